This is an optimization exercise on Yosys and OpenROAD, whose aim is small area, a short achievable clock period and few clock cycles per item, not a production implementation.
Order is by start time. A run may have started before the one above it ended, and the first run may already hold edits.
The series may have gaps, and a smaller design here may also do less where the tests do not look.
No run shown here included a check of the RTL's function; only the layout flow was run.
No activity file was given, so power comes from the tool's default toggle rates.

==> design.v <==
`timescale 1ns/1ps
package rv_exec_pkg;
  localparam logic [6:0] opc_op     = 7'b0110011;   
  localparam logic [6:0] opc_op_imm = 7'b0010011;   
  localparam logic [6:0] opc_lui    = 7'b0110111;
  localparam logic [6:0] opc_auipc  = 7'b0010111;
  localparam logic [6:0] opc_branch = 7'b1100011;
  localparam logic [6:0] opc_jal    = 7'b1101111;
  localparam logic [6:0] opc_jalr   = 7'b1100111;
  localparam logic [6:0] opc_system = 7'b1110011;   
  localparam logic [31:0] ebreak_word = 32'h00100073;
  localparam logic [6:0] f7_base = 7'b0000000;
  localparam logic [6:0] f7_alt  = 7'b0100000;   
endpackage
`timescale 1ns/1ps
module exec_decode (
  input  logic [31:0] i_instr,
  output logic        o_is_branch,
  output logic        o_is_jal,
  output logic        o_is_jalr,
  output logic        o_is_lui,
  output logic        o_is_auipc,
  output logic        o_writes,
  output logic        o_illegal,
  output logic        o_halt
);
  logic [6:0] opc;
  logic [2:0] f3;
  logic [6:0] f7;
  logic       is_op;
  logic       is_op_imm;
  logic       is_system;
  assign opc = i_instr[6:0];
  assign f3  = i_instr[14:12];
  assign f7  = i_instr[31:25];
  assign is_op       = opc == rv_exec_pkg::opc_op;
  assign is_op_imm   = opc == rv_exec_pkg::opc_op_imm;
  assign o_is_lui    = opc == rv_exec_pkg::opc_lui;
  assign o_is_auipc  = opc == rv_exec_pkg::opc_auipc;
  assign o_is_branch = opc == rv_exec_pkg::opc_branch;
  assign o_is_jal    = opc == rv_exec_pkg::opc_jal;
  assign o_is_jalr   = opc == rv_exec_pkg::opc_jalr;
  assign is_system   = opc == rv_exec_pkg::opc_system;
  assign o_halt   = i_instr == rv_exec_pkg::ebreak_word;
  assign o_writes = is_op | is_op_imm | o_is_lui | o_is_auipc | o_is_jal | o_is_jalr;
  always_comb begin
    o_illegal = 1'b0;
    if (is_op)
      o_illegal = !(f7 == rv_exec_pkg::f7_base ||
                    (f7 == rv_exec_pkg::f7_alt && (f3 == 3'd0 || f3 == 3'd5)));
    else if (is_op_imm)
      o_illegal = (f3 == 3'd1 && f7 != rv_exec_pkg::f7_base) ||
                  (f3 == 3'd5 && f7 != rv_exec_pkg::f7_base && f7 != rv_exec_pkg::f7_alt);
    else if (o_is_branch)
      o_illegal = f3[2:1] == 2'b01;
    else if (o_is_jalr)
      o_illegal = f3 != 3'd0;
    else if (is_system)
      o_illegal = !o_halt;
    else if (!(o_is_lui || o_is_auipc || o_is_jal))
      o_illegal = 1'b1;
  end
endmodule
`timescale 1ns/1ps
module exec_alu (
  input  logic [31:0] i_instr,
  input  logic [31:0] i_rs1,
  input  logic [31:0] i_rs2,
  output logic [31:0] o_result,
  output logic        o_cond
);
  logic [2:0]  f3;
  logic [31:0] imm_i;
  logic [31:0] op_b;
  logic        use_rs2;
  logic        is_branch;
  logic        sub;
  logic [31:0] sum;
  logic        carry;
  logic        ltu;
  logic        lt;
  logic        eq;
  logic [31:0] x;
  logic        left;
  logic [31:0] sh_in;
  logic [31:0] sh_out;
  logic [31:0] sll_res;
  logic [32:0] sh_wide;
  logic [31:0] rs1_rev;
  assign f3        = i_instr[14:12];
  assign imm_i     = {{20{i_instr[31]}}, i_instr[31:20]};
  assign use_rs2   = i_instr[5] & ~i_instr[2];
  assign is_branch = i_instr[6] & ~i_instr[2];
  assign op_b      = use_rs2 ? i_rs2 : imm_i;
  assign sub = is_branch | (~i_instr[6] & ((f3[2:1] == 2'b01) |
                                          (i_instr[5] & i_instr[30] & (f3 == 3'b000))));
  assign {carry, sum} = {1'b0, i_rs1} + {1'b0, op_b ^ {32{sub}}} + {32'd0, sub};
  assign ltu = ~carry;
  assign lt  = (i_rs1[31] ^ op_b[31]) ? i_rs1[31] : ltu;
  assign x   = i_rs1 ^ op_b;
  assign eq  = ~|x;
  assign left  = ~f3[2];
  always_comb begin
    for (int k = 0; k < 32; k++) begin
      rs1_rev[k] = i_rs1[31 - k];
      sll_res[k] = sh_out[31 - k];
    end
  end
  assign sh_in   = left ? rs1_rev : i_rs1;
  assign sh_wide = $signed({i_instr[30] & ~left & i_rs1[31], sh_in}) >>> op_b[4:0];
  assign sh_out  = sh_wide[31:0];
  always_comb begin
    case (f3)
      3'd0: o_result = sum;
      3'd1: o_result = sll_res;
      3'd2: o_result = {31'd0, lt};
      3'd3: o_result = {31'd0, ltu};
      3'd4: o_result = x;
      3'd5: o_result = sh_out;
      3'd6: o_result = i_rs1 | op_b;
      default: o_result = i_rs1 & op_b;
    endcase
  end
  assign o_cond = (f3[2] ? (f3[1] ? ltu : lt) : eq) ^ f3[0];
endmodule
`timescale 1ns/1ps
module exec_branch (
  input  logic [31:0] i_instr,
  input  logic [31:0] i_pc,
  input  logic [31:0] i_alu,      
  input  logic        i_cond,
  input  logic        i_is_branch,
  input  logic        i_is_jal,
  input  logic        i_is_jalr,
  output logic [31:0] o_pc_rel,   
  output logic [31:0] o_link,     
  output logic [31:0] o_target,
  output logic        o_taken,
  output logic        o_misaligned
);
  logic [31:0] imm;
  logic        tgt1;
  always_comb begin
    if (i_is_jal)
      imm = {{12{i_instr[31]}}, i_instr[19:12], i_instr[20], i_instr[30:21], 1'b0};
    else if (i_is_branch)
      imm = {{20{i_instr[31]}}, i_instr[7], i_instr[30:25], i_instr[11:8], 1'b0};
    else
      imm = {i_instr[31:12], 12'b0};
  end
  assign o_pc_rel = i_pc + imm;
  assign o_link   = i_pc + 32'd4;
  assign o_target = i_is_jalr ? {i_alu[31:1], 1'b0} : o_pc_rel;
  assign o_taken  = i_is_jal | i_is_jalr | (i_is_branch & i_cond);
  assign tgt1         = i_is_jalr ? i_alu[1] : (i_pc[1] ^ imm[1]);
  assign o_misaligned = o_taken & tgt1;
endmodule
`timescale 1ns/1ps
module exec_retire (
  input  logic [31:0] i_instr,
  input  logic [31:0] i_pc,
  input  logic [31:0] i_alu,
  input  logic        i_cond,
  output logic [31:0] o_next_pc,
  output logic [4:0]  o_rd_addr,
  output logic [31:0] o_rd_data,
  output logic        o_trap,
  output logic        o_halt
);
  logic        is_branch;
  logic        is_jal;
  logic        is_jalr;
  logic        is_lui;
  logic        is_auipc;
  logic        writes;
  logic        illegal;
  logic [31:0] pc_rel;
  logic [31:0] link;
  logic [31:0] target;
  logic        taken;
  logic        misaligned;
  exec_decode exec_decode_inst (
    .i_instr     (i_instr),
    .o_is_branch (is_branch),
    .o_is_jal    (is_jal),
    .o_is_jalr   (is_jalr),
    .o_is_lui    (is_lui),
    .o_is_auipc  (is_auipc),
    .o_writes    (writes),
    .o_illegal   (illegal),
    .o_halt      (o_halt)
  );
  exec_branch exec_branch_inst (
    .i_instr      (i_instr),
    .i_pc         (i_pc),
    .i_alu        (i_alu),
    .i_cond       (i_cond),
    .i_is_branch  (is_branch),
    .i_is_jal     (is_jal),
    .i_is_jalr    (is_jalr),
    .o_pc_rel     (pc_rel),
    .o_link       (link),
    .o_target     (target),
    .o_taken      (taken),
    .o_misaligned (misaligned)
  );
  assign o_trap    = illegal | misaligned;
  assign o_next_pc = (taken & ~o_trap) ? target : link;
  assign o_rd_addr = (writes & ~o_trap) ? i_instr[11:7] : 5'd0;
  always_comb begin
    if (is_lui) o_rd_data = {i_instr[31:12], 12'b0};
    else if (is_auipc) o_rd_data = pc_rel;
    else if (is_jal | is_jalr) o_rd_data = link;
    else o_rd_data = i_alu;
  end
endmodule
`timescale 1ns/1ps
module rv_exec_top (
  input  logic        i_clk,
  input  logic        i_rst,
  input  logic        i_in_valid,
  output logic        o_in_ready,
  input  logic [31:0] i_in_instr,
  input  logic [31:0] i_in_pc,
  input  logic [31:0] i_in_rs1_data,
  input  logic [31:0] i_in_rs2_data,
  output logic        o_out_valid,
  input  logic        i_out_ready,
  output logic [31:0] o_out_instr,
  output logic [31:0] o_out_pc,
  output logic [31:0] o_out_next_pc,
  output logic [4:0]  o_out_rd_addr,
  output logic [31:0] o_out_rd_data,
  output logic        o_out_trap,
  output logic        o_out_halt
);
  logic        advance;
  logic [31:0] alu_d;
  logic        cond_d;
  logic [31:0] instr_q;
  logic [31:0] pc_q;
  logic [31:0] alu_q;
  logic        cond_q;
  assign advance    = !o_out_valid | i_out_ready;
  assign o_in_ready = advance;
  exec_alu exec_alu_inst (
    .i_instr  (i_in_instr),
    .i_rs1    (i_in_rs1_data),
    .i_rs2    (i_in_rs2_data),
    .o_result (alu_d),
    .o_cond   (cond_d)
  );
  always_ff @(posedge i_clk) begin
    if (i_rst) o_out_valid <= 1'b0;
    else if (advance) o_out_valid <= i_in_valid;
  end
  always_ff @(posedge i_clk) begin
    if (advance) begin   
      instr_q <= i_in_instr;
      pc_q    <= i_in_pc;
      alu_q   <= alu_d;
      cond_q  <= cond_d;
    end
  end
  exec_retire exec_retire_inst (
    .i_instr   (instr_q),
    .i_pc      (pc_q),
    .i_alu     (alu_q),
    .i_cond    (cond_q),
    .o_next_pc (o_out_next_pc),
    .o_rd_addr (o_out_rd_addr),
    .o_rd_data (o_out_rd_data),
    .o_trap    (o_out_trap),
    .o_halt    (o_out_halt)
  );
  assign o_out_instr = instr_q;
  assign o_out_pc    = pc_q;
endmodule
`timescale 1ns/1ps
module rv_exec (
  input  logic        i_clk,
  input  logic        i_rst,
  input  logic        i_in_valid,
  output logic        o_in_ready,
  input  logic [31:0] i_in_instr,
  input  logic [31:0] i_in_pc,
  input  logic [31:0] i_in_rs1_data,
  input  logic [31:0] i_in_rs2_data,
  output logic        o_out_valid,
  input  logic        i_out_ready,
  output logic [31:0] o_out_instr,
  output logic [31:0] o_out_pc,
  output logic [31:0] o_out_next_pc,
  output logic [4:0]  o_out_rd_addr,
  output logic [31:0] o_out_rd_data,
  output logic        o_out_trap,
  output logic        o_out_halt
);
  rv_exec_top rv_exec_top_inst (
    .i_clk         (i_clk),
    .i_rst         (i_rst),
    .i_in_valid    (i_in_valid),
    .o_in_ready    (o_in_ready),
    .i_in_instr    (i_in_instr),
    .i_in_pc       (i_in_pc),
    .i_in_rs1_data (i_in_rs1_data),
    .i_in_rs2_data (i_in_rs2_data),
    .o_out_valid   (o_out_valid),
    .i_out_ready   (i_out_ready),
    .o_out_instr   (o_out_instr),
    .o_out_pc      (o_out_pc),
    .o_out_next_pc (o_out_next_pc),
    .o_out_rd_addr (o_out_rd_addr),
    .o_out_rd_data (o_out_rd_data),
    .o_out_trap    (o_out_trap),
    .o_out_halt    (o_out_halt)
  );
endmodule
==> run.sh <==
#!/bin/bash
# synth_recipe.tcl (not shown) runs the flow's synth.tcl, then flattens the netlist and writes it again
# the make line also repeats each setting of config.mk as NAME=value (left out here)
make -C /OpenROAD-flow-scripts/flow DESIGN_CONFIG=/design/flow/config.mk WORK_HOME=/design/flow/orfs CLKGATE_MAP_FILE= SYNTH_SCRIPT=/design/flow/synth_recipe.tcl finish
==> config.mk <==
export PLATFORM = sky130hd
export DESIGN_NAME = rv_exec
export DESIGN_NICKNAME = rv_exec
export VERILOG_FILES = /design/flow/design.v
export SDC_FILE = /design/flow/constraint.sdc
export NUM_CORES = 4
export LEC_CHECK = 0
export CAP_MARGIN = 20
export CORE_MARGIN = 2
export CORE_UTILIZATION = 40
export SLEW_MARGIN = 20
==> constraint.sdc <==
create_clock -name core_clock -period 4.2 [get_ports {i_clk}]
set_input_delay 0.8400 -clock core_clock [delete_from_list [all_inputs] [get_ports {i_clk}]]
set_output_delay 0.8400 -clock core_clock [all_outputs]
set_load 0.01 [all_outputs]
==> flow_metrics.tcl, run 1 <==
set metrics [dict create \
    drt_first_pass_iters 6 \
    synth_flop_cell "edfxtp_1" \
    tightest_slew_ns 0.933 \
    synth_area_per_cell_sq_um 8.04 \
    drt_wl_total_um 70600 \
    yosys.area.top_type "edfxtp_1" \
    synthTopCellsByArea "edfxtp_1, ha_1, a21oi_1, mux4_2, mux2i_1" \
    cp.buffers_inverters 1 \
    ys_warn_count 5 \
    powerDensity_nw_per_um2 258 \
    slew_headroom_pct 37.6 \
    row_count 68 \
    max_freq_ghz 0.186 \
    r2r_cells 2 \
    maxCapViolations 0 \
    viasPerCell 5.93 \
    power.total_mw 5.68 \
    syn-num-nets 1996 \
    p_int_mw 3.36 \
    crit_required_ns 3.36 \
    seqPwrFrac_pct 23.2 \
    diodes 0 \
    vias 17200 \
    dp_hpwl_um 56900 \
    switchingPower_mw 2.32 \
    synth.distinct_cells 78 \
    path_max_fanout 8 \
    layout.nets 2701 \
    fill_cells 3037 \
    worst-r2r-setup-slack_ns 2.85 \
    cts_buffers 9 \
    postSynthCellCount 1735 \
    fp.dieW_um 191 \
    postRouteAntennaNets 0 \
    cts_max_level 3 \
    multiInputGateArea_sq_um 11300 \
    grt_pass1_wl_um 103000 \
    initial_core_util_pct 40.5 \
    io_buffers 268 \
    crit_type "reg -> out" \
    status "finished with violations" \
    drive_gt1_share_pct 33.4 \
    min_period_over_period_pct 128 \
    rsz0062_at_grt "true" \
    clk_path_buf_depth 2 \
    synth_area_sq_um 14000 \
    ff_latch_area_sq_um 2930 \
    synth.top_cell.area_share_pct 20.9 \
    synth_edf_count 97 \
    failed_checks "setup timing" \
    grt_pass1_vias 16600 \
    wl_per_cell_um 24.4 \
    clkPwrFrac_pct 15.5 \
    finalCriticalPeriod_ns 5.39 \
    drt_iter0_markers 1599 \
    slowest_stage "or4_4" \
    cp_common_cell "or4_4" \
    slew_viol_final 0 \
    power_frac_comb_pct 61.3 \
    setup_viol 65 \
    cts.clk_slew.worst_paths_ns 0.07 \
    cts_tree "built" \
    place_area_sq_um 20700 \
    grt_max_degree 99 \
    ys_ff_latch 98 \
    critPathTopFamily "simple AND/OR/NAND/NOR gates" \
    cp.depth 18 \
    pre_cts_ws_ns -1.27 \
    syn_to_final_growth_pct 57.6 \
    vdd_ir_drop_max_v 0.000191 \
    cp.arrival_ns 4.55 \
    dieArea_sq_um 36400 \
    io_pins 269 \
    antenna_found_initial 0 \
    critical_path.max_stage_delay_ns 0.51 \
    skew_ns 0.0145 \
    end_kind "output port" \
    path_cells "nand2_2, or4_4, nor2_4, a21oi_4, nor2b_2, a21o_1, ha_4, a22o_1, or4_4, a21oi_2, o211ai_1, a221o_1, a31o_2, or4_4, nand3_2, o21ai_1, o21a_1, buf_2" \
    core_sq_um 34500 \
    hold_viol 0 \
    grt_usage_pct 38.0 \
    clock_sinks 98 \
    design_area_sq_um 22000 \
    cts-root-buf "clkbuf_16" \
    setup_slack_ns -1.19 \
    drc 0 \
    ys_seq_area_share_pct 21.0 \
    overflow 0 \
    p_sw_share_pct 40.8 \
    gp_congestion 1.02 \
    fp.dieH_um 191 \
    whs_path_depth 1 \
    setup.worst_path.start_class "register" \
    p_leak_nw 9.86 \
    async_reset_ff_share_pct 0 \
    clkLatencyLatePin_ns 0.38 \
    holdCritPathClass "in -> reg" \
]
layout by cell type (no fill, tap or decap), types with 21 or more instances in the layout:
cell type        netlist  final
a21oi_1              189    151
o21ai_0              102     81
xnor2_1               68     54
a21oi_2                1     36
nand3_1               32     30
nand2_1              147    142
mux2i_1               69     63
ha_1                 127    113
a21o_1                55     55
edfxtp_1              97     97
o211ai_1              22     22
inv_1                 91     90
nor2_1               168    162
xor2_1                43     38
buf_4                  0    502
mux4_2                31     31
buf_2                  8     59
a31oi_1               32     25
o21ai_1                6     21
nor3_1                29     24
clkdlybuf4s50_1        0    193
path summary, 6_finish.rpt:
kind	from	end
max	rv_exec_top_inst.instr_q[0]$_DFFE_PP_	o_out_next_pc[31]
min	i_in_instr[5]	rv_exec_top_inst.instr_q[5]$_DFFE_PP_
max reg2reg	rv_exec_top_inst.o_out_valid$_SDFFE_PP0P_	rv_exec_top_inst.pc_q[29]$_DFFE_PP_
min reg2reg	rv_exec_top_inst.o_out_valid$_SDFFE_PP0P_	rv_exec_top_inst.instr_q[11]$_DFFE_PP_
layout make-up:
class / instances / area share [%]
clock inverters: 7 / 0.387
clock buffers: 9 / 1.02
flip-flops and latches: 98 / 13.3
inverters: 95 / 1.63
well taps: 455 / 2.59
multi-input cells: 1439 / 51.3
repair buffers: 797 / 29.7
per-stage QoR:
stage	hold WS, ns	TNS (ns)	instances	util, %
final	0.698	-42.09	2900	63.8
after global routing	0.689	-52.43	2900	63.8
after CTS	0.788	-39.57	2878	62.8
after detailed placement	1.01	-60.66	2822	60.0
after global placement	0.997	-56.85	2822	60.0
after floorplan	0.909	-6.75	1735	-
timing repair:
action | CTS | global route
setup buffers | 42 | 23
cloned | 0 | 0
pin swaps | 71 | 37
endpoints found under the setup margin | 101 | 89
gates resized for setup | 377 | 54
endpoints found under the hold margin | 0 | 0
hold buffers | 0 | 0
logic make-up after synthesis:
| family | Yosys count | share of synthesized area (%) |
|---|---|---|
| adders and majority gates | 129 | 11.7 |
| AOI/OAI and AO/OA | 582 | 26.4 |
| DFF | 98 | 21.0 |
| muxes | 114 | 11.7 |
| buffers and inverters | 198 | 5.60 |
| xor gates and xnor gates | 111 | 6.97 |
| and+or+nand+nor | 503 | 16.6 |
per-layer routing:
metal | track usage, % | wire length, um
met2 | 64.0 | 32900
met5 | 0 | 0
met4 | 21.3 | 4440
met1 | 47.1 | 27900
met3 | 4.42 | 5370
synth_stat cells, types with 11 or more instances:
cell type and count:
and2_1 21, o21ai_0 102, nand4_1 17, mux4_2 31, nor4_1 13, edfxtp_1 97, nand3_1 32, and3_1 22
mux2i_1 69, nand2b_1 11, a21o_1 55, a31oi_1 32, xor2_1 43, a22oi_1 18, o21bai_1 11, xnor2_1 68
nand2_1 147, nor3_1 29, o211ai_1 22, inv_1 91, buf_1 12, a21oi_1 189, clkbuf_1 80, o22ai_1 23
nor2_1 168, ha_1 127, a211oi_1 23, nor2b_1 15
flip-flops by register name, indices dropped and copies added, names as in the netlist:
register,flops
rv_exec_top_inst.alu_q,32
rv_exec_top_inst.instr_q,32
rv_exec_top_inst.pc_q,32
rv_exec_top_inst.cond_q,1
rv_exec_top_inst.o_out_valid,1
power by group through the flow:
stage / Sequential (mW) / Combinational (mW) / Clock, mW
final: 1.32 / 3.48 / 0.884
after global placement: 1.33 / 3.18 / 0
after CTS: 1.31 / 3.33 / 0.902
after global routing: 1.32 / 3.70 / 0.930
after detailed placement: 1.33 / 3.20 / 0
after floorplan: 1.31 / 1.56 / 0
==> run 2, diff against run 1 <==
--- a/design.v
+++ b/design.v
@@ -67,6 +67,7 @@
   input  logic [31:0] i_rs1,
   input  logic [31:0] i_rs2,
   output logic [31:0] o_result,
+  output logic [31:0] o_sum,
   output logic        o_cond
 );
   logic [2:0]  f3;
@@ -75,7 +76,6 @@
   logic        use_rs2;
   logic        is_branch;
   logic        sub;
-  logic [31:0] sum;
   logic        carry;
   logic        ltu;
   logic        lt;
@@ -94,24 +94,24 @@
   assign op_b      = use_rs2 ? i_rs2 : imm_i;
   assign sub = is_branch | (~i_instr[6] & ((f3[2:1] == 2'b01) |
                                           (i_instr[5] & i_instr[30] & (f3 == 3'b000))));
-  assign {carry, sum} = {1'b0, i_rs1} + {1'b0, op_b ^ {32{sub}}} + {32'd0, sub};
+  assign {carry, o_sum} = {1'b0, i_rs1} + {1'b0, op_b ^ {32{sub}}} + {32'd0, sub};
   assign ltu = ~carry;
   assign lt  = (i_rs1[31] ^ op_b[31]) ? i_rs1[31] : ltu;
   assign x   = i_rs1 ^ op_b;
   assign eq  = ~|x;
-  assign left  = ~f3[2];
   always_comb begin
     for (int k = 0; k < 32; k++) begin
       rs1_rev[k] = i_rs1[31 - k];
       sll_res[k] = sh_out[31 - k];
     end
   end
+  assign left    = ~f3[2];
   assign sh_in   = left ? rs1_rev : i_rs1;
   assign sh_wide = $signed({i_instr[30] & ~left & i_rs1[31], sh_in}) >>> op_b[4:0];
   assign sh_out  = sh_wide[31:0];
   always_comb begin
     case (f3)
-      3'd0: o_result = sum;
+      3'd0: o_result = o_sum;
       3'd1: o_result = sll_res;
       3'd2: o_result = {31'd0, lt};
       3'd3: o_result = {31'd0, ltu};
@@ -127,7 +127,7 @@
 module exec_branch (
   input  logic [31:0] i_instr,
   input  logic [31:0] i_pc,
-  input  logic [31:0] i_alu,      
+  input  logic [31:0] i_sum,      
   input  logic        i_cond,
   input  logic        i_is_branch,
   input  logic        i_is_jal,
@@ -141,28 +141,28 @@
   logic [31:0] imm;
   logic        tgt1;
   always_comb begin
-    if (i_is_jal)
+    if (i_instr[3])
       imm = {{12{i_instr[31]}}, i_instr[19:12], i_instr[20], i_instr[30:21], 1'b0};
-    else if (i_is_branch)
+    else if (i_instr[6])
       imm = {{20{i_instr[31]}}, i_instr[7], i_instr[30:25], i_instr[11:8], 1'b0};
     else
       imm = {i_instr[31:12], 12'b0};
   end
   assign o_pc_rel = i_pc + imm;
   assign o_link   = i_pc + 32'd4;
-  assign o_target = i_is_jalr ? {i_alu[31:1], 1'b0} : o_pc_rel;
+  assign o_target = i_is_jalr ? {i_sum[31:1], 1'b0} : o_pc_rel;
   assign o_taken  = i_is_jal | i_is_jalr | (i_is_branch & i_cond);
-  assign tgt1         = i_is_jalr ? i_alu[1] : (i_pc[1] ^ imm[1]);
+  assign tgt1         = i_is_jalr ? i_sum[1] : (i_pc[1] ^ imm[1]);
   assign o_misaligned = o_taken & tgt1;
 endmodule
 `timescale 1ns/1ps
 module exec_retire (
   input  logic [31:0] i_instr,
   input  logic [31:0] i_pc,
-  input  logic [31:0] i_alu,
-  input  logic        i_cond,
+  input  logic [31:0] i_rs1,
+  input  logic [31:0] i_rs2,
   output logic [31:0] o_next_pc,
-  output logic [4:0]  o_rd_addr,
+  output logic        o_rd_write,   
   output logic [31:0] o_rd_data,
   output logic        o_trap,
   output logic        o_halt
@@ -174,6 +174,9 @@
   logic        is_auipc;
   logic        writes;
   logic        illegal;
+  logic [31:0] alu;
+  logic [31:0] sum;
+  logic        cond;
   logic [31:0] pc_rel;
   logic [31:0] link;
   logic [31:0] target;
@@ -190,11 +193,19 @@
     .o_illegal   (illegal),
     .o_halt      (o_halt)
   );
+  exec_alu exec_alu_inst (
+    .i_instr  (i_instr),
+    .i_rs1    (i_rs1),
+    .i_rs2    (i_rs2),
+    .o_result (alu),
+    .o_sum    (sum),
+    .o_cond   (cond)
+  );
   exec_branch exec_branch_inst (
     .i_instr      (i_instr),
     .i_pc         (i_pc),
-    .i_alu        (i_alu),
-    .i_cond       (i_cond),
+    .i_sum        (sum),
+    .i_cond       (cond),
     .i_is_branch  (is_branch),
     .i_is_jal     (is_jal),
     .i_is_jalr    (is_jalr),
@@ -204,14 +215,14 @@
     .o_taken      (taken),
     .o_misaligned (misaligned)
   );
-  assign o_trap    = illegal | misaligned;
-  assign o_next_pc = (taken & ~o_trap) ? target : link;
-  assign o_rd_addr = (writes & ~o_trap) ? i_instr[11:7] : 5'd0;
+  assign o_trap     = illegal | misaligned;
+  assign o_next_pc  = (taken & ~o_trap) ? target : link;
+  assign o_rd_write = writes & ~o_trap;
   always_comb begin
     if (is_lui) o_rd_data = {i_instr[31:12], 12'b0};
     else if (is_auipc) o_rd_data = pc_rel;
     else if (is_jal | is_jalr) o_rd_data = link;
-    else o_rd_data = i_alu;
+    else o_rd_data = alu;
   end
 endmodule
 `timescale 1ns/1ps
@@ -235,20 +246,24 @@
   output logic        o_out_halt
 );
   logic        advance;
-  logic [31:0] alu_d;
-  logic        cond_d;
-  logic [31:0] instr_q;
-  logic [31:0] pc_q;
-  logic [31:0] alu_q;
-  logic        cond_q;
+  logic [31:0] next_pc_d;
+  logic        rd_write_d;
+  logic [31:0] rd_data_d;
+  logic        trap_d;
+  logic        halt_d;
+  logic        rd_write_q;
   assign advance    = !o_out_valid | i_out_ready;
   assign o_in_ready = advance;
-  exec_alu exec_alu_inst (
-    .i_instr  (i_in_instr),
-    .i_rs1    (i_in_rs1_data),
-    .i_rs2    (i_in_rs2_data),
-    .o_result (alu_d),
-    .o_cond   (cond_d)
+  exec_retire exec_retire_inst (
+    .i_instr    (i_in_instr),
+    .i_pc       (i_in_pc),
+    .i_rs1      (i_in_rs1_data),
+    .i_rs2      (i_in_rs2_data),
+    .o_next_pc  (next_pc_d),
+    .o_rd_write (rd_write_d),
+    .o_rd_data  (rd_data_d),
+    .o_trap     (trap_d),
+    .o_halt     (halt_d)
   );
   always_ff @(posedge i_clk) begin
     if (i_rst) o_out_valid <= 1'b0;
@@ -256,25 +271,16 @@
   end
   always_ff @(posedge i_clk) begin
     if (advance) begin   
-      instr_q <= i_in_instr;
-      pc_q    <= i_in_pc;
-      alu_q   <= alu_d;
-      cond_q  <= cond_d;
+      o_out_instr   <= i_in_instr;
+      o_out_pc      <= i_in_pc;
+      o_out_next_pc <= next_pc_d;
+      rd_write_q    <= rd_write_d;
+      o_out_rd_data <= rd_data_d;
+      o_out_trap    <= trap_d;
+      o_out_halt    <= halt_d;
     end
   end
-  exec_retire exec_retire_inst (
-    .i_instr   (instr_q),
-    .i_pc      (pc_q),
-    .i_alu     (alu_q),
-    .i_cond    (cond_q),
-    .o_next_pc (o_out_next_pc),
-    .o_rd_addr (o_out_rd_addr),
-    .o_rd_data (o_out_rd_data),
-    .o_trap    (o_out_trap),
-    .o_halt    (o_out_halt)
-  );
-  assign o_out_instr = instr_q;
-  assign o_out_pc    = pc_q;
+  assign o_out_rd_addr = rd_write_q ? o_out_instr[11:7] : 5'd0;
 endmodule
 `timescale 1ns/1ps
 module rv_exec (
==> run 2 against run 1 <==
Effect of this change:
- critical path depth is 2 higher
- worst setup slack better by 1.0 ns
- clock skew fell by 0.0039 ns
- combinational power is 32% higher
- via count grew 9.8%
- sequential power is 26% higher
- area after synthesis increased by 9.1%
- largest cell class unchanged
- still fails the layout checks on setup timing
- wire length up 17%
- final area rose by 13%
- utilization rose by 2.6 points
- first-iteration DRC count up 31%
==> flow_metrics.tcl, run 2 <==
set metrics [dict create \
    status "finished with violations" \
    failed_checks "setup timing" \
    yosys.area.top_type "edfxtp_1" \
    cp.arrival_ns 4.59 \
    setup_viol 37 \
    grtUsageMet1_pct 53.0 \
    antenna_found_initial 0 \
    crit_type "in -> reg" \
    wl_per_cell_um 25.9 \
    synthTopCellsByArea "edfxtp_1, ha_1, mux2i_1, a21oi_1, nand2_1" \
    dieArea_sq_um 39700 \
    drc 0 \
    gp_congestion 1.04 \
    whs_endpoint "rv_exec_top_inst.o_out_instr[6]$_DFFE_PP_" \
    grtUsageMet2_pct 64.8 \
    holdCritPathClass "in -> reg" \
    min_period_over_period_pct 105 \
    row_count 71 \
    io_pins 269 \
    path_cells "buf_6, nand3b_1, a221oi_4, buf_12, buf_12, buf_8, xnor2_1, ha_1, a211oi_2, nor2_1, a211oi_4, a211oi_4, o211ai_1, a21oi_2, buf_6, mux2i_4, o21ai_2, a21oi_4, buf_12, mux2_4" \
    diodes 0 \
    cts_buffers 17 \
    initial_core_util_pct 40.5 \
    mostFrequentLayoutCells "buf_4, clkdlybuf4s50_1, nand2_1" \
    async_reset_ff_share_pct 0 \
    hold_viol 0 \
    cts_tree "built" \
    setup_slack_ns -0.191 \
    clock_sinks 132 \
    hold_path_startpoint "i_in_instr[6]" \
    drt_wl_total_um 82300 \
    vias 18900 \
    grt_pass1_wl_um 117000 \
    cp.buffers_inverters 6 \
    power.total_mw 7.75 \
    whs_path_depth 1 \
    r2r-start "rv_exec_top_inst.o_out_valid$_SDFFE_PP0P_" \
    critPathTopFamily "compound AO/OA/AOI/OAI gates" \
    holdWs_ns 0.619 \
    drt_iter0_markers 2098 \
    synth_edf_count 131 \
    synth.top_cell.area_share_pct 25.8 \
    maxCapViolations 0 \
    synth.distinct_cells 79 \
    io_buffers 268 \
    grt_pass1_vias 18400 \
    path_max_fanout 8 \
    clk_path_buf_depth 2 \
    reg2reg_to "rv_exec_top_inst.o_out_next_pc[8]$_DFFE_PP_" \
    dp_hpwl_um 66600 \
    synth_area_sq_um 15200 \
    finalCriticalPeriod_ns 4.39 \
    crit_required_ns 4.40 \
    r2r_cells 2 \
    grt_max_degree 56 \
    rsz0062_at_grt "true" \
    syn_to_final_growth_pct 63.9 \
    end_kind "register" \
    ys_seq_area_share_pct 26.0 \
    fp.dieW_um 199 \
    synth_area_per_cell_sq_um 8.33 \
    postSynthCellCount 1829 \
    cts-root-buf "clkbuf_16" \
    powerDensity_nw_per_um2 310 \
    slew_headroom_pct 48.6 \
    core_sq_um 37600 \
    setup.worst_path.start_class "input pin" \
    skew_ns 0.0106 \
    top_usage_layer "met2" \
    cp_common_cell "buf_12" \
    max_freq_ghz 0.228 \
    synth_flop_cell "edfxtp_1" \
    p_leak_nw 10.9 \
    fill_cells 3190 \
    final_common_cell "buf_4" \
    tightest_slew_ns 0.766 \
    critical_path.max_stage_delay_ns 0.36 \
    vdd_ir_drop_max_v 0.000267 \
    synth_commonest_cells "nand2_1, a21oi_1, nor2_1" \
    viasPerCell 5.94 \
    drt_first_pass_iters 6 \
    dp_cells 3111 \
    yosysMostFrequentCell "nand2_1" \
    ys_ff_latch 132 \
    grtUsageMet3_pct 6.63 \
    cts_max_level 4 \
    overflow 0 \
    slowest_stage "ha_1" \
    worst-r2r-setup-slack_ns 2.49 \
    grt_usage_pct 40.8 \
    finalSetupTns_ns -5.02 \
    drive_gt1_share_pct 33.0 \
    fp.dieH_um 199 \
    fin_cells 3181 \
    postRouteAntennaNets 0 \
    clkLatencyLatePin_ns 0.44 \
    ys_warn_count 5 \
    slew_viol_final 0 \
    syn-num-nets 2089 \
    layout.nets 2917 \
    cts.clk_slew.worst_paths_ns 0.07 \
]
==> run 2: cell types whose count changed after synthesis, sizes merged, moves of 10 or more <==
cell    delta
a21o      -22
a21oi     -14
a22oi     -10
a31oi     -16
edfxtp    +34
mux2      +12
mux2i     +40
mux4      -16
nand2     +46
nand3     +10
nor2      -19
o21ai     +34
xnor2     +12
==> run 2: final cells by class <==
cell class | count | area, sq um | area share, %
flip-flops and latches | 132 | 3950 | 15.8
well taps | 511 | 639 | 2.56
multi-input cells | 1503 | 11500 | 45.9
repair buffers | 914 | 7990 | 32.0
inverters | 89 | 337 | 1.35
clock inverters | 14 | 154 | 0.617
clock buffers | 18 | 429 | 1.72
==> run 2: through the flow <==
step / area (sq um) / utilization [%] / setup slack [ns]
after floorplan: 15500 / - / -0.412
after global placement: 23100 / 61.5 / -1.56
after detailed placement: 23100 / 61.5 / -1.64
after CTS: 24300 / 64.6 / -0.102
after global routing: 25000 / 66.4 / -0.289
final: 25000 / 66.4 / -0.191
==> run 2: per-layer routing <==
layer / vias to the layer above / share of wire (%)
li1: 8477 / -
met1: 8944 / 39
met2: 1229 / 44
met3: 243 / 10
met4: 0 / 6.3
met5: - / 0
==> run 2: kinds of logic after synthesis <==
kind of cell	share of synthesized area, %
AOI/OAI and AO/OA	23.6
xor gates and xnor gates	6.73
adders and majority gates	10.6
buffers and inverters	5.00
DFF	26.0
muxes	11.8
and+or+nand+nor	16.3
==> run 2: what timing repair did <==
item                                    4_1_cts  5_1_grt
setup buffers                                23       19
resized for setup                           127      116
hold buffers                                  0        0
endpoints found under the setup margin       65       55
pin swaps                                    40       53
==> run 2: where the power goes <==
| group | internal [mW] | switching (mW) |
|---|---|---|
| Combinational | 2.21 | 2.37 |
| Clock | 0.879 | 0.624 |
| Sequential | 1.60 | 0.0575 |
==> run 2: how the worst max path moves through the flow <==
stage	start	end	slack, ns	depth (start not counted)
floorplan	i_in_instr[5]	rv_exec_top_inst.o_out_next_pc[3]$_DFFE_PP_	-0.41	18
global placement	i_in_instr[5]	rv_exec_top_inst.o_out_rd_data[22]$_DFFE_PP_	-1.56	17
detailed placement	i_in_instr[5]	rv_exec_top_inst.o_out_rd_data[22]$_DFFE_PP_	-1.64	17
CTS	i_in_instr[12]	rv_exec_top_inst.o_out_next_pc[31]$_DFFE_PP_	-0.10	19
global route	i_in_instr[12]	rv_exec_top_inst.o_out_next_pc[31]$_DFFE_PP_	-0.29	20
finish	i_in_instr[12]	rv_exec_top_inst.o_out_next_pc[31]$_DFFE_PP_	-0.19	20
==> run 3, diff against run 2 <==
--- a/config.mk
+++ b/config.mk
@@ -5,6 +5,7 @@
 export SDC_FILE = /design/flow/constraint.sdc
 export NUM_CORES = 4
 export LEC_CHECK = 0
+export ABC_CLOCK_PERIOD_IN_PS = 2000
 export CAP_MARGIN = 20
 export CORE_MARGIN = 2
 export CORE_UTILIZATION = 40
==> run 3 against run 2 <==
Effect of this change:
- largest power group unchanged
- synthesized cell count did not move
- the layout still fails its checks (setup timing)
- clock skew unchanged
- sequential power hardly changed
- largest cell class unchanged
==> flow_metrics.tcl, run 3 <==
set metrics [dict create \
    status "finished with violations" \
    failed_checks "setup timing" \
    cp.buffers_inverters 6 \
    dp_hpwl_um 66600 \
    fill_cells 3190 \
    fp.dieW_um 199 \
    cts.clk_slew.worst_paths_ns 0.07 \
    grt_usage_pct 40.8 \
    synthTopCellsByArea "edfxtp_1, ha_1, mux2i_1, a21oi_1, nand2_1" \
    synth_area_sq_um 15200 \
    max_freq_ghz 0.228 \
    slowest_stage "ha_1" \
    whs_endpoint "rv_exec_top_inst.o_out_instr[6]$_DFFE_PP_" \
    fin_cells 3181 \
    synth_commonest_cells "nand2_1, a21oi_1, nor2_1" \
    met1_length_um 32500 \
    overflow 0 \
    grt_pass1_wl_um 117000 \
    layout.nets 2917 \
    fp.dieH_um 199 \
    design_area_sq_um 25000 \
    initial_core_util_pct 40.5 \
    path_max_fanout 8 \
    slew_headroom_pct 48.6 \
    yosysMostFrequentCell "nand2_1" \
    skew_ns 0.0106 \
    drt_wl_total_um 82300 \
    grt_pass1_vias 18400 \
    ys_seq_area_share_pct 26.0 \
    setup_slack_ns -0.191 \
    clock_sinks 132 \
    slew_viol_final 0 \
    postSynthCellCount 1829 \
    cts_buffers 17 \
    yosys.area.top_type "edfxtp_1" \
    pre_cts_ws_ns -1.64 \
    drc 0 \
    core_sq_um 37600 \
    cp.arrival_ns 4.59 \
    dp_cells 3111 \
    grt_max_degree 56 \
    dieArea_sq_um 39700 \
    path_cells "buf_6, nand3b_1, a221oi_4, buf_12, buf_12, buf_8, xnor2_1, ha_1, a211oi_2, nor2_1, a211oi_4, a211oi_4, o211ai_1, a21oi_2, buf_6, mux2i_4, o21ai_2, a21oi_4, buf_12, mux2_4" \
    drt_first_pass_iters 6 \
    drt_iter0_markers 2098 \
    r2r_cells 2 \
    finalCriticalPeriod_ns 4.39 \
    holdWs_ns 0.619 \
    drive_gt1_share_pct 33.0 \
    setup.worst_path.start_class "input pin" \
    async_reset_ff_share_pct 0 \
    hold_viol 0 \
    r2r-start "rv_exec_top_inst.o_out_valid$_SDFFE_PP0P_" \
    syn-num-nets 2089 \
    reg2reg_to "rv_exec_top_inst.o_out_next_pc[8]$_DFFE_PP_" \
    final_common_cell "buf_4" \
    dr_wl_met3_um 8330 \
    maxCapViolations 0 \
    row_count 71 \
    setup_viol 37 \
    power.total_mw 7.75 \
    post-route-util_pct 66.4 \
    cp_common_cell "buf_12" \
    cp.depth 20 \
    diodes 0 \
    gp_congestion 1.04 \
    clk_path_buf_depth 2 \
    finalSetupTns_ns -5.02 \
    min_period_over_period_pct 105 \
    synth_area_per_cell_sq_um 8.33 \
    crit_type "in -> reg" \
    mostFrequentLayoutCells "buf_4, clkdlybuf4s50_1, nand2_1" \
    powerDensity_nw_per_um2 310 \
    synth.distinct_cells 79 \
    critPathTopFamily "compound AO/OA/AOI/OAI gates" \
    synth.top_cell.area_share_pct 25.8 \
    postCtsHoldBufs 0 \
    io_pins 269 \
    ys_warn_count 5 \
    syn_to_final_growth_pct 63.9 \
    dr_wl_met2_um 36300 \
    vdd_ir_drop_max_v 0.000267 \
    rsz0062_at_grt "true" \
    hold_path_startpoint "i_in_instr[6]" \
    vias 18900 \
    cts_tree "built" \
    tightest_slew_ns 0.766 \
    synth_flop_cell "edfxtp_1" \
    holdCritPathClass "in -> reg" \
    cts_max_level 4 \
    place_area_sq_um 23100 \
    ys_ff_latch 132 \
    cts-root-buf "clkbuf_16" \
    synth_edf_count 131 \
    io_buffers 268 \
    clkLatencyLatePin_ns 0.44 \
    whs_path_depth 1 \
    end_kind "register" \
    crit_required_ns 4.40 \
    worst-r2r-setup-slack_ns 2.49 \
    viasPerCell 5.94 \
    wl_per_cell_um 25.9 \
    antenna_found_initial 0 \
    top_layer_used "met4" \
    critical_path.max_stage_delay_ns 0.36 \
    p_leak_nw 10.9 \
    postRouteAntennaNets 0 \
]
==> run 3: timing repair <==
item,4_1_cts,5_1_grt
endpoints found under the setup margin,65,55
gates resized for setup,127,116
setup buffers,23,19
pin swaps,40,53
==> run 3: power breakdown <==
group          switching, mW  internal, mW
registers             0.0575          1.60
logic                   2.37          2.21
clock network          0.624         0.879
total                   3.05          4.69
==> run 3: layout make-up <==
cell class                      count  area, sq um  share of cell area (%)
Multi-Input combinational cell   1503        11500                    45.9
Timing Repair Buffer              914         7990                    32.0
Sequential cell                   132         3950                    15.8
Tap cell                          511          639                    2.56
Clock buffer                       18          429                    1.72
Inverter                           89          337                    1.35
Clock inverter                     14          154                   0.617
==> run 3: routing by layer <==
layer  vias up  track usage, %
met1      8944            53.0
met2      1229            64.8
met3       243            6.63
met4         0            22.3
li1       8477               -
met5         -               0
==> run 3: cell families after synthesis <==
logic type                 synth area share (%)
AOI/OAI and AO/OA                          23.6
xor gates and xnor gates                   6.73
adders and majority gates                  10.6
buffers and inverters                      5.00
DFF                                        26.0
muxes                                      11.8
and+or+nand+nor                            16.3
==> run 3: worst reg2reg max path: stages, from the launching register on <==
cell and delay (ns):
dfxtp_1 0.33, nand2b_4 0.29, buf_4 0.65
==> run 3: worst max-delay path by stage <==
stage                              start                                      endpoint
after floorplan            i_in_instr[5]   rv_exec_top_inst.o_out_next_pc[3]$_DFFE_PP_
after global placement     i_in_instr[5]  rv_exec_top_inst.o_out_rd_data[22]$_DFFE_PP_
after detailed placement   i_in_instr[5]  rv_exec_top_inst.o_out_rd_data[22]$_DFFE_PP_
after CTS                 i_in_instr[12]  rv_exec_top_inst.o_out_next_pc[31]$_DFFE_PP_
after global routing      i_in_instr[12]  rv_exec_top_inst.o_out_next_pc[31]$_DFFE_PP_
final                     i_in_instr[12]  rv_exec_top_inst.o_out_next_pc[31]$_DFFE_PP_
==> run 4, diff against run 3 <==
--- a/config.mk
+++ b/config.mk
@@ -5,8 +5,8 @@
 export SDC_FILE = /design/flow/constraint.sdc
 export NUM_CORES = 4
 export LEC_CHECK = 0
-export ABC_CLOCK_PERIOD_IN_PS = 2000
 export CAP_MARGIN = 20
 export CORE_MARGIN = 2
 export CORE_UTILIZATION = 40
+export SETUP_SLACK_MARGIN = 2.0
 export SLEW_MARGIN = 20
==> run 4 against run 3 <==
Effect of this change:
- the layout still fails its checks (setup timing)
- combinational power up 12%
- die area unchanged
- worst hold slack better by 0.086 ns
- utilization up 4.2 points
- sequential share of layout area down 0.95 points
- clock skew down 0.0035 ns
- critical path type unchanged
- highest routed layer is now met5
==> flow_metrics.tcl, run 4 <==
set metrics [dict create \
    powerDensity_nw_per_um2 318 \
    ys_warn_count 5 \
    path_max_fanout 8 \
    clkLatencyLatePin_ns 0.43 \
    reg2reg_to "rv_exec_top_inst.o_out_pc[31]$_DFFE_PP_" \
    whs_endpoint "rv_exec_top_inst.o_out_instr[2]$_DFFE_PP_" \
    whs_path_depth 2 \
    async_reset_ff_share_pct 0 \
    io_buffers 268 \
    cts.clk_slew.worst_paths_ns 0.06 \
    synth.distinct_cells 79 \
    setup.worst_path.start_class "input pin" \
    final_common_cell "buf_4" \
    vdd_ir_drop_max_v 0.000280 \
    synth_area_sq_um 15200 \
    cts_buffers 17 \
    ys_seq_area_share_pct 26.0 \
    io_pins 269 \
    postCtsHoldBufs 0 \
    p_leak_nw 11.5 \
    drive_gt1_share_pct 39.1 \
    holdCritPathClass "in -> reg" \
    syn-num-nets 2089 \
    core_sq_um 37600 \
    max_freq_ghz 0.227 \
    critPathTopFamily "compound AO/OA/AOI/OAI gates" \
    grt_max_degree 133 \
    r2r_cells 3 \
    crit_type "in -> reg" \
    clock_sinks 132 \
    drc 0 \
    dieArea_sq_um 39700 \
    worst-r2r-setup-slack_ns 2.60 \
    failed_checks "setup timing" \
    cp_common_cell "buf_12" \
    finalSetupTns_ns -4.42 \
    grt_pass1_wl_um 119000 \
    postSynthCellCount 1829 \
    status "finished with violations" \
    end_kind "register" \
    postRouteAntennaNets 0 \
    r2r-start "rv_exec_top_inst.o_out_valid$_SDFFE_PP0P_" \
    gp_congestion 1.09 \
    design_area_sq_um 26600 \
    wl_per_cell_um 26.2 \
    cts-root-buf "clkbuf_16" \
    drt_iter0_markers 1939 \
    maxCapViolations 0 \
    drt_wl_total_um 84100 \
    antenna_found_initial 1 \
    grt_usage_pct 41.5 \
    slew_viol_final 0 \
    power.total_mw 8.45 \
    ys_ff_latch 132 \
    fp.dieW_um 199 \
    setup_slack_ns -0.197 \
    vias 19300 \
    min_period_over_period_pct 105 \
    synth_area_per_cell_sq_um 8.33 \
    layout.nets 2947 \
    drt_first_pass_iters 6 \
    synth.top_cell.area_share_pct 25.8 \
    tightest_slew_ns 0.771 \
    hold_viol 0 \
    dp_hpwl_um 65800 \
    slowest_stage "a221oi_4" \
    synthTopCellsByArea "edfxtp_1, ha_1, mux2i_1, a21oi_1, nand2_1" \
    holdWs_ns 0.705 \
    cts_max_level 4 \
    synth_commonest_cells "nand2_1, a21oi_1, nor2_1" \
    row_count 71 \
    cp.arrival_ns 4.58 \
    finalCriticalPeriod_ns 4.40 \
    yosysMostFrequentCell "nand2_1" \
    clk_path_buf_depth 2 \
    place_area_sq_um 22900 \
    skew_ns 0.00710 \
    diodes 0 \
    slew_headroom_pct 48.6 \
    cts_tree "built" \
    setup_viol 41 \
    yosys.area.top_type "edfxtp_1" \
    overflow 0 \
    hold_path_startpoint "i_in_instr[2]" \
    path_cells "buf_6, nand3b_1, a221oi_4, buf_12, buf_12, buf_12, buf_16, xnor2_2, ha_1, nand2_2, nor2_4, o311ai_4, a211oi_4, o211ai_1, a21oi_2, mux2i_2, o21ai_2, a21oi_4, buf_12, mux2_4" \
    mostFrequentLayoutCells "buf_4, clkdlybuf4s50_1, nand2_1" \
    synth_edf_count 131 \
    grt_pass1_vias 18500 \
    syn_to_final_growth_pct 74.4 \
    fp.dieH_um 199 \
    crit_required_ns 4.38 \
    initial_core_util_pct 40.5 \
    rsz0062_at_grt "true" \
    critical_path.max_stage_delay_ns 0.39 \
    cp.buffers_inverters 6 \
    synth_flop_cell "edfxtp_1" \
    viasPerCell 6.01 \
]
==> run 4: cell types whose count changed in the layout (fill, tap and decap cells not counted), moves of 14 or more <==
cell	before	now
o21ai_0	123	107
clkdlybuf4s50_1	253	220
dlygate4sd2_1	5	21
nor2_1	141	127
buf_6	22	64
mux2i_1	97	75
==> run 4: kinds of logic after synthesis <==
kind of cell / count (synthesis) / synth area share [%]
buffers and inverters: 194 / 5.00
multiplexers: 150 / 11.8
flip-flops: 132 / 26.0
adder cells (fa/ha/maj): 128 / 10.6
AO/OA/AOI/OAI: 565 / 23.6
XOR/XNOR: 117 / 6.73
AND/OR/NAND/NOR: 543 / 16.3
==> run 4: worst max-delay path by stage <==
stage	start	end	depth (start not counted)
after floorplan	i_in_instr[5]	rv_exec_top_inst.o_out_next_pc[3]$_DFFE_PP_	18
after CTS	i_in_instr[12]	rv_exec_top_inst.o_out_next_pc[3]$_DFFE_PP_	19
after global placement	i_in_instr[6]	rv_exec_top_inst.o_out_next_pc[31]$_DFFE_PP_	18
after global routing	i_in_instr[12]	rv_exec_top_inst.o_out_next_pc[3]$_DFFE_PP_	19
final	i_in_instr[12]	rv_exec_top_inst.o_out_next_pc[3]$_DFFE_PP_	20
after detailed placement	i_in_instr[30]	rv_exec_top_inst.o_out_next_pc[29]$_DFFE_PP_	19
==> run 4: routing by layer <==
layer | share of wire [%] | track usage (%) | wire length (um)
met1 | 39 | 53.3 | 32800
met2 | 44 | 65.0 | 37000
met3 | 10 | 8.03 | 8500
met4 | 6.8 | 24.0 | 5690
met5 | 0.017 | 0 | 14
==> run 4: area by class of cell <==
class	count	area (sq um)
tap	511	639
clock inverter	14	223
sequential	132	3950
timing repair buffer	944	8390
fill	2910	11000
clock buffer	17	425
inverter	89	363
multi-input combinational	1503	12600
==> run 4: worst reg2reg max path, delay by kind of cell (launching register included) <==
| family | cells | cell delay (ns) |
|---|---|---|
| flops | 1 | 0.33 |
| buf+inv | 2 | 0.61 |
| simple gates | 1 | 0.12 |
==> run 4: where the power goes <==
| part | total (mW) | switching [mW] | internal, mW |
|---|---|---|---|
| combinational | 5.13 | 2.63 | 2.50 |
| sequential | 1.65 | 0.0496 | 1.60 |
| clock | 1.68 | 0.618 | 1.06 |
| total | 8.45 | 3.30 | 5.16 |
==> run 4: stage by stage <==
stage               utilization [%]  instances  setup slack (ns)
floorplan                         -       1829            -0.317
global placement               61.0       3077             -1.19
detailed placement             61.0       3077             -1.25
CTS                            67.6       3168            -0.110
global route                   70.7       3210            -0.298
finish                         70.7       3210            -0.197
==> run 4: repair_timing <==
action | in CTS | in global routing
pin swaps | 110 | 113
endpoints found under the setup margin | 88 | 77
gates resized for setup | 364 | 184
cloned | 4 | 1
setup buffers | 56 | 41
==> run 5, diff against run 4 <==
--- a/config.mk
+++ b/config.mk
@@ -8,5 +8,5 @@
 export CAP_MARGIN = 20
 export CORE_MARGIN = 2
 export CORE_UTILIZATION = 40
-export SETUP_SLACK_MARGIN = 2.0
+export SETUP_SLACK_MARGIN = 1.0
 export SLEW_MARGIN = 20
==> run 5 against run 4 <==
Effect of this change:
- still fails the layout checks on setup timing
- total power fell by 3.0%
- register-to-register slack improved by 0.19 ns
- clock power fell by 8%
- non-clock buffer count fell by 18
- wire length rose by 1.3%
- clock skew rose by 0.00075 ns
- sequential power barely moved
- combinational power fell by 3%
- global-route usage rose by 0.62 points
- flip-flop and latch count did not move
- via count fell by 0.64%
==> flow_metrics.tcl, run 5 <==
set metrics [dict create \
    status "finished with violations" \
    failed_checks "setup timing" \
    setup.worst_path.start_class "input pin" \
    vdd_ir_drop_max_v 0.000331 \
    pre_cts_ws_ns -1.27 \
    ys_ff_latch 132 \
    overflow 0 \
    skew_ns 0.00785 \
    vias 19200 \
    clk_path_buf_depth 2 \
    syn-num-nets 2089 \
    synth_area_sq_um 15200 \
    initial_core_util_pct 40.5 \
    grt_usage_pct 42.1 \
    synth.top_cell.area_share_pct 25.8 \
    drt_wl_total_um 85200 \
    yosysMostFrequentCell "nand2_1" \
    hold_path_startpoint "i_in_instr[5]" \
    powerDensity_nw_per_um2 316 \
    grt_pass1_vias 18700 \
    fin_cells 3193 \
    clkLatencyLatePin_ns 0.44 \
    synthTopCellsByArea "edfxtp_1, ha_1, mux2i_1, a21oi_1, nand2_1" \
    synth.distinct_cells 79 \
    fp.dieH_um 199 \
    drt_iter0_markers 1878 \
    max_freq_ghz 0.231 \
    async_reset_ff_share_pct 0 \
    slowest_stage "a221oi_4" \
    end_kind "register" \
    core_sq_um 37600 \
    min_period_over_period_pct 103 \
    crit_type "in -> reg" \
    cts_buffers 17 \
    cts.clk_slew.worst_paths_ns 0.06 \
    postRouteAntennaNets 0 \
    dieArea_sq_um 39700 \
    post-route-util_pct 69.1 \
    hold_viol 0 \
    finalCriticalPeriod_ns 4.34 \
    fp.dieW_um 199 \
    drive_gt1_share_pct 36.8 \
    tightest_slew_ns 0.657 \
    synth_flop_cell "edfxtp_1" \
    r2r-start "rv_exec_top_inst.o_out_valid$_SDFFE_PP0P_" \
    layout.nets 2929 \
    grt_pass1_wl_um 121000 \
    dp_hpwl_um 66900 \
    synth_edf_count 131 \
    design_area_sq_um 26000 \
    power.total_mw 8.20 \
    r2r_cells 2 \
    drc 0 \
    cts-root-buf "clkbuf_16" \
    crit_required_ns 4.40 \
    holdCritPathClass "in -> reg" \
    grt_max_degree 97 \
    critPathTopFamily "compound AO/OA/AOI/OAI gates" \
    maxCapViolations 0 \
    rsz0062_at_grt "true" \
    clock_sinks 132 \
    postCtsHoldBufs 0 \
    setup_viol 27 \
    io_pins 269 \
    mostFrequentLayoutCells "buf_4, clkdlybuf4s50_1, nand2_1" \
    viasPerCell 6.00 \
    worst-r2r-setup-slack_ns 2.79 \
    synth_area_per_cell_sq_um 8.33 \
    whs_endpoint "rv_exec_top_inst.o_out_instr[5]$_DFFE_PP_" \
    slew_viol_final 0 \
    ys_seq_area_share_pct 26.0 \
    critical_path.max_stage_delay_ns 0.31 \
    postSynthCellCount 1829 \
    whs_path_depth 1 \
    diodes 0 \
    cp.buffers_inverters 8 \
    p_leak_nw 11.1 \
    row_count 71 \
    cts_tree "built" \
    final_common_cell "buf_4" \
    gp_congestion 1.05 \
    io_buffers 268 \
    syn_to_final_growth_pct 70.5 \
    setup_slack_ns -0.136 \
    slew_headroom_pct 55.8 \
    yosys.area.top_type "edfxtp_1" \
    path_max_fanout 5 \
    synth_commonest_cells "nand2_1, a21oi_1, nor2_1" \
    antenna_found_initial 1 \
    cts_max_level 4 \
    dp_cells 3085 \
    path_cells "clkdlybuf4s15_2, nor2_2, a221oi_4, buf_6, buf_16, buf_4, xnor2_4, ha_4, o21ai_4, o21ai_2, a211oi_2, buf_4, a211oi_4, o211ai_1, a21oi_2, mux2i_2, buf_4, buf_6, buf_6, a21oi_2, o21bai_1, o21ba_4" \
    wl_per_cell_um 26.7 \
    reg2reg_to "rv_exec_top_inst.o_out_instr[4]$_DFFE_PP_" \
    ys_warn_count 5 \
    drt_first_pass_iters 6 \
    cp.arrival_ns 4.54 \
    place_area_sq_um 23000 \
]
run 5: area by class of cell:
class / instances / area [sq um]
timing repair buffer: 926 / 8200
inverter: 89 / 344
fill: 3016 / 11600
multi-input combinational: 1503 / 12200
tap: 511 / 639
clock buffer: 17 / 425
clock inverter: 15 / 183
sequential: 132 / 3950
run 5: how the worst max path moves through the flow:
stage | startpoint | endpoint | cells after the start
after floorplan | i_in_instr[5] | rv_exec_top_inst.o_out_next_pc[3]$_DFFE_PP_ | 18
after global placement | i_in_instr[5] | rv_exec_top_inst.o_out_next_pc[3]$_DFFE_PP_ | 18
after detailed placement | i_in_instr[5] | rv_exec_top_inst.o_out_next_pc[3]$_DFFE_PP_ | 18
after CTS | i_in_instr[12] | rv_exec_top_inst.rd_write_q$_DFFE_PP_ | 21
after global routing | i_in_instr[12] | rv_exec_top_inst.o_out_next_pc[3]$_DFFE_PP_ | 19
final | i_in_instr[13] | rv_exec_top_inst.rd_write_q$_DFFE_PP_ | 22
run 5: per-stage QoR:
stage / hold WS (ns) / TNS, ns
after detailed placement: 1.02 / -67.58
after CTS: 0.627 / 0
after floorplan: 0.909 / -6.09
after global routing: 0.644 / -4.44
after global placement: 1.00 / -62.57
final: 0.638 / -0.993
run 5: power by group:
group          total [mW]  internal (mW)  switching, mW
clock network        1.55          0.935          0.619
registers            1.66           1.60         0.0582
logic                4.99           2.42           2.57
total                8.20           4.95           3.25
run 5: worst reg2reg max path: stages, from the launching register on:
cell      delay [ns]
dfxtp_1         0.33
nand2b_4        0.14
buf_12          0.39
run 5: metal layers:
layer  wire length, um  global-route usage (%)
met1             32800                    52.5
met2             38000                    67.2
met3              8600                    9.00
met4              5820                    24.5
met5                11                       0
run 5: what timing repair did:
action | CTS | global route
pin swaps | 83 | 64
setup buffers | 48 | 25
cloned | 2 | 1
resized for setup | 273 | 125
setup endpoints to repair | 66 | 66
run 5: logic make-up after synthesis:
| kind of cell | share of synthesized area [%] |
|---|---|
| fa+ha+maj | 10.6 |
| xor+xnor | 6.73 |
| mux | 11.8 |
| simple gates | 16.3 |
| flops | 26.0 |
| compound gates | 23.6 |
| buf+inv | 5.00 |
==> run 6, diff against run 5 <==
--- a/design.v
+++ b/design.v
@@ -62,43 +62,109 @@
   end
 endmodule
 `timescale 1ns/1ps
+module exec_add #(
+  parameter int W = 32
+) (
+  input  logic [W-1:0] i_a,
+  input  logic [W-1:0] i_b,
+  input  logic         i_cin,
+  output logic [W-1:0] o_sum
+);
+  localparam int L = $clog2(W);
+  logic [W-1:0] g [0:L];
+  logic [W-1:0] p [0:L];
+  always_comb begin
+    g[0] = i_a & i_b;
+    p[0] = i_a ^ i_b;
+    g[0][0] = g[0][0] | (p[0][0] & i_cin);
+    for (int l = 0; l < L; l++) begin
+      for (int i = 0; i < W; i++) begin
+        if (((i >> l) & 1) == 1) begin
+          g[l+1][i] = g[l][i] | (p[l][i] & g[l][((i >> l) << l) - 1]);
+          p[l+1][i] = p[l][i] & p[l][((i >> l) << l) - 1];
+        end else begin
+          g[l+1][i] = g[l][i];
+          p[l+1][i] = p[l][i];
+        end
+      end
+    end
+  end
+  assign o_sum = p[0] ^ {g[L][W-2:0], i_cin};
+endmodule
+module exec_cmp (
+  input  logic [31:0] i_a,
+  input  logic [31:0] i_b,
+  output logic        o_eq,
+  output logic        o_ltu,
+  output logic        o_lt
+);
+  logic [31:0] lt [0:5];
+  logic [31:0] eq [0:5];
+  logic        ltu_low;
+  logic        eq_low;
+  always_comb begin
+    lt[0] = ~i_a & i_b;
+    eq[0] = ~(i_a ^ i_b);
+    lt[0][31] = 1'b0;
+    eq[0][31] = 1'b1;
+    for (int l = 0; l < 5; l++) begin
+      for (int i = 0; i < 32; i++) begin
+        if (((i >> l) & 1) == 1) begin
+          lt[l+1][i] = lt[l][i] | (eq[l][i] & lt[l][((i >> l) << l) - 1]);
+          eq[l+1][i] = eq[l][i] & eq[l][((i >> l) << l) - 1];
+        end else begin
+          lt[l+1][i] = lt[l][i];
+          eq[l+1][i] = eq[l][i];
+        end
+      end
+    end
+  end
+  assign ltu_low = lt[5][30];
+  assign eq_low  = eq[5][30];
+  assign o_eq    = eq_low & (i_a[31] == i_b[31]);
+  assign o_ltu   = (i_a[31] == i_b[31]) ? ltu_low : i_b[31];
+  assign o_lt    = (i_a[31] == i_b[31]) ? ltu_low : i_a[31];
+endmodule
 module exec_alu (
   input  logic [31:0] i_instr,
   input  logic [31:0] i_rs1,
   input  logic [31:0] i_rs2,
   output logic [31:0] o_result,
-  output logic [31:0] o_sum,
   output logic        o_cond
 );
   logic [2:0]  f3;
   logic [31:0] imm_i;
   logic [31:0] op_b;
   logic        use_rs2;
-  logic        is_branch;
   logic        sub;
-  logic        carry;
+  logic [31:0] sum;
   logic        ltu;
   logic        lt;
   logic        eq;
-  logic [31:0] x;
   logic        left;
   logic [31:0] sh_in;
   logic [31:0] sh_out;
   logic [31:0] sll_res;
   logic [32:0] sh_wide;
   logic [31:0] rs1_rev;
-  assign f3        = i_instr[14:12];
-  assign imm_i     = {{20{i_instr[31]}}, i_instr[31:20]};
-  assign use_rs2   = i_instr[5] & ~i_instr[2];
-  assign is_branch = i_instr[6] & ~i_instr[2];
-  assign op_b      = use_rs2 ? i_rs2 : imm_i;
-  assign sub = is_branch | (~i_instr[6] & ((f3[2:1] == 2'b01) |
-                                          (i_instr[5] & i_instr[30] & (f3 == 3'b000))));
-  assign {carry, o_sum} = {1'b0, i_rs1} + {1'b0, op_b ^ {32{sub}}} + {32'd0, sub};
-  assign ltu = ~carry;
-  assign lt  = (i_rs1[31] ^ op_b[31]) ? i_rs1[31] : ltu;
-  assign x   = i_rs1 ^ op_b;
-  assign eq  = ~|x;
+  assign f3      = i_instr[14:12];
+  assign imm_i   = {{20{i_instr[31]}}, i_instr[31:20]};
+  assign use_rs2 = i_instr[5] & ~i_instr[2];
+  assign op_b    = use_rs2 ? i_rs2 : imm_i;
+  assign sub = i_instr[5] & i_instr[30];
+  exec_add #(.W(32)) exec_add_inst (
+    .i_a   (i_rs1),
+    .i_b   (op_b ^ {32{sub}}),
+    .i_cin (sub),
+    .o_sum (sum)
+  );
+  exec_cmp exec_cmp_inst (
+    .i_a   (i_rs1),
+    .i_b   (op_b),
+    .o_eq  (eq),
+    .o_ltu (ltu),
+    .o_lt  (lt)
+  );
   always_comb begin
     for (int k = 0; k < 32; k++) begin
       rs1_rev[k] = i_rs1[31 - k];
@@ -111,11 +177,11 @@
   assign sh_out  = sh_wide[31:0];
   always_comb begin
     case (f3)
-      3'd0: o_result = o_sum;
+      3'd0: o_result = sum;
       3'd1: o_result = sll_res;
       3'd2: o_result = {31'd0, lt};
       3'd3: o_result = {31'd0, ltu};
-      3'd4: o_result = x;
+      3'd4: o_result = i_rs1 ^ op_b;
       3'd5: o_result = sh_out;
       3'd6: o_result = i_rs1 | op_b;
       default: o_result = i_rs1 & op_b;
@@ -127,33 +193,44 @@
 module exec_branch (
   input  logic [31:0] i_instr,
   input  logic [31:0] i_pc,
-  input  logic [31:0] i_sum,      
-  input  logic        i_cond,
-  input  logic        i_is_branch,
-  input  logic        i_is_jal,
-  input  logic        i_is_jalr,
-  output logic [31:0] o_pc_rel,   
-  output logic [31:0] o_link,     
-  output logic [31:0] o_target,
-  output logic        o_taken,
-  output logic        o_misaligned
+  input  logic [31:0] i_rs1,
+  output logic [31:0] o_sum,    
+  output logic [31:0] o_link    
 );
   logic [31:0] imm;
-  logic        tgt1;
+  logic [31:0] base;
+  logic        base_rs1;
+  logic        base_zero;
+  logic [29:0] run [0:5];   
   always_comb begin
     if (i_instr[3])
       imm = {{12{i_instr[31]}}, i_instr[19:12], i_instr[20], i_instr[30:21], 1'b0};
+    else if (i_instr[6] & i_instr[2])
+      imm = {{20{i_instr[31]}}, i_instr[31:20]};
     else if (i_instr[6])
       imm = {{20{i_instr[31]}}, i_instr[7], i_instr[30:25], i_instr[11:8], 1'b0};
     else
       imm = {i_instr[31:12], 12'b0};
   end
-  assign o_pc_rel = i_pc + imm;
-  assign o_link   = i_pc + 32'd4;
-  assign o_target = i_is_jalr ? {i_sum[31:1], 1'b0} : o_pc_rel;
-  assign o_taken  = i_is_jal | i_is_jalr | (i_is_branch & i_cond);
-  assign tgt1         = i_is_jalr ? i_sum[1] : (i_pc[1] ^ imm[1]);
-  assign o_misaligned = o_taken & tgt1;
+  assign base_rs1  = i_instr[6] & i_instr[2] & ~i_instr[3];
+  assign base_zero = ~i_instr[6] & i_instr[5];   
+  assign base      = base_rs1 ? i_rs1 : (base_zero ? 32'd0 : i_pc);
+  exec_add #(.W(32)) exec_add_inst (
+    .i_a   (base),
+    .i_b   (imm),
+    .i_cin (1'b0),
+    .o_sum (o_sum)
+  );
+  always_comb begin
+    run[0] = i_pc[31:2];
+    for (int l = 0; l < 5; l++) begin
+      for (int i = 0; i < 30; i++) begin
+        if (((i >> l) & 1) == 1) run[l+1][i] = run[l][i] & run[l][((i >> l) << l) - 1];
+        else run[l+1][i] = run[l][i];
+      end
+    end
+  end
+  assign o_link = {i_pc[31:3] ^ run[5][28:0], ~i_pc[2], i_pc[1:0]};
 endmodule
 `timescale 1ns/1ps
 module exec_retire (
@@ -175,11 +252,9 @@
   logic        writes;
   logic        illegal;
   logic [31:0] alu;
-  logic [31:0] sum;
   logic        cond;
-  logic [31:0] pc_rel;
+  logic [31:0] sum;
   logic [31:0] link;
-  logic [31:0] target;
   logic        taken;
   logic        misaligned;
   exec_decode exec_decode_inst (
@@ -198,29 +273,22 @@
     .i_rs1    (i_rs1),
     .i_rs2    (i_rs2),
     .o_result (alu),
-    .o_sum    (sum),
     .o_cond   (cond)
   );
   exec_branch exec_branch_inst (
-    .i_instr      (i_instr),
-    .i_pc         (i_pc),
-    .i_sum        (sum),
-    .i_cond       (cond),
-    .i_is_branch  (is_branch),
-    .i_is_jal     (is_jal),
-    .i_is_jalr    (is_jalr),
-    .o_pc_rel     (pc_rel),
-    .o_link       (link),
-    .o_target     (target),
-    .o_taken      (taken),
-    .o_misaligned (misaligned)
+    .i_instr (i_instr),
+    .i_pc    (i_pc),
+    .i_rs1   (i_rs1),
+    .o_sum   (sum),
+    .o_link  (link)
   );
+  assign taken      = is_jal | is_jalr | (is_branch & cond);
+  assign misaligned = taken & sum[1];
   assign o_trap     = illegal | misaligned;
-  assign o_next_pc  = (taken & ~o_trap) ? target : link;
+  assign o_next_pc  = (taken & ~o_trap) ? {sum[31:1], sum[0] & ~is_jalr} : link;
   assign o_rd_write = writes & ~o_trap;
   always_comb begin
-    if (is_lui) o_rd_data = {i_instr[31:12], 12'b0};
-    else if (is_auipc) o_rd_data = pc_rel;
+    if (is_lui | is_auipc) o_rd_data = sum;
     else if (is_jal | is_jalr) o_rd_data = link;
     else o_rd_data = alu;
   end
--- a/config.mk
+++ b/config.mk
@@ -8,5 +8,4 @@
 export CAP_MARGIN = 20
 export CORE_MARGIN = 2
 export CORE_UTILIZATION = 40
-export SETUP_SLACK_MARGIN = 1.0
 export SLEW_MARGIN = 20
==> run 6 against run 5 <==
Effect of this change:
- still fails the layout checks on setup timing
- final area decreased by 6.0%
- clock-buffer cell count unchanged
- critical path depth shrank 8
- clock power decreased by about 10%
- sequential share of layout area increased by 0.97 points
- highest routed layer unchanged
- area after synthesis grew 0.73%
- largest cell class unchanged
- worst hold slack better by 0.17 ns
- maximum frequency is 2.6% higher
- global-route usage shrank 2.0 points
==> flow_metrics.tcl, run 6 <==
set metrics [dict create \
    status "finished with violations" \
    failed_checks "setup timing" \
    cp_common_cell "o211ai_1" \
    vias 17800 \
    design_area_sq_um 24400 \
    ys_ff_latch 132 \
    cts-root-buf "clkbuf_16" \
    postSynthCellCount 1728 \
    initial_core_util_pct 40.6 \
    cts_buffers 17 \
    path_max_fanout 4 \
    dieArea_sq_um 39900 \
    grt_usage_pct 40.1 \
    synth_area_per_cell_sq_um 8.88 \
    yosysMostFrequentCell "nand2_1" \
    postRouteAntennaNets 0 \
    clkLatencyLatePin_ns 0.46 \
    cp.buffers_inverters 1 \
    tightest_slew_ns 1.12 \
    slew_headroom_pct 24.1 \
    synth_edf_count 131 \
    final_common_cell "buf_4" \
    mostFrequentLayoutCells "buf_4, clkdlybuf4s50_1, nand2_1" \
    drive_gt1_share_pct 33.0 \
    ff_latch_area_sq_um 3950 \
    pre_cts_ws_ns -1.11 \
    p_leak_nw 11.0 \
    skew_ns 0.00948 \
    clock_sinks 132 \
    drt_wl_total_um 81300 \
    setup_viol 3 \
    postCtsHoldBufs 0 \
    slew_viol_final 0 \
    crit_type "in -> reg" \
    synth.top_cell.area_share_pct 25.6 \
    layout.nets 2818 \
    slowest_stage "a211o_2" \
    vdd_ir_drop_max_v 0.000253 \
    fill_cells 3133 \
    ys_warn_count 12 \
    overflow 0 \
    synth.distinct_cells 76 \
    drt_iter0_markers 1789 \
    cts_tree "built" \
    dp_hpwl_um 66300 \
    powerDensity_nw_per_um2 273 \
    cts.clk_slew.worst_paths_ns 0.06 \
    maxCapViolations 0 \
    io_pins 269 \
    rsz0062_at_grt "true" \
    grt_pass1_vias 17400 \
    core_sq_um 37800 \
    end_kind "register" \
    multiInputGateArea_sq_um 11500 \
    synthTopCellsByArea "edfxtp_1, ha_1, mux2i_1, a21oi_1, nand2_1" \
    setup_slack_ns -0.0272 \
    drc 0 \
    path_cells "clkdlybuf4s50_1, and3b_1, a21o_1, xnor2_2, fa_2, a211oi_2, o211ai_1, a211o_2, o211a_4, o2111ai_4, nand2_2, o211ai_1, o21ai_1, or3b_1" \
    gp_congestion 1.18 \
    yosys.area.top_type "edfxtp_1" \
    io_buffers 268 \
    holdCritPathClass "in -> reg" \
    synth_area_sq_um 15300 \
    crit_required_ns 4.39 \
    antenna_found_initial 1 \
    async_reset_ff_share_pct 0 \
    setup.worst_path.start_class "input pin" \
    synth_flop_cell "edfxtp_1" \
    wl_per_cell_um 26.7 \
    place_area_sq_um 23100 \
    finalCriticalPeriod_ns 4.23 \
    fp.dieH_um 200 \
    syn-num-nets 2029 \
    ys_seq_area_share_pct 25.8 \
    fp.dieW_um 200 \
    row_count 71 \
    syn_to_final_growth_pct 59.1 \
    synth_commonest_cells "nand2_1, a21oi_1, ha_1" \
    min_period_over_period_pct 101 \
    critPathTopFamily "compound AO/OA/AOI/OAI gates" \
    critical_path.max_stage_delay_ns 0.48 \
    grt_pass1_wl_um 115000 \
    grt_max_degree 133 \
    hold_viol 0 \
    cp.arrival_ns 4.42 \
    clk_path_buf_depth 2 \
    viasPerCell 5.86 \
    max_freq_ghz 0.237 \
    cts_max_level 4 \
    drt_first_pass_iters 5 \
]
-- run 6: kinds of logic after synthesis --
kind of cell             after synthesis  share of synthesized area [%]
AND/OR/NAND/NOR                      447                           13.4
XOR/XNOR                             100                           5.71
buffers and inverters                198                           5.60
flip-flops                           132                           25.8
multiplexers                         181                           14.4
AO/OA/AOI/OAI                        501                           20.9
adder cells (fa/ha/maj)              169                           14.3
-- run 6: path summary, 6_finish.rpt --
kind                                                  endpoint  slack (ns)  depth (start not counted)                                 startpoint
setup / recovery  rv_exec_top_inst.o_out_rd_data[28]$_DFFE_PP_       -0.03                         14                           i_in_rs2_data[1]
hold / removal       rv_exec_top_inst.o_out_instr[3]$_DFFE_PP_        0.81                          2                              i_in_instr[3]
setup reg to reg     rv_exec_top_inst.o_out_instr[5]$_DFFE_PP_        2.77                          2  rv_exec_top_inst.o_out_valid$_SDFFE_PP0P_
hold reg to reg   rv_exec_top_inst.o_out_rd_data[14]$_DFFE_PP_        1.00                          2  rv_exec_top_inst.o_out_valid$_SDFFE_PP0P_
-- run 6: layer usage --
layer  up-vias  track usage [%]  share of wire, %  routed length (um)
met4         2             24.4               6.8                5510
li1       7989                -                 -                   -
met2      1076             63.4                44               36000
met3       187             5.68               9.1                7410
met1      8579             52.2                40               32400
met5         -                0             0.011                   9
-- run 6: area by class of cell --
class,count,share of cell area (%)
inverters,102,1.63
clock buffers,17,1.74
clock inverters,15,0.436
well taps,511,2.62
flip-flops and latches,132,16.2
diodes,1,0.0103
multi-input cells,1398,47.0
repair buffers,866,30.3
-- run 6: worst register-to-register path, delay by kind of cell (launching register included) --
family	cells	cell delay, ns
buffers and inverters	1	0.53
and+or+nand+nor	1	0.09
DFF	1	0.34
-- run 6: report_power, final --
| group | internal [mW] | switching [mW] |
|---|---|---|
| sequential | 1.60 | 0.0436 |
| clock | 0.756 | 0.635 |
| combinational | 1.77 | 1.86 |
-- run 6: per-stage QoR --
stage	hold WS (ns)	cells	utilization, %	TNS (ns)	total power, mW
2_1_floorplan	0.909	1728	-	-2.79	3.20
3_3_place_gp	0.981	2985	61.2	-43.62	5.01
3_5_place_dp	1.01	2985	61.2	-47.87	5.04
4_1_cts	0.798	3031	63.8	0	6.50
5_1_grt	0.827	3041	64.6	-0.620	6.90
6_report	0.812	3042	64.6	-0.0388	6.66
-- run 6: timing repair --
action	in CTS	in global routing
resized for setup	78	67
setup buffers	13	13
setup endpoints to repair	58	52
cloned	2	0
pin swaps	30	51

port drivers added, routing unchanged:
The results above use ideal ports. As a check the final layouts listed here were re-extracted and re-timed, cells and wires unchanged. Step 1, drivers: a clkbuf_16 drives i_clk and a buf_2 each remaining input, both assumed. Step 2 adds t to the input delays and takes it off the output delays; t is the mean of the earliest and latest rising clock arrival at the registers after step 1. Input paths then give back, and output paths get back, about the clock's delay inside the block. a / b / c = ideal / step 1 / step 2; a / b = the first two.
run	t, ns	setup slack, ns	cell pins on the clock port's net
run 1	0.415	-1.186 / -1.231 / -0.815	1
run 2	0.491	-0.191 / -0.175 / -0.667	1
run 3	0.491	-0.191 / -0.175 / -0.667	1
run 4	0.479	-0.197 / -0.180 / -0.659	1
run 5	0.489	-0.136 / -0.117 / -0.607	1
run 6	0.502	-0.027 / -0.009 / -0.511	1
For run 6, which loses most, drivers alone change the setup slack by +0.018 ns; drivers and shift together by -0.484 ns.
